From an optimization exercise on the open Yosys and OpenROAD flow, aimed at small area; shortcuts taken in it are not production practice.
In this exercise RTL edits were held to simulation tests only and were not proved equivalent to the original.
The runs stand in the order in which they began. Some may have run side by side, so a run need not build on the results above it, and the first need not be the original design.
Not every run is shown, and edits may drop behaviour that the tests do not exercise.
The flow treats the clock pin as an ideal source, which a real chip does not have.
Power figures rest on the tool's default switching activity, not on a simulated workload.

File: flow/design.v
package rpc_dram_pkg;
  localparam int unsigned DB_HALF_W  = 16;
  localparam int unsigned DB_SLICE_W = 2 * DB_HALF_W;
  localparam int unsigned MASK_W     = 64;
  typedef logic [DB_HALF_W-1:0]  db_half_t;
  typedef logic [DB_SLICE_W-1:0] db_slice_t;
  typedef logic [MASK_W-1:0]     mask_t;
  typedef enum logic [1:0] {
    op_cmd_only = 2'b00,
    op_write    = 2'b01,
    op_read     = 2'b10,
    op_rsvd     = 2'b11
  } opcode_e;
  typedef logic [2:0]  burst_len_t;
  typedef logic [26:0] dram_addr_t;
  typedef struct packed {
    opcode_e    opcode;
    burst_len_t burst_len;
    dram_addr_t addr;
  } cmd_t;
endpackage
package rpc_phy_pkg;
  typedef enum logic [2:0] {
    st_idle,
    st_cmd,
    st_mask_hi,
    st_mask_lo,
    st_wr_data,
    st_rd_wait
  } seq_state_e;
  typedef enum logic [2:0] {
    beat_none,
    beat_command,
    beat_mask_hi,
    beat_mask_lo,
    beat_data
  } beat_kind_e;
  typedef logic [3:0] beat_idx_t;
  typedef struct packed {
    beat_kind_e kind;
    beat_idx_t  idx;
  } tx_sel_t;
  typedef struct packed {
    logic rd_active;
    logic last_word;
  } rx_ctrl_t;
endpackage
`timescale 1ns/1ps
module rpc_burst_seq #(
  parameter int unsigned WORD_WIDTH = 256
) (
  input  logic                  clk_0_i,
  input  logic                  rst_ni,
  input  rpc_dram_pkg::cmd_t    cmd_i,
  input  logic                  cmd_valid_i,
  output logic                  cmd_ready_o,
  input  logic                  word_done_i,
  output logic                  data_ready_o,
  output logic                  cs_n_o,
  output logic                  stb_o,
  output logic                  db_oe_o,
  output rpc_phy_pkg::tx_sel_t  tx_sel_o,
  output rpc_phy_pkg::rx_ctrl_t rx_ctrl_o,
  output rpc_dram_pkg::cmd_t    cmd_q_o
);
  localparam int unsigned BEATS     = WORD_WIDTH / rpc_dram_pkg::DB_SLICE_W;
  localparam logic [3:0]  LAST_BEAT = 4'(BEATS - 1);
  rpc_phy_pkg::seq_state_e state_q, state_d;
  rpc_dram_pkg::cmd_t       cmd_q;
  rpc_phy_pkg::beat_idx_t  beat_q, beat_d;
  rpc_dram_pkg::burst_len_t word_q, word_d;
  logic       accept;
  logic       last_word;
  assign cmd_ready_o = (state_q == rpc_phy_pkg::st_idle);
  assign accept      = cmd_valid_i && cmd_ready_o;
  assign last_word   = (word_q == cmd_q.burst_len);
  assign cmd_q_o = accept ? cmd_i : cmd_q;
  always_ff @(posedge clk_0_i) begin
    if (accept) begin
      cmd_q <= cmd_i;
    end
  end
  always_comb begin
    state_d       = state_q;
    beat_d        = beat_q;
    word_d        = word_q;
    tx_sel_o.kind = rpc_phy_pkg::beat_none;
    tx_sel_o.idx  = '0;
    data_ready_o  = 1'b0;
    case (state_q)
      rpc_phy_pkg::st_idle: begin
        beat_d = '0;
        word_d = '0;
        if (accept) begin
          tx_sel_o.kind = rpc_phy_pkg::beat_command;
          state_d       = rpc_phy_pkg::st_cmd;
        end
      end
      rpc_phy_pkg::st_cmd: begin
        case (cmd_q.opcode)
          rpc_dram_pkg::op_write: begin
            tx_sel_o.kind = rpc_phy_pkg::beat_mask_hi;
            state_d       = rpc_phy_pkg::st_mask_hi;
          end
          rpc_dram_pkg::op_read: state_d = rpc_phy_pkg::st_rd_wait;
          rpc_dram_pkg::op_cmd_only, rpc_dram_pkg::op_rsvd: state_d = rpc_phy_pkg::st_idle;
        endcase
      end
      rpc_phy_pkg::st_mask_hi: begin
        tx_sel_o.kind = rpc_phy_pkg::beat_mask_lo;
        state_d       = rpc_phy_pkg::st_mask_lo;
      end
      rpc_phy_pkg::st_mask_lo: begin
        tx_sel_o.kind = rpc_phy_pkg::beat_data;
        data_ready_o  = 1'b1;
        state_d       = rpc_phy_pkg::st_wr_data;
      end
      rpc_phy_pkg::st_wr_data: begin
        if (beat_q != LAST_BEAT) begin
          tx_sel_o.kind = rpc_phy_pkg::beat_data;
          tx_sel_o.idx  = beat_q + rpc_phy_pkg::beat_idx_t'(1);
          beat_d        = beat_q + rpc_phy_pkg::beat_idx_t'(1);
        end else if (!last_word) begin
          tx_sel_o.kind = rpc_phy_pkg::beat_data;
          data_ready_o  = 1'b1;
          beat_d        = '0;
          word_d        = word_q + rpc_dram_pkg::burst_len_t'(1);
        end else begin
          state_d = rpc_phy_pkg::st_idle;
        end
      end
      rpc_phy_pkg::st_rd_wait: begin
        if (word_done_i) begin
          if (last_word) begin
            state_d = rpc_phy_pkg::st_idle;
          end else begin
            word_d = word_q + rpc_dram_pkg::burst_len_t'(1);
          end
        end
      end
      default: state_d = rpc_phy_pkg::st_idle;
    endcase
  end
  always_ff @(posedge clk_0_i or negedge rst_ni) begin
    if (!rst_ni) begin
      state_q <= rpc_phy_pkg::st_idle;
      beat_q  <= '0;
      word_q  <= '0;
    end else begin
      state_q <= state_d;
      beat_q  <= beat_d;
      word_q  <= word_d;
    end
  end
  assign stb_o   = (state_q == rpc_phy_pkg::st_cmd);
  assign cs_n_o  = (state_q == rpc_phy_pkg::st_idle);
  assign db_oe_o = (state_q == rpc_phy_pkg::st_cmd) || (state_q == rpc_phy_pkg::st_mask_hi) ||
                   (state_q == rpc_phy_pkg::st_mask_lo) || (state_q == rpc_phy_pkg::st_wr_data);
  assign rx_ctrl_o.rd_active = (state_q == rpc_phy_pkg::st_rd_wait);
  assign rx_ctrl_o.last_word = last_word;
endmodule
`timescale 1ns/1ps
module rpc_tx_mux #(
  parameter int unsigned WORD_WIDTH = 256
) (
  input  logic                   clk_0_i,
  input  logic                   rst_ni,
  input  rpc_phy_pkg::tx_sel_t   tx_sel_i,
  input  rpc_dram_pkg::cmd_t     cmd_i,
  input  rpc_dram_pkg::mask_t    mask_i,
  input  logic [WORD_WIDTH-1:0]  data_i,
  input  logic                   data_take_i,
  output rpc_dram_pkg::db_slice_t db_o
);
  localparam int unsigned BEATS = WORD_WIDTH / rpc_dram_pkg::DB_SLICE_W;
  logic [WORD_WIDTH-1:0] word_q;
  logic [WORD_WIDTH-1:0] word_src;
  rpc_dram_pkg::mask_t                 mask_q;
  rpc_dram_pkg::db_slice_t             data_beat;
  rpc_dram_pkg::db_slice_t             beat_d;
  function automatic rpc_dram_pkg::db_slice_t swap_halves(rpc_dram_pkg::db_slice_t s);
    rpc_dram_pkg::db_half_t rise_half;
    rpc_dram_pkg::db_half_t fall_half;
    rise_half = s[rpc_dram_pkg::DB_HALF_W-1:0];
    fall_half = s[rpc_dram_pkg::DB_SLICE_W-1:rpc_dram_pkg::DB_HALF_W];
    swap_halves = {rise_half, fall_half};
  endfunction
  always_ff @(posedge clk_0_i) begin
    if (data_take_i) begin
      word_q <= data_i;
    end
  end
  always_ff @(posedge clk_0_i) begin
    if (tx_sel_i.kind == rpc_phy_pkg::beat_command) begin
      mask_q <= mask_i;
    end
  end
  always_comb begin
    word_src  = data_take_i ? data_i : word_q;
    data_beat = word_src[tx_sel_i.idx * rpc_dram_pkg::DB_SLICE_W +: rpc_dram_pkg::DB_SLICE_W];
    case (tx_sel_i.kind)
      rpc_phy_pkg::beat_command: beat_d = rpc_dram_pkg::db_slice_t'(cmd_i);
      rpc_phy_pkg::beat_mask_hi: beat_d = swap_halves(mask_q[rpc_dram_pkg::DB_SLICE_W-1:0]);
      rpc_phy_pkg::beat_mask_lo: beat_d = swap_halves(mask_q[rpc_dram_pkg::MASK_W-1:rpc_dram_pkg::DB_SLICE_W]);
      rpc_phy_pkg::beat_data:    beat_d = swap_halves(data_beat);
      default:      beat_d = '0;
    endcase
  end
  always_ff @(posedge clk_0_i or negedge rst_ni) begin
    if (!rst_ni) begin
      db_o <= '0;
    end else begin
      db_o <= beat_d;
    end
  end
endmodule
`timescale 1ns/1ps
module rpc_rx_pack #(
  parameter int unsigned WORD_WIDTH = 256
) (
  input  logic                    clk_0_i,
  input  logic                    rst_ni,
  input  rpc_phy_pkg::rx_ctrl_t   rx_ctrl_i,
  input  rpc_dram_pkg::db_slice_t rd_slice_i,
  input  logic                    rd_slice_valid_i,
  output logic                    word_done_o,
  output logic [WORD_WIDTH-1:0]   data_o,
  output logic                    data_valid_o,
  output logic                    data_last_o
);
  localparam int unsigned BEATS      = WORD_WIDTH / rpc_dram_pkg::DB_SLICE_W;
  localparam logic [3:0]  LAST_SLICE = 4'(BEATS - 1);
  rpc_phy_pkg::beat_idx_t             slice_q;
  logic [WORD_WIDTH-1:0] word_q;
  logic                  take;
  assign take        = rd_slice_valid_i && rx_ctrl_i.rd_active;
  assign word_done_o = take && (slice_q == LAST_SLICE);
  always_ff @(posedge clk_0_i or negedge rst_ni) begin
    if (!rst_ni) begin
      slice_q <= '0;
    end else if (!rx_ctrl_i.rd_active) begin
      slice_q <= '0;
    end else if (take) begin
      slice_q <= word_done_o ? '0 : slice_q + rpc_phy_pkg::beat_idx_t'(1);
    end
  end
  always_ff @(posedge clk_0_i) begin
    if (take) begin
      word_q[slice_q * rpc_dram_pkg::DB_SLICE_W +: rpc_dram_pkg::DB_SLICE_W] <= rd_slice_i;
    end
  end
  assign data_o = word_q;
  always_ff @(posedge clk_0_i or negedge rst_ni) begin
    if (!rst_ni) begin
      data_valid_o <= 1'b0;
      data_last_o  <= 1'b0;
    end else begin
      data_valid_o <= word_done_o;
      data_last_o  <= word_done_o && rx_ctrl_i.last_word;
    end
  end
endmodule
`timescale 1ns/1ps
module rpc_phy #(
  parameter int unsigned WORD_WIDTH = 256
) (
  input  logic                    clk_0_i,
  input  logic                    rst_ni,
  input  logic [31:0]             cmd_i,
  input  logic                    cmd_valid_i,
  output logic                    cmd_ready_o,
  input  logic [WORD_WIDTH-1:0]   data_i,
  input  logic [63:0]             mask_i,
  output logic                    data_ready_o,
  output logic [WORD_WIDTH-1:0]   data_o,
  output logic                    data_valid_o,
  output logic                    data_last_o,
  output logic                    cs_n_o,
  output logic                    stb_o,
  output logic                    db_oe_o,
  output logic [31:0]             db_o,
  input  logic [31:0]             rd_slice_i,
  input  logic                    rd_slice_valid_i
);
  rpc_dram_pkg::cmd_t     cmd_q;
  rpc_phy_pkg::tx_sel_t  tx_sel;
  rpc_phy_pkg::rx_ctrl_t rx_ctrl;
  logic     word_done;
  rpc_burst_seq #(
    .WORD_WIDTH (WORD_WIDTH)
  ) seq_i (
    .clk_0_i      (clk_0_i),
    .rst_ni       (rst_ni),
    .cmd_i        (cmd_i),
    .cmd_valid_i  (cmd_valid_i),
    .cmd_ready_o  (cmd_ready_o),
    .word_done_i  (word_done),
    .data_ready_o (data_ready_o),
    .cs_n_o       (cs_n_o),
    .stb_o        (stb_o),
    .db_oe_o      (db_oe_o),
    .tx_sel_o     (tx_sel),
    .rx_ctrl_o    (rx_ctrl),
    .cmd_q_o      (cmd_q)
  );
  rpc_tx_mux #(
    .WORD_WIDTH (WORD_WIDTH)
  ) tx_mux_i (
    .clk_0_i     (clk_0_i),
    .rst_ni      (rst_ni),
    .tx_sel_i    (tx_sel),
    .cmd_i       (cmd_q),
    .mask_i      (mask_i),
    .data_i      (data_i),
    .data_take_i (data_ready_o),
    .db_o        (db_o)
  );
  rpc_rx_pack #(
    .WORD_WIDTH (WORD_WIDTH)
  ) rx_pack_i (
    .clk_0_i          (clk_0_i),
    .rst_ni           (rst_ni),
    .rx_ctrl_i        (rx_ctrl),
    .rd_slice_i       (rd_slice_i),
    .rd_slice_valid_i (rd_slice_valid_i),
    .word_done_o      (word_done),
    .data_o           (data_o),
    .data_valid_o     (data_valid_o),
    .data_last_o      (data_last_o)
  );
endmodule
File: flow/run.sh
#!/bin/bash
# synth_recipe.tcl (not shown) runs the flow's synth.tcl, then flattens the netlist and writes it again
# the make line also repeats each setting of config.mk as NAME=value (left out here)
make -C /OpenROAD-flow-scripts/flow DESIGN_CONFIG=/design/flow/config.mk WORK_HOME=/design/flow/orfs CLKGATE_MAP_FILE= SYNTH_SCRIPT=/design/flow/synth_recipe.tcl finish
File: flow/config.mk
export PLATFORM = sky130hd
export DESIGN_NAME = rpc_phy
export DESIGN_NICKNAME = rpc_phy
export VERILOG_FILES = /design/flow/design.v
export SDC_FILE = /design/flow/constraint.sdc
export NUM_CORES = 4
export LEC_CHECK = 0
export CAP_MARGIN = 20
export CORE_MARGIN = 2
export CORE_UTILIZATION = 40
export PLACE_DENSITY = 0.6
export SLEW_MARGIN = 20
File: flow/constraint.sdc
create_clock -name core_clock -period 5.0 [get_ports {clk_0_i}]
set_input_delay 1.0000 -clock core_clock [delete_from_list [all_inputs] [get_ports {clk_0_i}]]
set_output_delay 1.0000 -clock core_clock [all_outputs]
set_load 0.01 [all_outputs]
==> run notes, run 1 <==
pin count of the biggest net entering global routing=112; Final Core Density=55.6%; Routed WL=93.0 mm; Tightest Pin Transition=1.08 ns; Vias/cell=5.59; # IOs=683; vias in the first global route=19400; Post-route DRC=0; H-Tree Depth=3; clock buffer count from CTS=71; IO buf count=682; Final ANT Viol Nets=0; Syn Nets=2218; Sequential Power Share=40.6%; Syn-to-layout area delta=37.0%; max cap viols=0; layer with the highest usage=met2; fraction of layout cells with a size suffix above 1=27.4%; Post-Synthesis Cells=1825; root buffer cell=clkbuf_16; clock buffer depth=3; DP HPWL=66.8 mm; Syn Std Cell Area=0.0268 sq mm; M2 GR Usage=46.5%; Critical path buffers and inverters=1; # Post-CTS Setup Buffers=0; die width=263 um; minimum hold slack=0.456 ns; cell with the most instances after synthesis=mux2_2; fin nets=2866; CP endpoint kind=output pin; clk_skew=0.0328 ns; Fill cells=5430; area leader, netlist=edfxtp_1; Slowest cell on crit path=clkdlybuf4s50_1; Seq/Total Area, Yosys=59.9%; most area-consuming cells after synthesis=edfxtp_1 36%, mux2_2 21%, dfxtp_1 20%, dfrtp_1 4.5%, mux4_2 2.7%; Critical Path RT=4.00 ns; final worst-path cycle share=81.5%; Initial Utilization=40.6%; chain of cells forming the critical path=or3b_4 -> a311o_2 -> nand2_8 -> clkdlybuf4s50_1; Hold/Removal Path Class=flip-flop to flip-flop; Main synth FF type=edfxtp_1; Comb pwr share=33.1%; status=no timing/DRC/antenna violations; CTS tree=done; cell-internal power=0.0131 W; RSZ-0062 raised after global routing=false; core area=0.0660 sq mm; clk slew on worst S/H paths=0.06 ns; Period minus WS final=4.08 ns; final setup violation count=0; slew margin rel.=27.7%; Pwr Density=522 mW/mm^2; initial antenna violation count=29; die height=263 um; Skew-Pair Late Insertion Delay=0.61 ns; Post-synth EDFFs=320; met1 Use GR=31.4%; drt first pass iters=8; overall global routing resource usage=26.2%; worst-path fanout max=37; Sw Ratio=31.5%; Cell variety after synth=56; Synth async-reset ratio=7.63%; Overall Power=0.0192 W; cell family with most CP delay=simple AND/OR/NAND/NOR gates; Setup TNS=0 ns; die area=0.0691 sq mm; GRT met3 Usage=5.98%; Final Max Slew Viols=0; Post-synth top cells=498 x mux2_2, 320 x edfxtp_1, 261 x dfxtp_1; first-pass GRT wire length=135 mm; fmax=245 MHz; Clock Sinks=629; Worst VDD drop=326 uV; Vias=19100; Yosys reg bits=629; Switching Power=0.00605 W; Clk network pwr share=26.3%; Startpoint Class=flip-flop; Setup CP Type=flip-flop to output pin; post-CTS sizing=0; WP data arrival=3.08 ns; Avg Inst Size Synth=14.7 sq um; top-area cell type share of the netlist area=35.9%; Static Leak=13.3 nW; gr ovfl total=0; GP Congestion=0.868; max incr delay on CP=0.62 ns; final hold violations=0; # rows=94; WL per Instance=27.3 um; drt first-iter violations=1651; Warnings, synthesis=3; CTS Hold Bufs=0
tightest hold or removal path: cells and delay by family (launching register included):
kind             cells  cell delay [ns]
DFF                  1             0.31
and+or+nand+nor      2             0.10
final cells by class:
type / instances / area, sq um / area share (%)
tap: 864 / 1080 / 2.95
multi-input combinational: 1037 / 10100 / 27.5
timing repair buffer: 720 / 7160 / 19.5
clock inverter: 37 / 251 / 0.685
inverter: 14 / 53.8 / 0.147
clock buffer: 93 / 1970 / 5.38
sequential: 629 / 16000 / 43.7
antenna: 17 / 42.5 / 0.116
flip-flops by register name (all words and copies together) (netlist names):
| name | cells |
|---|---|
| seq_i.word_q | 3 |
| tx_mux_i.mask_q | 64 |
| rx_pack_i.data_valid_o | 1 |
| seq_i.cmd_q | 5 |
| tx_mux_i.word_q | 256 |
| rx_pack_i.word_q | 256 |
| seq_i.beat_q | 4 |
| rx_pack_i.data_last_o | 1 |
| seq_i.state_q | 3 |
| rx_pack_i.slice_q | 4 |
| tx_mux_i.db_o | 32 |
cell usage in the layout, fill, tap and decap left out, drive strengths merged, types with 11 or more instances in the layout:
master,n
a221oi,32
clkbuf,93
mux2,501
a22oi,64
clkdlybuf4s50,681
a2111oi,32
clkinv,31
inv,16
a222oi,29
buf,39
dfxtp,261
o21ai,43
dfrtp,48
nand2,46
o2111ai,29
and4,64
edfxtp,320
nor2,11
a21oi,36
mux4,32
nor3,11
nand2b,30
diode,17
power by group through the flow:
| stage | combinational [W] | clock [W] | sequential, W |
|---|---|---|---|
| 6_report | 0.00634 | 0.00505 | 0.00779 |
| 5_1_grt | 0.00672 | 0.00536 | 0.00795 |
| 4_1_cts | 0.00637 | 0.00515 | 0.00778 |
| 3_5_place_dp | 0.00635 | 0 | 0.00788 |
| 3_3_place_gp | 0.00624 | 0 | 0.00781 |
| 2_1_floorplan | 0.00326 | 0 | 0.00802 |
per-stage QoR:
step / std cells / setup WS (ns) / cell area, sq um
after floorplan: 1825 / 0.0807 / 26800
after global placement: 3264 / 1.60 / 34400
after detailed placement: 3264 / 1.50 / 34400
after CTS: 3394 / 0.891 / 36700
after global routing: 3406 / 0.822 / 36700
final: 3411 / 0.924 / 36700
per-layer routing:
metal	wire (um)	share of wire, %
met1	36900	40
met2	47700	51
met3	5630	6.1
met4	2620	2.8
met5	188	0.20
logic make-up after synthesis:
kind of cell | count (synthesis) | share of synthesized area, %
fa+ha+maj | 5 | 0.234
flops | 629 | 59.9
buf+inv | 159 | 2.88
mux | 534 | 23.8
compound gates | 290 | 8.16
xor+xnor | 9 | 0.294
simple gates | 199 | 4.80
path summary, 6_finish.rpt:
check,cells after the start,startpoint,endpoint,slack [ns]
setup / recovery,4,seq_i.state_q[0]$_DFFE_PN0P_,data_ready_o,0.92
hold / removal,2,seq_i.cmd_q[31]$_DFF_P_,seq_i.cmd_q[31]$_DFF_P_,0.46
setup reg to reg,7,seq_i.beat_q[0]$_DFFE_PN0P_,tx_mux_i.db_o[18]$_DFF_PN0_,1.49
hold reg to reg,2,seq_i.cmd_q[31]$_DFF_P_,seq_i.cmd_q[31]$_DFF_P_,0.46
max in group asynchronous,2,rst_ni,tx_mux_i.db_o[17]$_DFF_PN0_,3.89
min in group asynchronous,2,rst_ni,tx_mux_i.db_o[22]$_DFF_PN0_,0.57
==> inputs of run 2 (changes only) <==
==> flow/design.v (replaced) <==
`timescale 1ns/1ps
module rpc_phy #(
  parameter int unsigned WORD_WIDTH = 256
) (
  input  logic                    clk_0_i,
  input  logic                    rst_ni,
  input  logic [31:0]             cmd_i,
  input  logic                    cmd_valid_i,
  output logic                    cmd_ready_o,
  input  logic [WORD_WIDTH-1:0]   data_i,
  input  logic [63:0]             mask_i,
  output logic                    data_ready_o,
  output logic [WORD_WIDTH-1:0]   data_o,
  output logic                    data_valid_o,
  output logic                    data_last_o,
  output logic                    cs_n_o,
  output logic                    stb_o,
  output logic                    db_oe_o,
  output logic [31:0]             db_o,
  input  logic [31:0]             rd_slice_i,
  input  logic                    rd_slice_valid_i
);
  logic       stb_q, wr_q, rd_q;
  logic       dv_q, dl_q;
  logic [2:0] cnt_q;
  logic [2:0] left_q;
  logic       pre_q;
  logic       idle, accept, take, cnt_end, left_zero;
  logic       sel_cm, sel_ld, sel_sh, sel_hd;
  logic [WORD_WIDTH-1:0] word_q, word_d, up, cm;
  assign idle      = ~(stb_q | wr_q | rd_q);
  assign accept    = idle & cmd_valid_i;
  assign take      = rd_q & ~stb_q & rd_slice_valid_i;
  assign cnt_end   = (cnt_q == 3'd7);
  assign left_zero = (left_q == 3'd0);
  always_ff @(posedge clk_0_i or negedge rst_ni) begin
    if (!rst_ni) begin
      stb_q <= 1'b0;
      wr_q  <= 1'b0;
      rd_q  <= 1'b0;
      dv_q  <= 1'b0;
      dl_q  <= 1'b0;
    end else begin
      stb_q <= accept;
      if (accept)                                wr_q <= (cmd_i[31:30] == 2'b01);
      else if (wr_q & cnt_end & ~pre_q & left_zero) wr_q <= 1'b0;
      if (accept)                                rd_q <= (cmd_i[31:30] == 2'b10);
      else if (take & cnt_end & left_zero)       rd_q <= 1'b0;
      dv_q <= take & cnt_end;
      dl_q <= take & cnt_end & left_zero;
    end
  end
  always_ff @(posedge clk_0_i) begin
    if (accept) begin
      cnt_q  <= {cmd_i[30], 1'b0, cmd_i[30]};
      left_q <= cmd_i[29:27];
      pre_q  <= 1'b1;
    end else begin
      if (wr_q | take) cnt_q <= cnt_q + 3'd1;
      if (cnt_end & ((wr_q & ~pre_q) | take)) left_q <= left_q - 3'd1;
      if (wr_q & cnt_end) pre_q <= 1'b0;
    end
  end
  assign cmd_ready_o  = idle;
  assign cs_n_o       = idle;
  assign stb_o        = stb_q;
  assign db_oe_o      = stb_q | wr_q;
  assign data_ready_o = wr_q & cnt_end & (pre_q | ~left_zero);
  assign data_valid_o = dv_q;
  assign data_last_o  = dl_q;
  assign sel_cm = idle;
  assign sel_ld = wr_q & cnt_end;
  assign sel_hd = rd_q & ~rd_slice_valid_i;
  assign sel_sh = ~idle & ~sel_ld & ~sel_hd;
  assign cm = {{(WORD_WIDTH-96){1'b0}}, mask_i, cmd_i[15:0], cmd_i[31:16]};
  assign up = {rd_slice_i, word_q[WORD_WIDTH-1:32]};
  always_comb begin
    for (int i = 0; i < WORD_WIDTH; i++) begin
      if (i < 96)
        word_d[i] = (sel_cm & cm[i]) | (sel_ld & data_i[i]) | (sel_sh & up[i]) | (sel_hd & word_q[i]);
      else
        word_d[i] = (sel_ld & data_i[i]) | (sel_sh & up[i]) | (sel_hd & word_q[i]);
    end
  end
  logic [WORD_WIDTH-1:0] word_nq;
  always_ff @(posedge clk_0_i) begin
    word_nq <= ~word_d;
  end
  assign word_q = ~word_nq;
  assign data_o = word_q;
  assign db_o   = {word_q[15:0], word_q[31:16]};
endmodule
==> run notes, run 2 <==
status=did not finish; Exit stage=I/O pin placement; Stop Error=[ERROR PPL-0024] Number of IO pins (683) exceeds maximum number of available positions (612). Increase the die perimeter from 684.34um to 928.88um.; Synth async-reset ratio=1.87% (-5.8 points); Warnings, synthesis=1 (-2); Main synth FF type=dfxtp_1; Cell variety after synth=33 (-41%); Initial Utilization=40.4% (-0.19 points); area leader, netlist=dfxtp_1; # rows=61 (-35%); top-area cell type share of the netlist area=46.3% (+10 points); Post-synth top cells=265 x inv_1, 258 x dfxtp_1, 160 x a222oi_1; Yosys reg bits=268 (-57%); die height=171 um (-35%); Syn Nets=1442 (-35%); Avg Inst Size Synth=10.6 sq um (-28%); Syn Std Cell Area=0.0112 sq mm (-58%); Post-Synthesis Cells=1050 (-42%); die width=171 um (-35%); most area-consuming cells after synthesis=dfxtp_1 46%, a222oi_1 14%, a221oi_2 11%, inv_1 8.9%, a22o_1 7.5%; cell with the most instances after synthesis=inv_1; Post-synth EDFFs=5 (-98%); Seq/Total Area, Yosys=48.7% (-11 points)
-- run 2: cell count changes after synthesis, sizes merged, moves of 40 or more --
cell	delta
a221oi	+64
a222oi	+131
a22o	+96
a22oi	-64
and4	-64
clkbuf	-50
dfrtp	-43
edfxtp	-315
inv	+252
mux2	-501
nand2	-40
o21ai	-41
-- run 2: cell families after synthesis --
group	Yosys count	share of synthesized area, %
xor gates and xnor gates	1	0.0784
AOI/OAI and AO/OA	361	34.4
adders and majority gates	4	0.448
buffers and inverters	395	15.2
muxes	1	0.0896
DFF	268	48.7
and+or+nand+nor	20	1.09
==> inputs of run 3 (changes only) <==
--- a/flow/config.mk
+++ b/flow/config.mk
@@ -6,7 +6,7 @@
 export NUM_CORES = 4
 export LEC_CHECK = 0
 export CAP_MARGIN = 20
-export CORE_MARGIN = 2
-export CORE_UTILIZATION = 40
+export CORE_AREA = 5 5 245 245
+export DIE_AREA = 0 0 250 250
 export PLACE_DENSITY = 0.6
 export SLEW_MARGIN = 20
==> run notes, run 3 <==
status=no timing/DRC/antenna violations; CTS tree=done; clock buffer depth=3; max FFs per register=256; worst-path fanout max=6; Syn Nets=1442 (unchanged); commonest cells after routing, fill and taps aside=682 x clkdlybuf4s50_1, 265 x inv_1, 258 x dfxtp_1; Setup CP Type=flip-flop to output pin; Clock Sinks=268; Period minus WS final=3.30 ns; reg-to-reg setup timing slack=2.30 ns; Yosys reg bits=268 (unchanged); drt first pass iters=10; clk slew on worst S/H paths=0.06 ns; fin worst setup slack=1.70 ns; CTS Hold Bufs=0; Pwr Density=625 mW/mm^2; fraction of layout cells with a size suffix above 1=8.63%; Cell variety after synth=33 (unchanged); CP endpoint kind=output pin; Syn-to-layout area delta=74.3%; Synth async-reset ratio=1.87% (unchanged); Seq/Total Area, Yosys=48.7% (unchanged); DP HPWL=39.3 mm; RSZ-0062 raised after global routing=false; drt first-iter violations=1240; max cap viols=0; largest registers=word_nq (256), cnt_q (3), left_q (3); pin count of the biggest net entering global routing=141; Finished Cell Area=0.0195 sq mm; Fill cells=5783; Final Max Slew Viols=0; Initial Utilization=19.5% (-21 points); Tightest Pin Transition=0.898 ns; Vias/cell=4.59; fmax=303 MHz; Warnings, synthesis=1 (unchanged); cell area after placement=0.0184 sq mm; vias in the first global route=11300; final worst-path cycle share=66.0%; Critical Path RT=4.00 ns; cell with the most instances after synthesis=inv_1; die area=0.0625 sq mm; overall global routing resource usage=15.3%; clk_skew=0.00829 ns; Post-route DRC=0; Setup TNS=0 ns; Vias=11200; Post-Synthesis Cells=1050 (unchanged); core area=0.0574 sq mm; gr ovfl total=0; Post-synth EDFFs=5 (unchanged); Hold/Removal Path Class=flip-flop to flip-flop; Post-synth top cells=265 x inv_1, 258 x dfxtp_1, 160 x a222oi_1; die height=250 um (+46%); clock buffer count from CTS=31; WP data arrival=2.30 ns; Syn Std Cell Area=0.0112 sq mm (unchanged); # rows=88 (+44%); final setup violation count=0; commonest non-fill, non-tap cell in the layout=clkdlybuf4s50_1; Routed WL=52.2 mm; root buffer cell=clkbuf_16; top-area cell type share of the netlist area=46.3% (unchanged); Startpoint Class=flip-flop; Skew-Pair Late Insertion Delay=0.57 ns; DP Worst Slack=2.10 ns; GP Congestion=0.861; WL per Instance=21.5 um; # IOs=683; # Post-CTS Setup Buffers=0; Avg Inst Size Synth=10.6 sq um (unchanged); fin nets=2038; area leader, netlist=dfxtp_1; post-CTS sizing=0; Most flops, register=word_nq; H-Tree Depth=1; most area-consuming cells after synthesis=dfxtp_1 46%, a222oi_1 14%, a221oi_2 11%, inv_1 8.9%, a22o_1 7.5%; slew margin rel.=40.1%; initial antenna violation count=1; Static Leak=8.60 nW; Final Core Density=33.9%; die width=250 um (+46%); final hold violations=0; Worst VDD drop=420 uV; Final ANT Viol Nets=0; IO buf count=682; first-pass GRT wire length=75.2 mm; Main synth FF type=dfxtp_1
## run 3: cell counts after synthesis
Identical to the previous run, type by type.
## run 3: cells by family after synthesis
family          synth area share [%]
mux                           0.0896
flops                           48.7
xor+xnor                      0.0784
fa+ha+maj                      0.448
compound gates                  34.4
simple gates                    1.09
buf+inv                         15.2
## run 3: critical path, cell delays in order, from the launching register on
cell,delay (ns)
dfrtp_1,0.46
nor3_4,0.59
clkdlybuf4s50_1,0.67
## run 3: routing by layer
| metal | track usage (%) | share of wire (%) | vias up |
|---|---|---|---|
| met1 | 19.6 | 41 | 5398 |
| met4 | 4.74 | 2.9 | 0 |
| met2 | 25.8 | 48 | 547 |
| met5 | 0 | 0 | - |
| li1 | - | - | 5157 |
| met3 | 3.35 | 7.4 | 78 |
## run 3: final timing paths
| kind | from | endpoint | depth (start not counted) |
|---|---|---|---|
| max in group asynchronous | rst_ni | wr_q$_DFFE_PN0P_ | 1 |
| setup / recovery | rd_q$_DFFE_PN0P_ | cmd_ready_o | 2 |
| min in group asynchronous | rst_ni | stb_q$_DFF_PN0_ | 1 |
| hold reg to reg | cnt_q[1]$_SDFFE_PP0P_ | cnt_q[1]$_SDFFE_PP0P_ | 2 |
| hold / removal | cnt_q[1]$_SDFFE_PP0P_ | cnt_q[1]$_SDFFE_PP0P_ | 2 |
| setup reg to reg | cnt_q[0]$_DFFE_PP_ | word_nq[95]$_DFF_P_ | 6 |
## run 3: layout make-up
class / instances / area, sq um / area share, %
repair buffers: 693 / 7010 / 36.0
flip-flops and latches: 268 / 5440 / 28.0
multi-input cells: 387 / 4050 / 20.8
inverters: 265 / 995 / 5.11
well taps: 765 / 957 / 4.92
clock buffers: 46 / 912 / 4.69
clock inverters: 9 / 97.6 / 0.502
diodes: 1 / 2.50 / 0.0129
## run 3: per-stage QoR
step	instances	power (W)	hold WS [ns]
2_1_floorplan	1050	0.00672	0.436
3_3_place_gp	2378	0.00984	0.448
3_5_place_dp	2378	0.00995	0.461
4_1_cts	2433	0.0123	0.470
5_1_grt	2433	0.0128	0.499
6_report	2434	0.0122	0.461
## run 3: power by group
part | total, W | switching (W) | internal [W]
Sequential | 0.00338 | 0.000238 | 0.00314
Combinational | 0.00651 | 0.00337 | 0.00314
Clock | 0.00227 | 0.000920 | 0.00135
Total | 0.0122 | 0.00452 | 0.00763
==> inputs of run 4 (changes only) <==
--- a/flow/design.v
+++ b/flow/design.v
@@ -82,11 +82,13 @@
         word_d[i] = (sel_ld & data_i[i]) | (sel_sh & up[i]) | (sel_hd & word_q[i]);
     end
   end
-  logic [WORD_WIDTH-1:0] word_nq;
+  logic [95:0]            low_q;
+  logic [WORD_WIDTH-1:96] high_nq;
   always_ff @(posedge clk_0_i) begin
-    word_nq <= ~word_d;
+    low_q   <= word_d[95:0];
+    high_nq <= ~word_d[WORD_WIDTH-1:96];
   end
-  assign word_q = ~word_nq;
+  assign word_q = {~high_nq, low_q};
   assign data_o = word_q;
   assign db_o   = {word_q[15:0], word_q[31:16]};
 endmodule
==> flow/flow/run.sh (new file) <==
#!/bin/bash
set -o pipefail
export BUFFER_PORTS_ARGS="-buffer_cell sky130_fd_sc_hd__buf_1"
bash standard.sh > standard_flow.log 2>&1
==> flow/standard.sh (new file) <==
#!/bin/bash
# synth_recipe.tcl (not shown) runs the flow's synth.tcl, then flattens the netlist and writes it again
# the make line also repeats each setting of config.mk as NAME=value (left out here)
make -C /OpenROAD-flow-scripts/flow DESIGN_CONFIG=/design/flow/config.mk WORK_HOME=/design/flow/orfs CLKGATE_MAP_FILE= SYNTH_SCRIPT=/design/flow/synth_recipe.tcl "${@:-finish}"
--- a/flow/config.mk
+++ b/flow/config.mk
@@ -7,6 +7,7 @@
 export LEC_CHECK = 0
 export CAP_MARGIN = 20
 export CORE_AREA = 5 5 245 245
+export CTS_BUF_LIST = sky130_fd_sc_hd__clkbuf_2 sky130_fd_sc_hd__clkbuf_4
 export DIE_AREA = 0 0 250 250
 export PLACE_DENSITY = 0.6
 export SLEW_MARGIN = 20
removed: flow/run.sh
==> run notes, run 4 <==
DP HPWL=34.2 mm (-13%); Worst R2R End=high_nq[213]$_DFF_P_; Post-synth top cells=258 x dfxtp_1, 256 x a222oi_1, 233 x inv_1; Period minus WS final=3.14 ns (-0.158 ns); vias in the first global route=10900 (-3.2%); Hold/Removal Path Class=input pin to flip-flop; multiplexer area fraction after synthesis=0.0959% (+0.0063 points); Final ANT Viol Nets=0 (unchanged); Most flops, register=high_nq; most area-consuming cells after synthesis=dfxtp_1 50%, a222oi_1 25%, inv_1 8.4%, o21ai_2 3.4%, o21ai_1 2.7%; area leader, netlist=dfxtp_1; post-synthesis simple-gate area fraction=1.22% (+0.14 points); pin count of the biggest net entering global routing=161 (+14%); Syn-to-layout area delta=38.2%; Syn Std Cell Area=0.0104 sq mm (-6.6%); CP endpoint kind=output pin; RSZ-0062 raised after global routing=false; first-pass GRT wire length=65.6 mm (-13%); fin nets=2051 (+0.64%); Overall Power=0.0101 W (-17%); drt first-iter violations=1826 (+47%); Warnings, synthesis=1 (unchanged); GP Congestion=0.889 (+3.2%); Synth async-reset ratio=1.87% (unchanged); Final Core Density=25.1% (-8.8 points); Critical Path RT=4.00 ns (about the same); clk slew on worst S/H paths=0.06 ns (about the same); Clock Sinks=268 (unchanged); Post-Synthesis Cells=1019 (-3.0%); core area=0.0574 sq mm (unchanged); CTS tree=done; Hold Path End=high_nq[236]$_DFF_P_; root buffer cell=clkbuf_4; clk_skew=0.0451 ns (+0.0368 ns); hold depth=2 (unchanged); cell with the most instances after synthesis=dfxtp_1; Seq/Total Area, Yosys=52.1% (+3.4 points); dpl cells=2346 (-1.3%); final worst-path cycle share=62.8% (-3.2 points); commonest cells after routing, fill and taps aside=682 x buf_1, 258 x dfxtp_1, 256 x a222oi_1; Post-synth EDFFs=5 (unchanged); final setup violation count=0 (unchanged); XOR/XNOR Fraction of Synth Area=0.0839% (+0.0055 points); Avg Inst Size Synth=10.2 sq um (-3.7%); max FFs per register=160 (-38%); Main synth FF type=dfxtp_1; Pwr Density=701 mW/mm^2 (+12%); fmax=318 MHz (+5.0%); max cap viols=0 (unchanged); WP data arrival=2.14 ns (-0.16 ns); Worst VDD drop=343 uV (-18%); clock buffer depth=3 (unchanged); clock buffer count from CTS=75 (+140%); Syn Nets=1411 (-2.1%); r2r startpoint=cnt_q[0]$_DFFE_PP_; Cell variety after synth=33 (unchanged); Worst R2R Path Depth=6 (unchanged); Static Leak=6.07 nW (-29%); initial antenna violation count=4 (+3); reg-to-reg setup timing slack=2.18 ns (-0.12 ns); post-route insts no fill=2484 (+2.1%); Setup TNS=0 ns (unchanged); # rows=88 (unchanged); post-CTS sizing=0 (unchanged); Vias/cell=4.53 (-1.3%); slew margin rel.=25.1% (-15 points); # IOs=683 (unchanged); Routed WL=45.9 mm (-12%); Final Max Slew Viols=0 (unchanged); fraction of layout cells with a size suffix above 1=10.6% (+2.0 points); final hold violations=0 (unchanged); Post-route DRC=0 (unchanged); Setup CP Type=flip-flop to output pin; Min-Delay Startpoint=rd_slice_i[12]; die width=250 um (unchanged); largest family of logic cells by synthesized area=compound AO/OA/AOI/OAI gates; worst-path fanout max=43 (+37); Compound-Gate Fraction of Synth Area=31.1% (-3.2 points); die area=0.0625 sq mm (unchanged); largest registers=high_nq (160), low_q (96); gr ovfl total=0 (unchanged); WL per Instance=18.5 um (-14%); Tightest Pin Transition=1.12 ns (+0.226 ns); Skew-Pair Late Insertion Delay=0.77 ns (+0.20 ns); drt first pass iters=12 (+2); top-area cell type share of the netlist area=49.5% (+3.3 points); Startpoint Class=flip-flop; Vias=11300 (+0.73%); adder-cell share of the synthesized area=0.480% (+0.031 points); status=no timing/DRC/antenna violations; overall global routing resource usage=13.5% (-1.8 points); H-Tree Depth=3 (+2); Yosys reg bits=268 (unchanged); die height=250 um (unchanged); commonest non-fill, non-tap cell in the layout=buf_1; Initial Utilization=18.2% (-1.3 points); IO buf count=682 (unchanged)
## run 4: worst max path at each step
stage | start | cells past startpoint | to | slack, ns
floorplan | stb_q$_DFF_PN0_ | 3 | cs_n_o | 2.68
global placement | rd_slice_valid_i | 5 | high_nq[252]$_DFF_P_ | 2.00
detailed placement | rd_slice_valid_i | 5 | high_nq[221]$_DFF_P_ | 2.00
CTS | rd_q$_DFFE_PN0P_ | 3 | cmd_ready_o | 1.70
global route | rd_q$_DFFE_PN0P_ | 3 | cmd_ready_o | 1.69
finish | rd_q$_DFFE_PN0P_ | 3 | cmd_ready_o | 1.86
## run 4: cell families after synthesis
group,count (synthesis)
buffers and inverters,363
XOR/XNOR,1
AO/OA/AOI/OAI,361
adder cells (fa/ha/maj),4
AND/OR/NAND/NOR,21
multiplexers,1
flip-flops,268
## run 4: repair_timing
item,CTS,global route
hold endpoints to repair,5,0
hold buffers,1,0
setup buffers,0,0
## run 4: worst max-delay path, cell delays in order, from the launching register on
cell and delay (ns):
dfrtp_1 0.46, nor3_4 0.23, buf_4 0.49, buf_1 0.21
## run 4: report_power, final
| group | switching (W) | internal [W] | leakage [nW] |
|---|---|---|---|
| Sequential | 0.000586 | 0.00316 | 2.27 |
| Combinational | 0.00279 | 0.00149 | 3.21 |
| Clock | 0.000955 | 0.00112 | 0.593 |
## run 4: area by class of cell
type / count / area (sq um)
fill: 6363 / 42900
inverter: 233 / 875
multi-input combinational: 388 / 3470
clock inverter: 15 / 98.8
clock buffer: 118 / 886
sequential: 268 / 5440
antenna: 4 / 10.0
tap: 765 / 957
timing repair buffer: 693 / 2680
## run 4: per-layer routing
metal / GRT usage [%] / share of wire, % / wire length [um]
met5: 0 / 0.031 / 14
met3: 4.14 / 11 / 4860
met4: 8.01 / 4.8 / 2210
met1: 16.8 / 40 / 18400
met2: 20.4 / 45 / 20400
## run 4: stage by stage
stage	hold slack [ns]	area [sq um]	setup slack [ns]
floorplan	0.413	10400	2.68
global placement	0.423	13400	2.00
detailed placement	0.427	13400	2.00
CTS	0.249	14400	1.70
global route	0.281	14400	1.69
finish	0.412	14400	1.86
==> inputs of run 5 (changes only) <==
--- a/flow/design.v
+++ b/flow/design.v
@@ -82,13 +82,11 @@
         word_d[i] = (sel_ld & data_i[i]) | (sel_sh & up[i]) | (sel_hd & word_q[i]);
     end
   end
-  logic [95:0]            low_q;
-  logic [WORD_WIDTH-1:96] high_nq;
+  logic [WORD_WIDTH-1:0] word_nq;
   always_ff @(posedge clk_0_i) begin
-    low_q   <= word_d[95:0];
-    high_nq <= ~word_d[WORD_WIDTH-1:96];
+    word_nq <= ~word_d;
   end
-  assign word_q = {~high_nq, low_q};
+  assign word_q = ~word_nq;
   assign data_o = word_q;
   assign db_o   = {word_q[15:0], word_q[31:16]};
 endmodule
==> flow/flow/run.sh (replaced) <==
#!/bin/bash
set -o pipefail
cp standard.sh standard_sh_copy.txt
export BUFFER_PORTS_ARGS="-buffer_cell sky130_fd_sc_hd__buf_1"
bash standard.sh > standard_flow.log 2>&1
--- a/flow/config.mk
+++ b/flow/config.mk
@@ -7,7 +7,6 @@
 export LEC_CHECK = 0
 export CAP_MARGIN = 20
 export CORE_AREA = 5 5 245 245
-export CTS_BUF_LIST = sky130_fd_sc_hd__clkbuf_2 sky130_fd_sc_hd__clkbuf_4
 export DIE_AREA = 0 0 250 250
 export PLACE_DENSITY = 0.6
 export SLEW_MARGIN = 20
==> run notes, run 5 <==
Skew-Pair Late Insertion Delay=0.59 ns (-0.18 ns); Clk network pwr share=20.9% (+0.3 points); Sequential Power Share=32.1% (-5.0 points); Most flops, register=word_nq; Routed WL=47.4 mm (+3.3%); vias in the first global route=11100 (+1.8%); drt first-iter violations=1374 (-25%); Setup TNS=0 ns (unchanged); die height=250 um (unchanged); Hold/Removal Path Class=input pin to asynchronous set/reset pin; Sw Ratio=42.0% (-0.94 points); most area-consuming cells after synthesis=dfxtp_1 46%, a222oi_1 14%, a221oi_2 11%, inv_1 8.9%, a22o_1 7.5%; gr ovfl total=0 (unchanged); final worst-path cycle share=60.4% (-2.4 points); register area=0.00544 sq mm (unchanged); multi-input logic area=0.00405 sq mm (+17%); WL per Instance=19.5 um (+5.8%); cell with the most instances after synthesis=inv_1; H-Tree Depth=1 (-2); CP endpoint kind=output pin; max FFs per register=256 (+60%); die width=250 um (unchanged); Vias/cell=4.69 (+3.4%); Post-Synthesis Cells=1050 (+3.0%); fin nets=2035 (-0.78%); Cell variety after synth=33 (unchanged); Static Leak=6.78 nW (+12%); status=no timing/DRC/antenna violations; # IOs=683 (unchanged); Final Max Slew Viols=0 (unchanged); Critical Path RT=4.00 ns (about the same); overall global routing resource usage=13.8% (+0.33 points); Main synth FF type=dfxtp_1; Fill cells=6209 (-2.4%); Warnings, synthesis=1 (unchanged); Period minus WS final=3.02 ns (-0.119 ns); Setup CP Type=flip-flop to output pin; worst-path fanout max=8 (-81%); slew margin rel.=35.0% (+9.9 points); commonest non-fill, non-tap cell in the layout=buf_1; # Post-CTS Setup Buffers=0 (unchanged); clock buffer count from CTS=30 (-60%); max cap viols=0 (unchanged); root buffer cell=clkbuf_16; core area=0.0574 sq mm (unchanged); GP Congestion=0.987 (+11%); reg-to-reg setup timing slack=2.52 ns (+0.34 ns); initial antenna violation count=2 (-2); Worst VDD drop=474 uV (+38%); post-CTS sizing=0 (unchanged); die area=0.0625 sq mm (unchanged); first-pass GRT wire length=69.1 mm (+5.3%); Finished Cell Area=0.0151 sq mm (+4.9%); drt first pass iters=15 (+3); Switching Power=0.00444 W (+2.3%); pin count of the biggest net entering global routing=143 (-11%); CTS Hold Bufs=0 (-1); Comb pwr share=47.1% (+4.7 points); Avg Inst Size Synth=10.6 sq um (+3.9%); Overall Power=0.0106 W (+4.6%); CTS tree=done; Worst R2R Path Depth=4 (-2); Seq/Total Area, Yosys=48.7% (-3.4 points); Pwr Density=699 mW/mm^2 (-0.30%); final hold violations=0 (unchanged); r2r startpoint=rd_q$_DFFE_PN0P_; DP Worst Slack=2.43 ns (+0.426 ns); fin worst setup slack=1.98 ns (+0.119 ns); area leader, netlist=dfxtp_1; top-area cell type share of the netlist area=46.3% (-3.3 points); Initial Utilization=19.5% (+1.3 points); clock buffer depth=3 (unchanged); Post-synth top cells=265 x inv_1, 258 x dfxtp_1, 160 x a222oi_1; largest registers=word_nq (256), cnt_q (3), left_q (3); Tightest Pin Transition=0.975 ns (-0.149 ns); final setup violation count=0 (unchanged); fraction of layout cells with a size suffix above 1=8.31% (-2.3 points); Syn-to-layout area delta=35.4%; WP data arrival=2.02 ns (-0.12 ns); cell-internal power=0.00613 W (+6.3%); Yosys reg bits=268 (unchanged); Synth async-reset ratio=1.87% (unchanged); Syn Std Cell Area=0.0112 sq mm (+7.0%); Startpoint Class=flip-flop; Post-route DRC=0 (unchanged); Syn Nets=1442 (+2.2%); Final ANT Viol Nets=0 (unchanged); Post-synth EDFFs=5 (unchanged); Clock Sinks=268 (unchanged); clk slew on worst S/H paths=0.06 ns (about the same); commonest cells after routing, fill and taps aside=682 x buf_1, 265 x inv_1, 258 x dfxtp_1; cell area after placement=0.0141 sq mm (+5.4%); Vias=11400 (+1.0%); DP HPWL=36.1 mm (+5.7%); clk_skew=0.0165 ns (-0.0286 ns); # rows=88 (unchanged); IO buf count=682 (unchanged); RSZ-0062 raised after global routing=false; Worst R2R End=word_nq[206]$_DFF_P_; fmax=331 MHz (+3.9%)
-- run 5: changes by cell type in the layout (fill, tap and decap cells not counted), sizes merged, moves of 3 or more --
cell and delta:
clkinv -6, a221oi +96, inv +30, a222oi -96
clkbuf -75, diode -3, o21ai -96, a22o +96
-- run 5: worst max-delay path, stage by stage, from the launching register on --
cell and delay [ns]:
dfrtp_1 0.46, nor3_4 0.74, buf_1 0.22
-- run 5: power groups by stage --
| stage | logic (W) | clock network, W | registers (W) |
|---|---|---|---|
| 5_1_grt | 0.00541 | 0.00237 | 0.00348 |
| 2_1_floorplan | 0.00335 | 0 | 0.00337 |
| 3_5_place_dp | 0.00501 | 0 | 0.00343 |
| 6_report | 0.00497 | 0.00220 | 0.00339 |
| 4_1_cts | 0.00503 | 0.00228 | 0.00338 |
| 3_3_place_gp | 0.00491 | 0 | 0.00340 |
-- run 5: how the worst max path moves through the flow --
stage | cells past startpoint | start | slack [ns] | endpoint
after global routing | 2 | rd_q$_DFFE_PN0P_ | 1.81 | cmd_ready_o
after CTS | 2 | rd_q$_DFFE_PN0P_ | 1.85 | cmd_ready_o
final | 2 | rd_q$_DFFE_PN0P_ | 1.98 | cmd_ready_o
after detailed placement | 5 | rd_slice_valid_i | 2.43 | word_nq[136]$_DFF_P_
after floorplan | 3 | stb_q$_DFF_PN0_ | 2.74 | cs_n_o
after global placement | 5 | rd_slice_valid_i | 2.48 | word_nq[129]$_DFF_P_
-- run 5: metrics by stage --
step                utilization, %  hold WS [ns]  std cells
floorplan                        -         0.436       1050
global placement              24.7         0.452       2376
detailed placement            24.7         0.458       2376
CTS                           26.4         0.252       2426
global route                  26.4         0.279       2426
finish                        26.4         0.287       2427
-- run 5: cell families after synthesis --
| kind of cell | synth area share [%] |
|---|---|
| buffers and inverters | 15.2 |
| xor gates and xnor gates | 0.0784 |
| adders and majority gates | 0.448 |
| AOI/OAI and AO/OA | 34.4 |
| muxes | 0.0896 |
| DFF | 48.7 |
| and+or+nand+nor | 1.09 |
-- run 5: routing by layer --
metal  routed length [um]  up-vias  GRT usage (%)  share of wire, %
li1                     -     5139              -                 -
met1                19400     5464           17.9                41
met2                22500      688           23.3                48
met3                 3990       82           2.88               8.4
met4                 1430        2           4.01               3.0
met5                   13        -              0             0.027
-- run 5: layout make-up --
cell class	instances	area share, %
flip-flops and latches	268	36.0
multi-input cells	387	26.8
repair buffers	691	17.9
inverters	265	6.58
well taps	765	6.33
clock buffers	43	5.75
clock inverters	7	0.728
diodes	1	0.0165
==> inputs of run 6 (changes only) <==
--- a/flow/design.v
+++ b/flow/design.v
@@ -82,11 +82,13 @@
         word_d[i] = (sel_ld & data_i[i]) | (sel_sh & up[i]) | (sel_hd & word_q[i]);
     end
   end
-  logic [WORD_WIDTH-1:0] word_nq;
+  logic [95:0]            low_q;
+  logic [WORD_WIDTH-1:96] high_nq;
   always_ff @(posedge clk_0_i) begin
-    word_nq <= ~word_d;
+    low_q   <= word_d[95:0];
+    high_nq <= ~word_d[WORD_WIDTH-1:96];
   end
-  assign word_q = ~word_nq;
+  assign word_q = {~high_nq, low_q};
   assign data_o = word_q;
   assign db_o   = {word_q[15:0], word_q[31:16]};
 endmodule
==> flow/flow/run.sh (replaced) <==
#!/bin/bash
set -o pipefail
export BUFFER_PORTS_ARGS="-buffer_cell sky130_fd_sc_hd__buf_1"
bash standard.sh > standard_flow.log 2>&1
--- a/flow/config.mk
+++ b/flow/config.mk
@@ -7,6 +7,9 @@
 export LEC_CHECK = 0
 export CAP_MARGIN = 20
 export CORE_AREA = 5 5 245 245
+export CTS_BUF_LIST = sky130_fd_sc_hd__clkbuf_16
+export CTS_CLUSTER_DIAMETER = 80
+export CTS_CLUSTER_SIZE = 30
 export DIE_AREA = 0 0 250 250
-export PLACE_DENSITY = 0.6
+export PLACE_DENSITY = 0.35
 export SLEW_MARGIN = 20
==> run notes, run 6 <==
RSZ-0062 raised after global routing=false; core area=0.0574 sq mm (unchanged); initial antenna violation count=3 (+1); dpl cells=2344 (-1.3%); Syn Std Cell Area=0.0104 sq mm (-6.6%); die height=250 um (unchanged); Most flops, register=high_nq; fin nets=1998 (-1.8%); clock buffer depth=3 (unchanged); largest registers=high_nq (160), low_q (96); Post-Synthesis Cells=1019 (-3.0%); Post-synth EDFFs=5 (unchanged); GRT met3 Usage=3.74% (+0.86 points); final setup violation count=0 (unchanged); # IOs=683 (unchanged); status=no timing/DRC/antenna violations; area leader, netlist=dfxtp_1; Pwr Density=716 mW/mm^2 (+2.5%); layer with the highest usage=met2; CTS tree=done; clock buffer count from CTS=25 (-17%); drt first pass iters=13 (-2); drt first-iter violations=1748 (+27%); Initial Utilization=18.2% (-1.3 points); Synth async-reset ratio=1.87% (unchanged); die area=0.0625 sq mm (unchanged); Yosys reg bits=268 (unchanged); commonest non-fill, non-tap cell in the layout=buf_1; DP HPWL=39.5 mm (+9.2%); overall global routing resource usage=15.3% (+1.5 points); clk_skew=0.0410 ns (+0.0245 ns); GP Congestion=0.905 (-8.2%); Avg Inst Size Synth=10.2 sq um (-3.7%); Cell variety after synth=33 (unchanged); Vias/cell=4.59 (-2.1%); fmax=345 MHz (+4.4%); top-area cell type share of the netlist area=49.5% (+3.3 points); Main synth FF type=dfxtp_1; commonest cells after routing, fill and taps aside=682 x buf_1, 258 x dfxtp_1, 256 x a222oi_1; met1 Use GR=20.0% (+2.1 points); CTS Hold Bufs=0 (unchanged); root buffer cell=clkbuf_16; Fill cells=6382 (+2.8%); first-pass GRT wire length=73.9 mm (+6.9%); Skew-Pair Late Insertion Delay=0.58 ns (about the same); pin count of the biggest net entering global routing=161 (+13%); Final ANT Viol Nets=0 (unchanged); # Post-CTS Setup Buffers=0 (unchanged); clk slew on worst S/H paths=0.09 ns (+0.03 ns); cell with the most instances after synthesis=dfxtp_1; Clock Sinks=268 (unchanged); Setup TNS=0 ns (unchanged); Hold/Removal Path Class=input pin to asynchronous set/reset pin; final hold violations=0 (unchanged); max FFs per register=160 (-38%); WP data arrival=1.89 ns (-0.13 ns); Tightest Pin Transition=1.15 ns (+0.174 ns); Syn Nets=1411 (-2.1%); Worst VDD drop=293 uV (-38%); M2 GR Usage=25.2% (+1.9 points); Final Core Density=25.0% (-1.4 points); gr ovfl total=0 (unchanged); slew margin rel.=23.4% (-12 points); post-CTS sizing=0 (unchanged); Post-route DRC=0 (unchanged); CP endpoint kind=output pin; vias in the first global route=10600 (-4.4%); IO buf count=682 (unchanged); WL per Instance=21.9 um (+12%); Period minus WS final=2.89 ns (-0.127 ns); Seq/Total Area, Yosys=52.1% (+3.4 points); Warnings, synthesis=1 (unchanged); worst-path fanout max=43 (+35); final worst-path cycle share=57.9% (-2.5 points); Post-synth top cells=258 x dfxtp_1, 256 x a222oi_1, 233 x inv_1; fraction of layout cells with a size suffix above 1=6.15% (-2.2 points); Startpoint Class=flip-flop; max cap viols=0 (unchanged); Vias=11000 (-3.5%); H-Tree Depth=1 (unchanged); Critical Path RT=4.00 ns (about the same); Syn-to-layout area delta=37.4%; Setup CP Type=flip-flop to output pin; die width=250 um (unchanged); post-route insts no fill=2393 (-1.4%); Static Leak=5.91 nW (-13%); most area-consuming cells after synthesis=dfxtp_1 50%, a222oi_1 25%, inv_1 8.4%, o21ai_2 3.4%, o21ai_1 2.7%; Final Max Slew Viols=0 (unchanged); Routed WL=52.5 mm (+11%); # rows=88 (unchanged)
==> run 6: cell types whose count changed in the layout (fill, tap and decap cells not counted), moves of 7 or more <==
cell	previous run	this run
o21ai_2	0	40
clkbuf_8	7	0
a22o_1	96	0
a221oi_1	16	0
o21ai_1	0	56
a222oi_1	160	256
a221oi_2	80	0
inv_1	265	233
==> run 6: final timing paths <==
| kind | cells past startpoint | end | slack [ns] | startpoint |
|---|---|---|---|---|
| hold reg to reg | 1 | low_q[93]$_DFF_P_ | 0.43 | high_nq[125]$_DFF_P_ |
| hold / removal | 1 | wr_q$_DFFE_PN0P_ | 0.29 | rst_ni |
| setup reg to reg | 6 | high_nq[190]$_DFF_P_ | 2.60 | cnt_q[0]$_DFFE_PP_ |
| max in group asynchronous | 1 | stb_q$_DFF_PN0_ | 4.49 | rst_ni |
| min in group core_clock | 1 | low_q[93]$_DFF_P_ | 0.43 | high_nq[125]$_DFF_P_ |
| setup / recovery | 3 | cmd_ready_o | 2.11 | rd_q$_DFFE_PN0P_ |
==> run 6: logic make-up after synthesis <==
kind of cell | count (synthesis) | share of synthesized area [%]
fa+ha+maj | 4 | 0.480
simple gates | 21 | 1.22
xor+xnor | 1 | 0.0840
mux | 1 | 0.0959
compound gates | 361 | 31.1
buf+inv | 363 | 14.8
flops | 268 | 52.1
==> run 6: per-stage QoR <==
stage	hold WS (ns)	setup WS, ns	instance area [sq um]	power (W)
CTS	0.259	2.04	14300	0.0105
detailed placement	0.426	2.40	13400	0.00825
global route	0.281	1.94	14300	0.0110
floorplan	0.413	2.68	10400	0.00645
finish	0.289	2.11	14300	0.0103
global placement	0.426	2.45	13400	0.00822
==> run 6: area by class of cell <==
type / instances / area (sq um) / area share, %
multi-input combinational: 388 / 3470 / 24.2
timing repair buffer: 690 / 2680 / 18.7
clock buffer: 25 / 626 / 4.36
sequential: 268 / 5440 / 37.9
inverter: 233 / 875 / 6.10
antenna: 3 / 7.51 / 0.0524
tap: 765 / 957 / 6.68
clock inverter: 21 / 283 / 1.97
==> run 6: critical path: stages, from the launching register on <==
cell and delay [ns]:
dfrtp_1 0.47, nor3_4 0.19, buf_4 0.46, buf_1 0.21
==> run 6: metal layers <==
metal	routed length, um	share of wire, %	up-vias
met5	0	0	-
met4	1480	2.8	0
met3	4400	8.4	66
met2	24900	48	584
met1	21600	41	5236
li1	-	-	5089
==> run 6: report_power, final <==
part,internal (W),switching [W]
Clock,0.00106,0.00108
Combinational,0.00150,0.00289
Sequential,0.00315,0.000583
Total,0.00571,0.00456
==> inputs of run 7 (changes only) <==
--- a/flow/config.mk
+++ b/flow/config.mk
@@ -11,5 +11,5 @@
 export CTS_CLUSTER_DIAMETER = 80
 export CTS_CLUSTER_SIZE = 30
 export DIE_AREA = 0 0 250 250
-export PLACE_DENSITY = 0.35
+export PLACE_DENSITY = 0.6
 export SLEW_MARGIN = 20
==> run notes, run 7 <==
status=no timing/DRC/antenna violations; Yosys reg bits=268 (unchanged); vias in the first global route=10400 (-2.6%); CP endpoint kind=output pin; CTS Hold Bufs=0 (unchanged); Clock Sinks=268 (unchanged); die height=250 um (unchanged); WL per Instance=18.9 um (-14%); Seq/Total Area, Yosys=52.1% (unchanged); clock buffer depth=3 (unchanged); post-CTS sizing=0 (unchanged); # rows=88 (unchanged); largest registers=high_nq (160), low_q (96); clock buffer count from CTS=16 (-36%); met2 WL post-DR=20.3 mm (-19%); drt first-iter violations=1680 (-3.9%); clk slew on worst S/H paths=0.09 ns (about the same); Routed WL=44.9 mm (-14%); Max Used Layer=met4; Post-synth top cells=258 x dfxtp_1, 256 x a222oi_1, 233 x inv_1; core area=0.0574 sq mm (unchanged); most area-consuming cells after synthesis=dfxtp_1 50%, a222oi_1 25%, inv_1 8.4%, o21ai_2 3.4%, o21ai_1 2.7%; cell with the most instances after synthesis=dfxtp_1; metal3 WL=4.29 mm (-2.7%); overall global routing resource usage=12.9% (-2.4 points); die width=250 um (unchanged); Cell variety after synth=33 (unchanged); max cap viols=0 (unchanged); Tightest Pin Transition=1.12 ns (-0.0242 ns); Overall Power=0.00956 W (-6.9%); fraction of layout cells with a size suffix above 1=4.98% (-1.2 points); fmax=342 MHz (-0.90%); first-pass GRT wire length=63.9 mm (-14%); Vias=10900 (-0.82%); commonest cells after routing, fill and taps aside=682 x buf_1, 258 x dfxtp_1, 256 x a222oi_1; Startpoint Class=flip-flop; Final Max Slew Viols=0 (unchanged); slew margin rel.=25.0% (+1.6 points); worst-path fanout max=43 (unchanged); Post-Synthesis Cells=1019 (unchanged); gr ovfl total=0 (unchanged); Worst VDD drop=377 uV (+29%); met1 wire length=18.4 mm (-15%); Synth async-reset ratio=1.87% (unchanged); initial antenna violation count=2 (-1); Initial Utilization=18.2% (unchanged); Vias/cell=4.58 (about the same); DP HPWL=34.2 mm (-13%); fin nets=1991 (-0.35%); pin count of the biggest net entering global routing=161 (unchanged); # Post-CTS Setup Buffers=0 (unchanged); Static Leak=5.75 nW (-2.7%); Period minus WS final=2.92 ns (+0.0263 ns); Critical Path RT=4.00 ns (about the same); Syn Nets=1411 (unchanged); max FFs per register=160 (unchanged); drt first pass iters=15 (+2); Post-route DRC=0 (unchanged); root buffer cell=clkbuf_16; WP data arrival=1.92 ns (+0.03 ns); final hold violations=0 (unchanged); final setup violation count=0 (unchanged); CTS tree=done; Setup CP Type=flip-flop to output pin; RSZ-0062 raised after global routing=false; GP Congestion=0.889 (-1.8%); Main synth FF type=dfxtp_1; Syn Std Cell Area=0.0104 sq mm (unchanged); Final ANT Viol Nets=0 (unchanged); top-area cell type share of the netlist area=49.5% (unchanged); Skew-Pair Late Insertion Delay=0.54 ns (-0.04 ns); die area=0.0625 sq mm (unchanged); area leader, netlist=dfxtp_1; IO buf count=682 (unchanged); Hold/Removal Path Class=input pin to asynchronous set/reset pin; Post-synth EDFFs=5 (unchanged); Setup TNS=0 ns (unchanged); # IOs=683 (unchanged); final worst-path cycle share=58.4% (+0.53 points); Pwr Density=685 mW/mm^2 (-4.4%); commonest non-fill, non-tap cell in the layout=buf_1; clk_skew=0.0238 ns (-0.0172 ns); H-Tree Depth=1 (unchanged); Warnings, synthesis=1 (unchanged); Syn-to-layout area delta=33.8%; Avg Inst Size Synth=10.2 sq um (unchanged); Most flops, register=high_nq
==> run 7: cell types whose count changed in the layout (fill, tap and decap cells not counted), sizes merged <==
cell | previous run | this run
diode | 3 | 2
clkbuf | 25 | 17
clkinvlp | 1 | 0
buf | 690 | 692
clkinv | 6 | 0
inv | 246 | 241
bufinv | 1 | 2
==> run 7: metrics by stage <==
| step | hold slack [ns] | setup WS, ns | cell area, sq um | instances | util [%] |
|---|---|---|---|---|---|
| after floorplan | 0.413 | 2.68 | 10400 | 1019 | - |
| after global placement | 0.423 | 2.00 | 13400 | 2346 | 23.4 |
| after detailed placement | 0.427 | 2.00 | 13400 | 2346 | 23.4 |
| after CTS | 0.307 | 2.03 | 14000 | 2373 | 24.3 |
| after global routing | 0.334 | 1.96 | 14000 | 2373 | 24.3 |
| final | 0.332 | 2.08 | 14000 | 2375 | 24.3 |
==> run 7: power breakdown <==
part | switching [W] | leakage [nW] | total [W] | internal (W)
registers | 0.000582 | 2.27 | 0.00373 | 0.00315
logic | 0.00279 | 3.20 | 0.00428 | 0.00148
clock network | 0.000801 | 0.279 | 0.00154 | 0.000743
total | 0.00418 | 5.75 | 0.00956 | 0.00538
==> run 7: routing by layer <==
metal | vias up | global-route usage (%)
met5 | - | 0
met4 | 0 | 5.35
met3 | 82 | 3.35
met2 | 627 | 20.3
met1 | 5133 | 16.8
li1 | 5043 | -
==> run 7: kinds of logic after synthesis <==
logic type	after synthesis	share of synthesized area, %
flops	268	52.1
xor+xnor	1	0.0840
mux	1	0.0959
buf+inv	363	14.8
compound gates	361	31.1
simple gates	21	1.22
fa+ha+maj	4	0.480
==> run 7: cell type report <==
type,count,area [sq um]
sequential,268,5440
antenna,2,5.00
tap,765,957
clock inverter,10,120
clock buffer,17,425
fill,6354,43400
inverter,233,875
multi-input combinational,388,3470
timing repair buffer,692,2670
==> run 7: path summary, 6_finish.rpt <==
path	slack (ns)	cells past startpoint	start	to
min in group core_clock	0.44	1	high_nq[113]$_DFF_P_	low_q[81]$_DFF_P_
setup / recovery	2.08	3	rd_q$_DFFE_PN0P_	cmd_ready_o
max in group asynchronous	4.42	1	rst_ni	stb_q$_DFF_PN0_
hold reg to reg	0.44	1	high_nq[113]$_DFF_P_	low_q[81]$_DFF_P_
hold / removal	0.33	1	rst_ni	dv_q$_DFF_PN0_
setup reg to reg	2.21	6	cnt_q[0]$_DFFE_PP_	high_nq[246]$_DFF_P_
==> run 7: critical path, cell delays in order (launching register included) <==
cell and delay, ns:
dfrtp_1 0.48, nor3_4 0.23, buf_4 0.46, buf_1 0.21
==> inputs of run 8 (changes only) <==
==> flow/flow/run.sh (replaced) <==
#!/bin/bash
set -o pipefail
export BUFFER_PORTS_ARGS="-buffer_cell sky130_fd_sc_hd__buf_1"
export POST_CTS_TCL="$PWD/flow/post_cts.tcl"
bash standard.sh > standard_flow.log 2>&1
==> flow/flow/post_cts.tcl (new file) <==
# Area recovery after clock tree synthesis: shrink cells that have timing
# slack to spare, then fix any slew or capacitance this leaves
repair_timing -recover_power 100 -setup_margin 0.3
estimate_parasitics -placement
repair_design -slew_margin 20 -cap_margin 20
detailed_placement
check_placement -verbose
==> run notes, run 8 <==
Worst R2R Path Depth=6 (unchanged); Setup TNS=0 ns (unchanged); Setup CP Type=flip-flop to output pin; clk slew on worst S/H paths=0.09 ns (about the same); Main synth FF type=dfxtp_1; layer with the highest usage=met2; met1 Use GR=16.9% (+0.018 points); Syn Nets=1411 (unchanged); Final ANT Viol Nets=0 (unchanged); Warnings, synthesis=1 (unchanged); most area-consuming cells after synthesis=dfxtp_1 50%, a222oi_1 25%, inv_1 8.4%, o21ai_2 3.4%, o21ai_1 2.7%; Static Leak=5.73 nW (-0.39%); CP endpoint kind=output pin; Tightest Pin Transition=0.962 ns (-0.163 ns); Initial Utilization=18.2% (unchanged); Cell variety after synth=33 (unchanged); clk_skew=0.0257 ns (+0.00186 ns); Post-route DRC=0 (unchanged); Worst VDD drop=376 uV (-0.28%); Routed WL=45.0 mm (+0.18%); Yosys reg bits=268 (unchanged); worst-path fanout max=43 (unchanged); WL per Instance=18.9 um (about the same); vias in the first global route=10400 (+0.39%); GP Congestion=0.889 (unchanged); max FFs per register=160 (unchanged); WP data arrival=2.03 ns (+0.11 ns); # IOs=683 (unchanged); initial antenna violation count=3 (+1); overall global routing resource usage=13.0% (+0.065 points); M2 GR Usage=20.4% (+0.093 points); drt first pass iters=9 (-6); Clock Sinks=268 (unchanged); first-pass GRT wire length=64.2 mm (+0.46%); r2r startpoint=cnt_q[0]$_DFFE_PP_; Vias/cell=4.59 (+0.12%); reg-to-reg setup timing slack=2.15 ns (-0.06 ns); commonest non-fill, non-tap cell in the layout=buf_1; RSZ-0062 raised after global routing=false; final setup violation count=0 (unchanged); largest registers=high_nq (160), low_q (96); final worst-path cycle share=60.7% (+2.2 points); Post-Synthesis Cells=1019 (unchanged); drt first-iter violations=1717 (+2.2%); Most flops, register=high_nq; minimum hold slack=0.333 ns (+0.00101 ns); Synth async-reset ratio=1.87% (unchanged); area leader, netlist=dfxtp_1; commonest cells after routing, fill and taps aside=677 x buf_1, 258 x dfxtp_1, 256 x a222oi_1; DP HPWL=34.2 mm (unchanged); gr ovfl total=0 (unchanged); max cap viols=0 (unchanged); Syn-to-layout area delta=33.2%; Period minus WS final=3.03 ns (+0.112 ns); IO buf count=682 (unchanged); Avg Inst Size Synth=10.2 sq um (unchanged); Skew-Pair Late Insertion Delay=0.54 ns (about the same); Hold/Removal Path Class=input pin to asynchronous set/reset pin; die height=250 um (unchanged); cell with the most instances after synthesis=dfxtp_1; final hold violations=0 (unchanged); Worst R2R End=high_nq[246]$_DFF_P_; fin nets=1994 (+0.15%); GRT met3 Usage=3.35% (unchanged); Vias=10900 (+0.38%); fmax=330 MHz (-3.7%); Seq/Total Area, Yosys=52.1% (unchanged); Overall Power=0.00941 W (-1.6%); Final Max Slew Viols=0 (unchanged); Post-synth EDFFs=5 (unchanged); Syn Std Cell Area=0.0104 sq mm (unchanged); top-area cell type share of the netlist area=49.5% (unchanged); Critical Path RT=4.00 ns (about the same); CTS tree=done; slew margin rel.=35.9% (+11 points); Post-synth top cells=258 x dfxtp_1, 256 x a222oi_1, 233 x inv_1; die area=0.0625 sq mm (unchanged); # rows=88 (unchanged); pin count of the biggest net entering global routing=140 (-13%); die width=250 um (unchanged); status=no timing/DRC/antenna violations; Pwr Density=677 mW/mm^2 (-1.1%); fraction of layout cells with a size suffix above 1=3.23% (-1.7 points); core area=0.0574 sq mm (unchanged); Startpoint Class=flip-flop
-- run 8: changes by cell type in the layout (fill, tap and decap cells not counted), sizes merged --
cell | previous run | this run
buf | 692 | 688
clkbuf | 17 | 24
diode | 2 | 5
-- run 8: cell type report --
cell class	count	area, sq um
flip-flops and latches	268	5440
inverters	233	875
diodes	5	12.5
repair buffers	695	2720
well taps	765	957
multi-input cells	388	3340
clock inverters	10	120
clock buffers	17	425
fillers	6364	43500
-- run 8: kinds of logic (layout without fill, tap and decap cells) --
family / after synthesis / after routing / share of synthesized area, %
other: 0 / 5 / 0
XOR/XNOR: 1 / 1 / 0.0840
AO/OA/AOI/OAI: 361 / 361 / 31.1
multiplexers: 1 / 1 / 0.0959
adder cells (fa/ha/maj): 4 / 4 / 0.480
buffers and inverters: 363 / 955 / 14.8
flip-flops: 268 / 268 / 52.1
AND/OR/NAND/NOR: 21 / 21 / 1.22
-- run 8: worst max-delay path, stage by stage, from the launching register on --
cell and delay [ns]:
dfrtp_1 0.46, nor3_1 0.32, buf_4 0.49, buf_1 0.21
-- run 8: worst max path at each step --
stage,endpoint,cells after the start,start
finish,cmd_ready_o,3,rd_q$_DFFE_PN0P_
global route,cmd_ready_o,3,rd_q$_DFFE_PN0P_
floorplan,cs_n_o,3,stb_q$_DFF_PN0_
detailed placement,high_nq[221]$_DFF_P_,5,rd_slice_valid_i
global placement,high_nq[252]$_DFF_P_,5,rd_slice_valid_i
-- run 8: power breakdown --
group / internal [W] / switching, W / total [W]
Clock: 0.000743 / 0.000797 / 0.00154
Combinational: 0.00143 / 0.00271 / 0.00414
Sequential: 0.00315 / 0.000576 / 0.00373
Total: 0.00532 / 0.00408 / 0.00941
-- run 8: metal layers --
| metal | vias up | share of wire [%] |
|---|---|---|
| li1 | 5057 | - |
| met1 | 5140 | 40 |
| met2 | 652 | 45 |
| met3 | 77 | 9.8 |
| met4 | 0 | 4.5 |
| met5 | - | 0 |
-- run 8: stage by stage --
| stage | instances | util (%) | area (sq um) | worst slack, ns |
|---|---|---|---|---|
| 3_5_place_dp | 2346 | 23.4 | 13400 | 2.00 |
| 6_report | 2381 | 24.2 | 13900 | 1.97 |
| 3_3_place_gp | 2346 | 23.4 | 13400 | 2.00 |
| 2_1_floorplan | 1019 | - | 10400 | 2.68 |
| 5_1_grt | 2376 | 24.2 | 13900 | 1.84 |
==> inputs of run 9 (changes only) <==
--- a/flow/config.mk
+++ b/flow/config.mk
@@ -11,5 +11,5 @@
 export CTS_CLUSTER_DIAMETER = 80
 export CTS_CLUSTER_SIZE = 30
 export DIE_AREA = 0 0 250 250
-export PLACE_DENSITY = 0.6
+export PLACE_DENSITY = 0.9
 export SLEW_MARGIN = 20
==> run notes, run 9 <==
Setup CP Type=flip-flop to output pin; Tightest Pin Transition=1.18 ns (+0.216 ns); core area=0.0574 sq mm (unchanged); post-route insts no fill=2386 (+0.21%); Static Leak=5.78 nW (+0.91%); DP HPWL=38.1 mm (+11%); final setup violation count=0 (unchanged); area leader, netlist=dfxtp_1; Post-route DRC=0 (unchanged); die area=0.0625 sq mm (unchanged); Yosys reg bits=268 (unchanged); worst-path fanout max=52 (+21%); register area=0.00544 sq mm (unchanged); Startpoint Class=flip-flop; WL per Instance=20.2 um (+6.6%); Period minus WS final=3.47 ns (+0.437 ns); clk slew on worst S/H paths=0.10 ns (about the same); # rows=88 (unchanged); Most flops, register=high_nq; Clock Sinks=268 (unchanged); DP Worst Slack=2.00 ns (-0.00857 ns); Synth async-reset ratio=1.87% (unchanged); Final ANT Viol Nets=0 (unchanged); Pwr Density=688 mW/mm^2 (+1.6%); commonest cells after routing, fill and taps aside=677 x buf_1, 258 x dfxtp_1, 256 x a222oi_1; drt first pass iters=13 (+4); CTS tree=done; Main synth FF type=dfxtp_1; Setup TNS=0 ns (unchanged); initial antenna violation count=11 (+8); Post-synth top cells=258 x dfxtp_1, 256 x a222oi_1, 233 x inv_1; cell with the most instances after synthesis=dfxtp_1; vias in the first global route=10800 (+4.0%); most area-consuming cells after synthesis=dfxtp_1 50%, a222oi_1 25%, inv_1 8.4%, o21ai_2 3.4%, o21ai_1 2.7%; Post-synth EDFFs=5 (unchanged); first-pass GRT wire length=67.9 mm (+5.9%); Vias/cell=4.78 (+4.3%); RSZ-0062 raised after global routing=false; # IOs=683 (unchanged); Final Core Density=24.5% (+0.28 points); top-area cell type share of the netlist area=49.5% (unchanged); Worst R2R Path Depth=6 (unchanged); die height=250 um (unchanged); dpl cells=2350 (+0.17%); max cap viols=0 (unchanged); overall global routing resource usage=13.9% (+0.91 points); gr ovfl total=0 (unchanged); multi-input logic area=0.00345 sq mm (+3.3%); die width=250 um (unchanged); reg-to-reg setup timing slack=1.96 ns (-0.19 ns); largest registers=high_nq (160), low_q (96); Finished Cell Area=0.0141 sq mm (+1.2%); pin count of the biggest net entering global routing=145 (+3.6%); Syn Nets=1411 (unchanged); Initial Utilization=18.2% (unchanged); commonest non-fill, non-tap cell in the layout=buf_1; final hold violations=0 (unchanged); Seq/Total Area, Yosys=52.1% (unchanged); WP data arrival=2.47 ns (+0.44 ns); crit path launch=rd_q$_DFFE_PN0P_; fmax=288 MHz (-13%); Skew-Pair Late Insertion Delay=0.54 ns (about the same); crit path to=cmd_ready_o; Cell variety after synth=33 (unchanged); Post-Synthesis Cells=1019 (unchanged); clk_skew=0.0259 ns (+0.000217 ns); CP endpoint kind=output pin; fraction of layout cells with a size suffix above 1=5.26% (+2.0 points); Fill cells=6166 (-3.1%); Routed WL=48.1 mm (+6.9%); Final Max Slew Viols=0 (unchanged); Syn Std Cell Area=0.0104 sq mm (unchanged); fin worst setup slack=1.53 ns (-0.437 ns); Hold/Removal Path Class=input pin to asynchronous set/reset pin; slew margin rel.=21.5% (-14 points); Vias=11400 (+4.5%); Warnings, synthesis=1 (unchanged); GP Congestion=0.980 (+10%); Worst R2R End=high_nq[116]$_DFF_P_; final worst-path cycle share=69.4% (+8.7 points); Syn-to-layout area delta=34.7%; drt first-iter violations=2370 (+38%); max FFs per register=160 (unchanged); cell area after placement=0.0134 sq mm (+0.22%); r2r startpoint=cnt_q[0]$_DFFE_PP_; Worst VDD drop=384 uV (+2.1%); fin nets=1998 (+0.20%); Avg Inst Size Synth=10.2 sq um (unchanged); IO buf count=682 (unchanged); Critical Path RT=4.00 ns (about the same); status=no timing/DRC/antenna violations
==> run 9: logic make-up after synthesis <==
| group | count (synthesis) | synth area share, % |
|---|---|---|
| and+or+nand+nor | 21 | 1.22 |
| DFF | 268 | 52.1 |
| buffers and inverters | 363 | 14.8 |
| muxes | 1 | 0.0959 |
| AOI/OAI and AO/OA | 361 | 31.1 |
| xor gates and xnor gates | 1 | 0.0840 |
| adders and majority gates | 4 | 0.480 |
==> run 9: routing by layer <==
metal / up-vias / GRT usage (%) / part of all wire (%)
met5: - / 0 / 0
met4: 0 / 5.24 / 4.3
met3: 96 / 3.49 / 11
met2: 921 / 23.1 / 47
met1: 5339 / 17.3 / 37
li1: 5060 / - / -
==> run 9: per-stage QoR <==
stage | power [W] | hold WS [ns]
finish | 0.00967 | 0.301
floorplan | 0.00645 | 0.413
global route | 0.0103 | 0.293
global placement | 0.00811 | 0.422
detailed placement | 0.00824 | 0.424
==> run 9: critical path, stage by stage, from the launching register on <==
cell     delay (ns)
dfrtp_1        0.49
nor3_2         0.61
buf_4          0.59
buf_1          0.21
==> run 9: worst min path at each step <==
stage                               from                end  slack (ns)  depth (start not counted)
floorplan           high_nq[122]$_DFF_P_  low_q[90]$_DFF_P_        0.41                          1
global placement    high_nq[111]$_DFF_P_  low_q[79]$_DFF_P_        0.42                          1
detailed placement  high_nq[111]$_DFF_P_  low_q[79]$_DFF_P_        0.42                          1
global route                      rst_ni    stb_q$_DFF_PN0_        0.29                          1
finish                            rst_ni   wr_q$_DFFE_PN0P_        0.30                          1
==> run 9: layout make-up <==
| type | count | area share (%) |
|---|---|---|
| Sequential cell | 268 | 38.7 |
| Tap cell | 765 | 6.81 |
| Multi-Input combinational cell | 388 | 24.6 |
| Timing Repair Buffer | 699 | 19.6 |
| Clock buffer | 17 | 3.03 |
| Antenna cell | 5 | 0.0890 |
| Inverter | 233 | 6.22 |
| Clock inverter | 11 | 0.997 |
==> run 9: power by group <==
| part | total, W | switching (W) | internal, W |
|---|---|---|---|
| clock network | 0.00152 | 0.000848 | 0.000674 |
| registers | 0.00379 | 0.000637 | 0.00315 |
| logic | 0.00437 | 0.00287 | 0.00150 |
==> inputs of run 10 (changes only) <==
--- a/flow/config.mk
+++ b/flow/config.mk
@@ -11,5 +11,5 @@
 export CTS_CLUSTER_DIAMETER = 80
 export CTS_CLUSTER_SIZE = 30
 export DIE_AREA = 0 0 250 250
-export PLACE_DENSITY = 0.9
+export PLACE_DENSITY = 0.75
 export SLEW_MARGIN = 20
==> run notes, run 10 <==
Final ANT Viol Nets=0 (unchanged); Routed WL=45.0 mm (-6.6%); top-area cell type share of the netlist area=49.5% (unchanged); slew margin rel.=31.0% (+9.6 points); die height=250 um (unchanged); cell family with most CP delay=buffers and inverters; Critical path buffers and inverters=2 (unchanged); Synth async-reset ratio=1.87% (unchanged); area leader, netlist=dfxtp_1; CTS tree=done; DP HPWL=34.9 mm (-8.4%); Setup CP Type=flip-flop to output pin; Worst VDD drop=490 uV (+28%); pin count of the biggest net entering global routing=179 (+23%); initial antenna violation count=5 (-6); fmax=313 MHz (+8.5%); Cell variety after synth=33 (unchanged); max FFs per register=160 (unchanged); # rows=88 (unchanged); Critical Path RT=4.00 ns (about the same); Vias/cell=4.66 (-2.5%); Pwr Density=677 mW/mm^2 (-1.7%); Syn-to-layout area delta=32.5%; core area=0.0574 sq mm (unchanged); Main synth FF type=dfxtp_1; Hold/Removal Path Class=input pin to asynchronous set/reset pin; clk_skew=0.0207 ns (-0.00523 ns); Final Max Slew Viols=0 (unchanged); final hold violations=0 (unchanged); WP data arrival=2.20 ns (-0.27 ns); die area=0.0625 sq mm (unchanged); Yosys reg bits=268 (unchanged); Static Leak=5.69 nW (-1.6%); GP Congestion=0.928 (-5.3%); drt first-iter violations=2046 (-14%); Tightest Pin Transition=1.03 ns (-0.143 ns); Final Core Density=24.1% (-0.40 points); WL per Instance=18.9 um (-6.2%); # IOs=683 (unchanged); CP endpoint kind=output pin; Skew-Pair Late Insertion Delay=0.53 ns (about the same); die width=250 um (unchanged); Post-route DRC=0 (unchanged); Finished Cell Area=0.0138 sq mm (-1.6%); Warnings, synthesis=1 (unchanged); Post-synth top cells=258 x dfxtp_1, 256 x a222oi_1, 233 x inv_1; final setup violation count=0 (unchanged); Post-Synthesis Cells=1019 (unchanged); worst-path fanout max=71 (+37%); reg-to-reg setup timing slack=1.94 ns (-0.02 ns); Clock Sinks=268 (unchanged); cell area after placement=0.0134 sq mm (-0.24%); gr ovfl total=0 (unchanged); commonest non-fill, non-tap cell in the layout=buf_1; Syn Nets=1411 (unchanged); final worst-path cycle share=64.0% (-5.4 points); Initial Utilization=18.2% (unchanged); max incr delay on CP=0.64 ns (+0.03 ns); max cap viols=0 (unchanged); vias in the first global route=10400 (-3.7%); Post-synth EDFFs=5 (unchanged); RSZ-0062 raised after global routing=false; Vias=11100 (-2.9%); cell with the most instances after synthesis=dfxtp_1; Period minus WS final=3.20 ns (-0.271 ns); largest registers=high_nq (160), low_q (96); overall global routing resource usage=13.0% (-0.85 points); status=no timing/DRC/antenna violations; fraction of layout cells with a size suffix above 1=2.98% (-2.3 points); Syn Std Cell Area=0.0104 sq mm (unchanged); r2r startpoint=cnt_q[0]$_DFFE_PP_; Seq/Total Area, Yosys=52.1% (unchanged); first-pass GRT wire length=64.4 mm (-5.1%); Avg Inst Size Synth=10.2 sq um (unchanged); Worst R2R Path Depth=6 (unchanged); Setup TNS=0 ns (unchanged); chain of cells forming the critical path=nor3_1 -> buf_4 -> buf_1; fin nets=1991 (-0.35%); Slowest cell on crit path=buf_4; IO buf count=682 (unchanged); clk slew on worst S/H paths=0.09 ns (about the same); Most flops, register=high_nq; Worst R2R End=low_q[4]$_DFF_P_; drt first pass iters=13 (unchanged); most area-consuming cells after synthesis=dfxtp_1 50%, a222oi_1 25%, inv_1 8.4%, o21ai_2 3.4%, o21ai_1 2.7%; commonest cells after routing, fill and taps aside=674 x buf_1, 258 x dfxtp_1, 256 x a222oi_1; Startpoint Class=flip-flop
-- run 10: cell count changes in the layout (fill, tap and decap cells not counted), moves of 2 or more --
cell      delta
buf_4        -2
o21ai_0     +31
inv_12       -2
o21ai_2     -30
nor3_1       +2
diode_2      -3
clkinv_4     +2
buf_1        -3
clkinv_2     +2
-- run 10: cells by family after synthesis --
group                      after synthesis  share of synthesized area (%)
adders and majority gates                4                          0.480
muxes                                    1                         0.0959
DFF                                    268                           52.1
AOI/OAI and AO/OA                      361                           31.1
xor gates and xnor gates                 1                         0.0840
buffers and inverters                  363                           14.8
and+or+nand+nor                         21                           1.22
-- run 10: power by group --
part,total [W],switching [W],internal [W]
registers,0.00378,0.000631,0.00315
logic,0.00412,0.00269,0.00143
clock network,0.00145,0.000799,0.000654
total,0.00936,0.00412,0.00523
-- run 10: area by class of cell --
type / instances / area [sq um]
flip-flops and latches: 268 / 5440
fillers: 6303 / 43500
clock buffers: 17 / 425
repair buffers: 692 / 2700
multi-input cells: 388 / 3320
diodes: 2 / 5.00
clock inverters: 11 / 105
inverters: 233 / 875
well taps: 765 / 957
-- run 10: layer usage --
metal / up-vias / part of all wire [%] / GRT usage, %
met5: - / 0 / 0
met4: 0 / 2.5 / 3.32
met3: 50 / 10 / 2.93
met2: 780 / 47 / 21.9
met1: 5211 / 40 / 17.0
li1: 5043 / - / -
-- run 10: how the worst max path moves through the flow --
stage                                   from              endpoint  cells past startpoint
after floorplan              stb_q$_DFF_PN0_                cs_n_o                      3
after global placement      rd_slice_valid_i  high_nq[105]$_DFF_P_                      6
after detailed placement    rd_slice_valid_i  high_nq[206]$_DFF_P_                      6
after global routing      cnt_q[0]$_DFFE_PP_     low_q[90]$_DFF_P_                      6
final                       rd_q$_DFFE_PN0P_                cs_n_o                      3
-- run 10: stage by stage --
step           power [W]  worst slack (ns)  instances  hold WS (ns)
3_3_place_gp     0.00803              2.05       2344         0.428
6_report         0.00936              1.80       2376         0.334
3_5_place_dp     0.00812              2.00       2344         0.425
5_1_grt           0.0100              1.65       2375         0.309
2_1_floorplan    0.00645              2.68       1019         0.413
==> inputs of run 11 (changes only) <==
==> flow/flow/run.sh (replaced) <==
#!/bin/bash
set -o pipefail
export BUFFER_PORTS_ARGS="-buffer_cell sky130_fd_sc_hd__buf_1"
export CTS_ARGS="-sink_clustering_enable -repair_clock_nets -sink_clustering_size 30 -sink_clustering_max_diameter 80 -buf_list sky130_fd_sc_hd__clkbuf_16 -dont_use_dummy_load"
export POST_CTS_TCL="$PWD/flow/post_cts.tcl"
bash standard.sh > standard_flow.log 2>&1
==> run notes, run 11 <==
status=no timing/DRC/antenna violations; fmax=313 MHz (+0.14%); Comb pwr share=44.9% (+0.8 points); Tightest Pin Transition=1.04 ns (+0.00103 ns); Initial Utilization=18.2% (unchanged); Clk network pwr share=13.8% (-1.7 points); fin nets=1991 (unchanged); die width=250 um (unchanged); max FFs per register=160 (unchanged); GP Congestion=0.928 (unchanged); first-pass GRT wire length=64.4 mm (about the same); Main synth FF type=dfxtp_1; Most flops, register=high_nq; clk slew on worst S/H paths=0.08 ns (about the same); minimum hold slack=0.345 ns (+0.0106 ns); # rows=88 (unchanged); Synth async-reset ratio=1.87% (unchanged); Post-route DRC=0 (unchanged); CP endpoint kind=output pin; Yosys reg bits=268 (unchanged); Syn Std Cell Area=0.0104 sq mm (unchanged); area leader, netlist=dfxtp_1; largest registers=high_nq (160), low_q (96); most area-consuming cells after synthesis=dfxtp_1 50%, a222oi_1 25%, inv_1 8.4%, o21ai_2 3.4%, o21ai_1 2.7%; Static Leak=5.63 nW (-1.1%); worst-path fanout max=71 (unchanged); Clock Sinks=268 (unchanged); overall global routing resource usage=13.0% (about the same); core area=0.0574 sq mm (unchanged); drt first-iter violations=2251 (+10%); # IOs=683 (unchanged); Final Max Slew Viols=0 (unchanged); Setup TNS=0 ns (unchanged); Startpoint Class=flip-flop; gr ovfl total=0 (unchanged); Critical Path RT=4.00 ns (about the same); Sw Ratio=43.8% (-0.25 points); cell-internal power=0.00515 W (-1.5%); initial antenna violation count=5 (unchanged); Vias=11100 (-0.17%); cell with the most instances after synthesis=dfxtp_1; Seq/Total Area, Yosys=52.1% (unchanged); DP HPWL=34.9 mm (unchanged); Post-synth EDFFs=5 (unchanged); Post-synth top cells=258 x dfxtp_1, 256 x a222oi_1, 233 x inv_1; max cap viols=0 (unchanged); Routed WL=45.0 mm (about the same); cell area after placement=0.0134 sq mm (unchanged); final hold violations=0 (unchanged); Post-Synthesis Cells=1019 (unchanged); fraction of layout cells with a size suffix above 1=2.32% (-0.67 points); Switching Power=0.00402 W (-2.5%); Cell variety after synth=33 (unchanged); WP data arrival=2.20 ns (about the same); Sequential Power Share=41.2% (+0.8 points); die area=0.0625 sq mm (unchanged); clk_skew=0.0478 ns (+0.0271 ns); Setup CP Type=flip-flop to output pin; Syn Nets=1411 (unchanged); Warnings, synthesis=1 (unchanged); die height=250 um (unchanged); Skew-Pair Late Insertion Delay=0.53 ns (about the same); drt first pass iters=14 (+1); slew margin rel.=31.0% (-0.068 points); RSZ-0062 raised after global routing=false; Pwr Density=670 mW/mm^2 (-1.0%); Vias/cell=4.68 (+0.34%); WL per Instance=19.0 um (+0.59%); CTS tree=done; Syn-to-layout area delta=31.3%; Overall Power=0.00917 W (-2.0%); post-route insts no fill=2364 (-0.51%); Avg Inst Size Synth=10.2 sq um (unchanged); Finished Cell Area=0.0137 sq mm (-0.94%); Period minus WS final=3.20 ns (-0.00443 ns); Hold/Removal Path Class=input pin to asynchronous set/reset pin; Worst VDD drop=485 uV (-1.0%); commonest cells after routing, fill and taps aside=674 x buf_1, 258 x dfxtp_1, 256 x a222oi_1; top-area cell type share of the netlist area=49.5% (unchanged); commonest non-fill, non-tap cell in the layout=buf_1; Final ANT Viol Nets=0 (unchanged); final worst-path cycle share=63.9% (-0.089 points); final setup violation count=0 (unchanged); pin count of the biggest net entering global routing=179 (unchanged); IO buf count=682 (unchanged); dpl cells=2344 (unchanged); vias in the first global route=10400 (-0.038%)
## run 11: cell counts after synthesis
Identical to the previous run, type by type.
## run 11: worst paths after layout
check                                           from                   end  slack (ns)  cells past startpoint
worst max-delay path                rd_q$_DFFE_PN0P_                cs_n_o        1.80                      3
worst min-delay path                          rst_ni        dl_q$_DFF_PN0_        0.34                      1
worst max register to register    cnt_q[0]$_DFFE_PP_      low_q[0]$_DFF_P_        1.94                      6
worst min register to register  high_nq[225]$_DFF_P_  high_nq[193]$_DFF_P_        0.43                      2
max in group asynchronous                     rst_ni       stb_q$_DFF_PN0_        4.40                      1
min in group core_clock         high_nq[225]$_DFF_P_  high_nq[193]$_DFF_P_        0.43                      2
## run 11: layout make-up
class,instances,area (sq um)
Fill cell,6311,43700
Sequential cell,268,5440
Multi-Input combinational cell,388,3320
Timing Repair Buffer,692,2700
Tap cell,765,957
Inverter,233,875
Clock buffer,16,400
Antenna cell,2,5.00
## run 11: cells by family after synthesis
logic type                 count (synthesis)  synth area share [%]
xor gates and xnor gates                   1                0.0840
AOI/OAI and AO/OA                        361                  31.1
and+or+nand+nor                           21                  1.22
adders and majority gates                  4                 0.480
muxes                                      1                0.0959
DFF                                      268                  52.1
buffers and inverters                    363                  14.8
## run 11: per-layer routing
layer  part of all wire, %  GRT usage (%)
met3                    10           2.91
met5                     0              0
met1                    40           17.0
met4                   2.6           3.38
met2                    47           21.9
## run 11: power by group through the flow
stage | Combinational [W] | Clock, W | Sequential (W)
finish | 0.00412 | 0.00127 | 0.00378
global route | 0.00452 | 0.00141 | 0.00389
detailed placement | 0.00428 | 0 | 0.00384
global placement | 0.00422 | 0 | 0.00381
floorplan | 0.00274 | 0 | 0.00371
## run 11: worst max-delay path, stage by stage (launching register included)
cell,delay [ns]
dfrtp_1,0.45
nor3_1,0.28
buf_4,0.63
buf_1,0.22
## run 11: per-stage QoR
step                utilization, %  setup slack, ns
global route                  23.9             1.65
floorplan                        -             2.68
detailed placement            23.4             2.00
finish                        23.9             1.80
global placement              23.4             2.05
==> inputs of run 12 (changes only) <==
--- a/flow/design.v
+++ b/flow/design.v
@@ -21,7 +21,7 @@
   input  logic                    rd_slice_valid_i
 );
   logic       stb_q, wr_q, rd_q;
-  logic       dv_q, dl_q;
+  logic       dv_q;
   logic [2:0] cnt_q;
   logic [2:0] left_q;
   logic       pre_q;
@@ -39,7 +39,6 @@
       wr_q  <= 1'b0;
       rd_q  <= 1'b0;
       dv_q  <= 1'b0;
-      dl_q  <= 1'b0;
     end else begin
       stb_q <= accept;
       if (accept)                                wr_q <= (cmd_i[31:30] == 2'b01);
@@ -47,7 +46,6 @@
       if (accept)                                rd_q <= (cmd_i[31:30] == 2'b10);
       else if (take & cnt_end & left_zero)       rd_q <= 1'b0;
       dv_q <= take & cnt_end;
-      dl_q <= take & cnt_end & left_zero;
     end
   end
   always_ff @(posedge clk_0_i) begin
@@ -67,7 +65,7 @@
   assign db_oe_o      = stb_q | wr_q;
   assign data_ready_o = wr_q & cnt_end & (pre_q | ~left_zero);
   assign data_valid_o = dv_q;
-  assign data_last_o  = dl_q;
+  assign data_last_o  = dv_q & ~rd_q;
   assign sel_cm = idle;
   assign sel_ld = wr_q & cnt_end;
   assign sel_hd = rd_q & ~rd_slice_valid_i;
==> run notes, run 12 <==
Routed WL=44.3 mm (-1.5%); met2 WL post-DR=20.7 mm (-2.4%); largest family of logic cells by synthesized area=compound AO/OA/AOI/OAI gates; commonest cells after routing, fill and taps aside=676 x buf_1, 258 x dfxtp_1, 256 x a222oi_1; Clock Sinks=267 (-0.37%); final worst-path cycle share=63.3% (-0.65 points); fraction of layout cells with a size suffix above 1=3.01% (+0.69 points); drt first pass iters=15 (+1); fmax=316 MHz (+1.0%); Warnings, synthesis=1 (unchanged); Finished Cell Area=0.0137 sq mm (+0.11%); WP data arrival=2.16 ns (-0.04 ns); adder-cell share of the synthesized area=0.481% (+0.00092 points); vias in the first global route=10500 (+0.83%); Post-synth top cells=258 x dfxtp_1, 256 x a222oi_1, 230 x inv_1; gr ovfl total=0 (unchanged); Startpoint Class=flip-flop; Compound-Gate Fraction of Synth Area=31.2% (+0.072 points); Final Max Slew Viols=0 (unchanged); reg-to-reg setup timing slack=2.10 ns (+0.16 ns); Syn-to-layout area delta=31.7%; Critical Path RT=4.00 ns (about the same); max cap viols=0 (unchanged); Syn Nets=1411 (unchanged); worst-path fanout max=38 (-46%); Seq/Total Area, Yosys=52.0% (-0.14 points); core area=0.0574 sq mm (unchanged); Max Used Layer=met4; Post-route DRC=0 (unchanged); cell with the most instances after synthesis=dfxtp_1; # rows=88 (unchanged); Skew-Pair Late Insertion Delay=0.53 ns (about the same); Vias=11000 (-0.38%); die width=250 um (unchanged); die area=0.0625 sq mm (unchanged); XOR/XNOR Fraction of Synth Area=0.0841% (+0.00016 points); multiplexer area fraction after synthesis=0.0961% (+0.00018 points); Main synth FF type=dfxtp_1; fin nets=1990 (-0.050%); Hold/Removal Path Class=input pin to asynchronous set/reset pin; overall global routing resource usage=12.8% (-0.27 points); GP Congestion=0.919 (-1.0%); final hold violations=0 (unchanged); Setup CP Type=flip-flop to output pin; pin count of the biggest net entering global routing=161 (-10%); Setup TNS=0 ns (unchanged); Static Leak=5.62 nW (about the same); Final ANT Viol Nets=0 (unchanged); final setup violation count=0 (unchanged); Avg Inst Size Synth=10.2 sq um (-0.19%); clk slew on worst S/H paths=0.09 ns (about the same); Overall Power=0.00916 W (about the same); # IOs=683 (unchanged); clk_skew=0.0454 ns (-0.00246 ns); area leader, netlist=dfxtp_1; Initial Utilization=18.2% (-0.035 points); metal3 WL=4.69 mm (+2.6%); cell area after placement=0.0134 sq mm (unchanged); slew margin rel.=25.1% (-5.9 points); Pwr Density=668 mW/mm^2 (-0.21%); Most flops, register=high_nq; Period minus WS final=3.16 ns (-0.0325 ns); met1 wire length=17.4 mm (-3.6%); status=no timing/DRC/antenna violations; CP endpoint kind=output pin; first-pass GRT wire length=63.8 mm (-0.93%); Cell variety after synth=34 (+3.0%); Vias/cell=4.67 (-0.30%); most area-consuming cells after synthesis=dfxtp_1 50%, a222oi_1 25%, inv_1 8.3%, o21ai_2 3.4%, o21ai_1 2.7%; DP HPWL=34.7 mm (-0.71%); drt first-iter violations=2217 (-1.5%); IO buf count=682 (unchanged); Syn Std Cell Area=0.0104 sq mm (-0.19%); die height=250 um (unchanged); Synth async-reset ratio=1.50% (-0.37 points); RSZ-0062 raised after global routing=false; Tightest Pin Transition=1.12 ns (+0.0887 ns); largest registers=high_nq (160), low_q (96); commonest non-fill, non-tap cell in the layout=buf_1; Post-synth EDFFs=5 (unchanged); WL per Instance=18.8 um (-1.4%); Worst VDD drop=1030 uV (+110%); initial antenna violation count=3 (-2); top-area cell type share of the netlist area=49.6% (+0.095 points); post-synthesis simple-gate area fraction=1.33% (+0.11 points); CTS tree=done; max FFs per register=160 (unchanged); Post-Synthesis Cells=1019 (unchanged); Yosys reg bits=267 (-0.37%)
==> run 12: cell count changes in the layout (fill, tap and decap cells not counted), moves of 2 or more <==
| cell | change |
|---|---|
| o21ai_2 | +10 |
| o21ai_0 | -8 |
| inv_1 | -3 |
| buf_1 | +2 |
| clkbuf_1 | -2 |
| nand2b_1 | +2 |
==> run 12: layer usage <==
| layer | GRT usage [%] | up-vias |
|---|---|---|
| li1 | - | 5018 |
| met1 | 16.5 | 5187 |
| met2 | 21.1 | 755 |
| met3 | 3.00 | 63 |
| met4 | 4.04 | 0 |
| met5 | 0 | - |
==> run 12: path summary, 6_finish.rpt <==
check | start | end | cells past startpoint
setup / recovery | rd_q$_DFFE_PN0P_ | cmd_ready_o | 3
hold / removal | rst_ni | rd_q$_DFFE_PN0P_ | 1
setup reg to reg | cnt_q[0]$_DFFE_PP_ | high_nq[118]$_DFF_P_ | 6
hold reg to reg | high_nq[101]$_DFF_P_ | low_q[69]$_DFF_P_ | 1
max in group asynchronous | rst_ni | stb_q$_DFF_PN0_ | 1
min in group core_clock | high_nq[101]$_DFF_P_ | low_q[69]$_DFF_P_ | 1
==> run 12: area by class of cell <==
cell class                      count  area (sq um)
Antenna cell                        1          2.50
Inverter                          231           867
Clock buffer                       16           400
Multi-Input combinational cell    391          3380
Timing Repair Buffer              691          2690
Tap cell                          765           957
Fill cell                        6317         43700
Sequential cell                   267          5420
==> run 12: report_power, final <==
group	internal [W]	leakage [nW]	total, W	switching [W]
clock network	0.000573	0.197	0.00127	0.000699
logic	0.00143	3.17	0.00422	0.00278
registers	0.00311	2.26	0.00368	0.000565
==> run 12: cells by family (layout without fill, tap and decap cells) <==
kind of cell / count (synthesis) / in the layout
AOI/OAI and AO/OA: 362 / 362
adders and majority gates: 4 / 4
other: 0 / 1
muxes: 1 / 1
buffers and inverters: 361 / 938
and+or+nand+nor: 23 / 23
DFF: 267 / 267
xor gates and xnor gates: 1 / 1
==> run 12: critical path: stages, from the launching register on <==
cell	delay, ns
dfrtp_1	0.47
nor3_4	0.30
clkbuf_2	0.65
buf_1	0.22
==> run 12: per-stage QoR <==
step	hold slack, ns	utilization [%]	cells	worst slack [ns]
floorplan	0.413	-	1019	2.68
global placement	0.418	23.4	2345	2.44
detailed placement	0.426	23.4	2345	2.41
global route	0.288	23.9	2362	1.71
finish	0.311	23.9	2362	1.84

## re-timing with driven ports
In the flow no input, the clock included, has a driving cell. The finished layouts below were timed again as built, in two steps.
Step 1 sets driving cells, clkbuf_16 on the clock port and buf_2 on the other inputs (assumed; they add their load-dependent delay and slew).
Step 2, shift: input delay + t, output delay - t, t = (earliest + latest rising clock arrival at the registers) / 2. This alone moves slack from input paths to output paths.
a / b / c = no drivers / after step 1 / after step 2; a / b = the first two.
run	t, ns	slack for setup (ns)	latest minus earliest clock arrival (ns)	worst slew at a driven data input, ns
run 1	0.657	0.924 / 0.860 / 1.489	0.034 / 0.035	0.16
run 3	0.614	1.701 / 1.650 / 1.992	0.009 / 0.008	0.10
run 4	0.798	1.859 / 1.805 / 1.912	0.053 / 0.053	0.08
run 5	0.630	1.978 / 1.931 / 2.303	0.018 / 0.018	0.09
run 6	0.603	2.105 / 2.058 / 2.281	0.043 / 0.043	0.13
run 7	0.583	2.079 / 2.023 / 1.943	0.028 / 0.028	0.08
run 8	0.584	1.967 / 1.910 / 1.951	0.026 / 0.026	0.08
run 9	0.575	1.530 / 1.482 / 1.901	0.026 / 0.026	0.15
run 10	0.577	1.800 / 1.743 / 1.577	0.025 / 0.025	0.10
run 11	0.567	1.805 / 1.747 / 1.588	0.048 / 0.048	0.10
run 12	0.561	1.837 / 1.779 / 2.098	0.045 / 0.046	0.09
After both steps every run listed still meets setup and hold. For run 10, which loses most, drivers alone change the setup slack by -0.057 ns; drivers and shift together by -0.223 ns.
